Source: an optimization exercise on an open RTL-to-GDS flow (aim: small area, a short achievable clock period and few clock cycles). Production flows keep margins and buffers that such runs may drop.
Only simulation tests tie the RTL to the original design; equivalence was not proved.
Order is by start time. A run may have started before the one above it ended, and the first run may already hold edits.
Some runs may be left out. An edit can pass the tests and still lose a function that they never use.

`flow/run.sh`:
```
#!/bin/bash
# synth_recipe.tcl (not shown) runs the flow's synth.tcl, then flattens the netlist and writes it again
# the make line also repeats each setting of config.mk as NAME=value (left out here)
make -C /OpenROAD-flow-scripts/flow DESIGN_CONFIG=/design/flow/config.mk WORK_HOME=/design/flow/orfs CLKGATE_MAP_FILE= SYNTH_SCRIPT=/design/flow/synth_recipe.tcl finish
```
`flow/config.mk`:
```
export PLATFORM = sky130hd
export DESIGN_NAME = sorted_set_engine
export DESIGN_NICKNAME = sorted_set_engine
export VERILOG_FILES = /design/flow/design.v
export SDC_FILE = /design/flow/constraint.sdc
export NUM_CORES = 4
export LEC_CHECK = 0
export CAP_MARGIN = 20
export CORE_MARGIN = 2
export CORE_UTILIZATION = 30
export PLACE_DENSITY = 0.35
export SLEW_MARGIN = 20
```
`flow/constraint.sdc`:
```
create_clock -name core_clock -period 6.0 [get_ports {aclk}]
set_input_delay 1.2000 -clock core_clock [delete_from_list [all_inputs] [get_ports {aclk}]]
set_output_delay 1.2000 -clock core_clock [all_outputs]
set_load 0.01 [all_outputs]
```
`flow/design.v`:
```
package sse_pkg;
    typedef enum logic [1:0] {
        OP_INSERT  = 2'd0,
        OP_DELETE  = 2'd1,
        OP_ASCEND  = 2'd2,
        OP_DESCEND = 2'd3
    } op_t;
    typedef enum logic [2:0] {
        ST_INSERTED  = 3'd0,
        ST_DUPLICATE = 3'd1,
        ST_FULL      = 3'd2,
        ST_DELETED   = 3'd3,
        ST_NOT_FOUND = 3'd4,
        ST_LISTED    = 3'd5,
        ST_EMPTY     = 3'd6
    } status_t;
    localparam int VALUE_W = 32;
    typedef struct packed {
        logic capture;      
        logic compare;      
        logic update;       
        logic emit_empty;   
        logic emit_list;    
        logic list_last;    
        logic rot_left;     
        logic rot_right;    
        logic rot_ring;     
    } cmd_t;
    typedef struct packed {
        op_t  op;           
        logic out_free;     
    } dp_status_t;
endpackage
module sse_ctrl #(
    parameter int CAPACITY = 64
) (
    input  logic                            aclk,
    input  logic                            aresetn,
    input  logic                            s_tvalid,
    output logic                            s_tready,
    input  sse_pkg::dp_status_t             stat,
    input  logic [$clog2(CAPACITY+1)-1:0]   occ,
    output sse_pkg::cmd_t                   cmd
);
    localparam int OCC_W = $clog2(CAPACITY + 1);
    typedef enum logic [2:0] {
        S_IDLE,
        S_CMP,
        S_UPD,
        S_EMPTY,
        S_SEEK,
        S_LIST
    } state_t;
    state_t           state_reg;
    state_t           state_next;
    logic [OCC_W-1:0] cnt_reg;
    logic [OCC_W-1:0] cnt_next;
    logic             accept;
    logic             is_last;
    assign s_tready = (state_reg == S_IDLE) ||
                      (((state_reg == S_UPD) || (state_reg == S_EMPTY)) && stat.out_free);
    assign accept   = s_tvalid && s_tready;
    assign is_last  = (cnt_reg == (occ - OCC_W'(1)));
    always_comb begin
        cmd         = '0;
        cmd.capture = accept;
        state_next  = state_reg;
        cnt_next    = cnt_reg;
        unique case (state_reg)
            S_IDLE: begin
                if (accept) begin
                    state_next = S_CMP;
                end
            end
            S_CMP: begin
                cmd.compare = 1'b1;
                cnt_next    = '0;
                if ((stat.op == sse_pkg::OP_INSERT) || (stat.op == sse_pkg::OP_DELETE)) begin
                    state_next = S_UPD;
                end else if (occ == '0) begin
                    state_next = S_EMPTY;
                end else if ((stat.op == sse_pkg::OP_ASCEND) || (occ == OCC_W'(1))) begin
                    state_next = S_LIST;
                end else begin
                    state_next = S_SEEK;
                end
            end
            S_UPD: begin
                if (stat.out_free) begin
                    cmd.update = 1'b1;
                    state_next = accept ? S_CMP : S_IDLE;
                end
            end
            S_EMPTY: begin
                if (stat.out_free) begin
                    cmd.emit_empty = 1'b1;
                    state_next     = accept ? S_CMP : S_IDLE;
                end
            end
            S_SEEK: begin
                cmd.rot_left = 1'b1;
                cnt_next     = cnt_reg + OCC_W'(1);
                if (cnt_reg == (occ - OCC_W'(2))) begin
                    cnt_next   = '0;
                    state_next = S_LIST;
                end
            end
            S_LIST: begin
                if (stat.out_free) begin
                    cmd.emit_list = 1'b1;
                    cmd.list_last = is_last;
                    if (stat.op == sse_pkg::OP_ASCEND) begin
                        cmd.rot_ring = 1'b1;
                    end else begin
                        cmd.rot_right = !is_last;
                    end
                    cnt_next = cnt_reg + OCC_W'(1);
                    if (is_last) begin
                        state_next = S_IDLE;
                    end
                end
            end
            default: begin
                state_next = S_IDLE;
            end
        endcase
    end
    always_ff @(posedge aclk) begin
        if (!aresetn) begin
            state_reg <= S_IDLE;
            cnt_reg   <= '0;
        end else begin
            state_reg <= state_next;
            cnt_reg   <= cnt_next;
        end
    end
endmodule
module sse_datapath #(
    parameter int CAPACITY = 64
) (
    input  logic                            aclk,
    input  logic                            aresetn,
    input  logic [31:0]                     s_tdata,    
    input  logic [1:0]                      s_tuser,    
    input  sse_pkg::cmd_t                   cmd,
    output sse_pkg::dp_status_t             stat,
    output logic [$clog2(CAPACITY+1)-1:0]   occ,
    output logic                            m_tvalid,
    input  logic                            m_tready,
    output logic [31:0]                     m_tdata,    
    output logic [2:0]                      m_tuser,    
    output logic                            m_tlast
);
    localparam int OCC_W = $clog2(CAPACITY + 1);
    logic signed [sse_pkg::VALUE_W-1:0] row_reg  [CAPACITY];
    logic signed [sse_pkg::VALUE_W-1:0] row_next [CAPACITY];
    logic [CAPACITY-1:0] lt_reg;
    logic [CAPACITY-1:0] lt_next;
    logic [CAPACITY-1:0] eq_reg;
    logic [CAPACITY-1:0] eq_next;
    logic [CAPACITY-1:0] prev_lt;
    sse_pkg::op_t                       op_reg;
    logic signed [sse_pkg::VALUE_W-1:0] val_reg;
    logic [OCC_W-1:0]                   occ_reg;
    logic [OCC_W-1:0]                   occ_next;
    logic [OCC_W-1:0]                   occ_last;
    logic                               out_valid_reg;
    sse_pkg::status_t                   out_status_reg;
    sse_pkg::status_t                   out_status_next;
    logic signed [sse_pkg::VALUE_W-1:0] out_item_reg;
    logic signed [sse_pkg::VALUE_W-1:0] out_item_next;
    logic                               out_last_reg;
    logic                               out_last_next;
    logic dup;
    logic full;
    logic do_ins;
    logic do_del;
    logic load;
    assign dup      = |eq_reg;
    assign full     = (occ_reg >= OCC_W'(CAPACITY));
    assign do_ins   = cmd.update && (op_reg == sse_pkg::OP_INSERT) && !dup && !full;
    assign do_del   = cmd.update && (op_reg == sse_pkg::OP_DELETE) && dup;
    assign occ_last = occ_reg - OCC_W'(1);
    assign load     = cmd.update || cmd.emit_empty || cmd.emit_list;
    for (genvar i = 0; i < CAPACITY; i++) begin : g_cell
        localparam int NXT = (i + 1) % CAPACITY;
        localparam int PRV = (i + CAPACITY - 1) % CAPACITY;
        assign lt_next[i] = (OCC_W'(i) < occ_reg) && (row_reg[i] < val_reg);
        assign eq_next[i] = (OCC_W'(i) < occ_reg) && (row_reg[i] == val_reg);
        if (i == 0) begin : g_head
            assign prev_lt[i] = 1'b1;
        end else begin : g_body
            assign prev_lt[i] = lt_reg[i-1];
        end
        always_comb begin
            row_next[i] = row_reg[i];
            if (do_ins) begin
                if (!lt_reg[i]) begin
                    row_next[i] = prev_lt[i] ? val_reg : row_reg[PRV];
                end
            end else if (do_del) begin
                if (!lt_reg[i]) begin
                    row_next[i] = row_reg[NXT];
                end
            end else if (cmd.rot_left) begin
                row_next[i] = row_reg[NXT];
            end else if (cmd.rot_right) begin
                row_next[i] = row_reg[PRV];
            end else if (cmd.rot_ring) begin
                row_next[i] = (OCC_W'(i) == occ_last) ? row_reg[0] : row_reg[NXT];
            end
        end
    end
    always_comb begin
        occ_next = occ_reg;
        if (do_ins) begin
            occ_next = occ_reg + OCC_W'(1);
        end else if (do_del) begin
            occ_next = occ_last;
        end
    end
    always_comb begin
        out_item_next = val_reg;
        out_last_next = 1'b1;
        if (cmd.emit_list) begin
            out_status_next = sse_pkg::ST_LISTED;
            out_item_next   = row_reg[0];
            out_last_next   = cmd.list_last;
        end else if (cmd.emit_empty) begin
            out_status_next = sse_pkg::ST_EMPTY;
        end else begin
            case (op_reg)
                sse_pkg::OP_INSERT: begin
                    if (dup) begin
                        out_status_next = sse_pkg::ST_DUPLICATE;
                    end else if (full) begin
                        out_status_next = sse_pkg::ST_FULL;
                    end else begin
                        out_status_next = sse_pkg::ST_INSERTED;
                    end
                end
                sse_pkg::OP_DELETE: begin
                    out_status_next = dup ? sse_pkg::ST_DELETED : sse_pkg::ST_NOT_FOUND;
                end
                default: begin
                    out_status_next = sse_pkg::ST_EMPTY;
                end
            endcase
        end
    end
    always_ff @(posedge aclk) begin
        for (int k = 0; k < CAPACITY; k++) begin
            row_reg[k] <= row_next[k];
        end
        if (cmd.capture) begin
            op_reg  <= sse_pkg::op_t'(s_tuser);
            val_reg <= s_tdata;
        end
        if (cmd.compare) begin
            lt_reg <= lt_next;
            eq_reg <= eq_next;
        end
        if (load) begin
            out_status_reg <= out_status_next;
            out_item_reg   <= out_item_next;
            out_last_reg   <= out_last_next;
        end
    end
    always_ff @(posedge aclk) begin
        if (!aresetn) begin
            occ_reg       <= '0;
            out_valid_reg <= 1'b0;
        end else begin
            occ_reg <= occ_next;
            if (load) begin
                out_valid_reg <= 1'b1;
            end else if (m_tready) begin
                out_valid_reg <= 1'b0;
            end
        end
    end
    assign stat.op       = op_reg;
    assign stat.out_free = !out_valid_reg || m_tready;
    assign occ           = occ_reg;
    assign m_tvalid      = out_valid_reg;
    assign m_tdata       = out_item_reg;
    assign m_tuser       = out_status_reg;
    assign m_tlast       = out_last_reg;
endmodule
module sorted_set_engine #(
    parameter int CAPACITY = 32
) (
    input  logic        aclk,
    input  logic        aresetn,
    input  logic        s_tvalid,
    output logic        s_tready,
    input  logic [31:0] s_tdata,    
    input  logic [1:0]  s_tuser,    
    output logic        m_tvalid,
    input  logic        m_tready,
    output logic [31:0] m_tdata,    
    output logic [2:0]  m_tuser,    
    output logic        m_tlast
);
    localparam int OCC_W = $clog2(CAPACITY + 1);
    sse_pkg::cmd_t       cmd;
    sse_pkg::dp_status_t stat;
    logic [OCC_W-1:0]    occ;
    sse_ctrl #(
        .CAPACITY (CAPACITY)
    ) u_ctrl (
        .aclk     (aclk),
        .aresetn  (aresetn),
        .s_tvalid (s_tvalid),
        .s_tready (s_tready),
        .stat     (stat),
        .occ      (occ),
        .cmd      (cmd)
    );
    sse_datapath #(
        .CAPACITY (CAPACITY)
    ) u_datapath (
        .aclk     (aclk),
        .aresetn  (aresetn),
        .s_tdata  (s_tdata),
        .s_tuser  (s_tuser),
        .cmd      (cmd),
        .stat     (stat),
        .occ      (occ),
        .m_tvalid (m_tvalid),
        .m_tready (m_tready),
        .m_tdata  (m_tdata),
        .m_tuser  (m_tuser),
        .m_tlast  (m_tlast)
    );
endmodule
```
==> reports/metrics.cfg, run 1 <==
[timing]
rsz0062_at_grt=false
final.setup.tns_ns=0
achievable-frequency_mhz=198
setup_violations=0
hold_viol=0
final_period_minus_worst_setup_slack_ns=5.06
final.setup_skew_ns=0.0677
maxSlewHeadroom_pct=14.3
maxSlewViolCount=0
transition_time_at_the_pin_with_the_least_slew_margin_ns=1.29
finalCritPeriodShare_pct=84.4

[grt]
grt.total_usage_pct=33.4
grt_pass1_vias=100000
maximum_number_of_pins_on_one_net_before_global_route_repair=158
grt_overflow=0
grt_antenna_before_repair=39
grt_pass1_wl_mm=867

[cts]
max_root_sink_buffers=4
clock_root_buffer=clkbuf_16
post-cts-setup-buffer-count=0
cts-hold-fix-buffers=0
clk_pin_slew_ns=0.06
clock_sinks=1174
cts-buffers-inserted=180
h_tree_depth=4
worstSkewPairLatency_ns=0.95
cts-resized-gates=0
clock_tree_from_tritoncts=done

[synthesis]
yosys_warnings=4
ys.flop_type=edfxtp_1
syn_area_sq_um=109000
synth_sequential_area_ratio_pct=32.3
synth_edf_count=1158
synthArstFlopShare_pct=0
postSynthAreaPerCell_sq_um=9.56
postSynthRegisterBits=1174
synth.lib_cells_used.distinct=89
synth_nets=12400
post_synth_inst_count=11400

[floorplanning]
floorplan.initialDensity_pct=30.2
core.rowCount=220
die-width_um=606
dieArea_sq_um=367000
ios=76
floorplan.core_area_sq_um=360000
die_h_um=606

[critical_path]
crit_path_max_fanout=17
worst_ep_required_ns=6.63
critical-path-top-cell-by-count=buf_4
critical_path.max_stage_delay_ns=1.00
critical_path_start_type=register
critPathBufInv=3
timing.critical_path.to_type=register
r2r_slack_ns=0.94
cp_num_cells=10
worst_reg2reg_path_depth=10
timing_worst_setup_path_type=reg -> reg
timing.critical_path.cells=buf_4, clkinv_2, buf_4, ha_1, and4_1, nor4bb_1, nand3_1, a31oi_1, nor4_1, mux2i_1
slowest_stage=nor4bb_1
cp.arrival_ns=5.70
crit_family=buffers and inverters

[layout]
largest_register_ffs=1024
final_util_pct=33.6
fin_nets=12000
multiInputGateArea_sq_um=69100
areaGrowthSynthToFinish_pct=11.4
most_common_cell_after_layout_fill_and_taps_aside=edfxtp_1
n_fill_cell=36200
seq_area_sq_um=35100
layout.cells.most_common_list=edfxtp_1 (1158), nand3_1 (1096), ha_1 (1035), mux2i_1 (966), mux2_2 (868)
post_route_cells_drive_above_1_share_pct=15.2

[place]
place.gp.congestion=0.885
place_hpwl_mm=414
place.port_buffers=75

[job]
cap_viol_max_count=0

[detailed_routing]
drt_iter0_markers=15100
routed_wl_mm=638
dr.pass1.iters=9
vias_after_detailed_routing=106000
viasPerCell=6.69
antenna_violating_nets_post_route=0
routed_wire_length_per_instance_um=40.3
drcViolationCount=0

[worst_hold_path]
hold_path.class=reg -> reg
whs_path_depth=2

[status]
status=finished clean

[logic make-up (layout without fill, tap and decap cells)]
group | count (synthesis) | count (layout) | synth area share (%)
compound gates | 3447 | 3447 | 21.3
xor+xnor | 24 | 24 | 0.213
fa+ha+maj | 1035 | 1035 | 11.9
buf+inv | 1260 | 931 | 4.70
flops | 1174 | 1174 | 32.3
mux | 1839 | 1839 | 18.0
other cells | 0 | 24 | 0
simple gates | 2584 | 2584 | 11.6
[final cells by class]
class                   count  share of cell area, %
multi-input cells        8929                   57.1
inverters                  98                  0.330
repair buffers            517                   4.08
clock buffers             241                   3.97
flip-flops and latches   1174                   29.0
diodes                     24                 0.0496
well taps                4773                   4.93
clock inverters            75                  0.558
[final timing paths]
path,from,endpoint
setup / recovery,u_datapath.val_reg[23],u_datapath.lt_reg[0]
hold / removal,u_ctrl.cnt_reg[4],u_ctrl.cnt_reg[4]
setup reg to reg,u_datapath.val_reg[23],u_datapath.lt_reg[0]
hold reg to reg,u_ctrl.cnt_reg[4],u_ctrl.cnt_reg[4]
[metrics by stage]
stage / setup WS, ns / area [sq um] / cells / hold WS [ns]
final: 0.938 / 121000 / 15800 / 0.561
after global routing: 0.966 / 121000 / 15800 / 0.597
after CTS: 1.02 / 121000 / 15800 / 0.560
after detailed placement: 1.06 / 115000 / 15500 / 0.548
after global placement: 1.08 / 115000 / 15500 / 0.535
after floorplan: 1.35 / 109000 / 11400 / 0.502
[tightest hold or removal path: cells and delay by family (launching register included)]
kind          cells  cell delay (ns)
xor+xnor          1             0.09
flops             1             0.37
simple gates      1             0.07
[routing by layer]
metal	GRT usage (%)	vias up	part of all wire, %
met5	0	-	0
met4	15.2	0	4.9
met3	5.76	1122	8.0
met2	53.0	5981	45
met1	44.2	54100	42
li1	-	44700	-
[cells in the mapped netlist, types with 19 or more instances]
master	n	area (sq um)
mux2_2	868	9770
buf_2	172	861
a221oi_1	24	210
and3_1	93	582
a31oi_1	458	2870
buf_1	39	146
o21a_1	27	203
mux2i_1	966	9670
a21oi_1	877	4390
nand4_1	170	1060
a222oi_1	452	4520
o31ai_1	498	3740
nor3_1	50	250
o2111ai_1	19	166
a211oi_1	57	428
ha_1	1035	12900
edfxtp_1	1158	34800
a221o_1	67	671
o21ai_0	219	1100
and4_1	34	298
a21o_1	121	908
nand3_1	1101	5510
o211ai_1	89	668
clkbuf_1	913	3430
o31a_1	41	359
nor2b_1	40	250
nor2_1	202	758
o21ai_1	403	2020
nand2b_1	25	156
nand2_1	736	2760
inv_1	97	364
nor4_1	45	282
buf_4	33	248
Testbench counts, summed over its fixed seeds: cycles 21,015.
Power of run 1 is not shown: the default activity estimate is doubtful for this run.
==> run 2: changes to the inputs <==
==> flow/design.v (replaced) <==
package sse_pkg;
    typedef enum logic [1:0] {
        OP_INSERT  = 2'd0,
        OP_DELETE  = 2'd1,
        OP_ASCEND  = 2'd2,
        OP_DESCEND = 2'd3
    } op_t;
    typedef enum logic [2:0] {
        ST_INSERTED  = 3'd0,
        ST_DUPLICATE = 3'd1,
        ST_FULL      = 3'd2,
        ST_DELETED   = 3'd3,
        ST_NOT_FOUND = 3'd4,
        ST_LISTED    = 3'd5,
        ST_EMPTY     = 3'd6
    } status_t;
    localparam int VALUE_W = 32;
endpackage
module sorted_set_engine #(
    parameter int CAPACITY = 32
) (
    input  logic        aclk,
    input  logic        aresetn,
    input  logic        s_tvalid,
    output logic        s_tready,
    input  logic [31:0] s_tdata,    
    input  logic [1:0]  s_tuser,    
    output logic        m_tvalid,
    input  logic        m_tready,
    output logic [31:0] m_tdata,    
    output logic [2:0]  m_tuser,    
    output logic        m_tlast
);
    localparam int N  = CAPACITY;
    localparam int W  = sse_pkg::VALUE_W;
    localparam int OW = $clog2(CAPACITY + 1);
    localparam int PW = $clog2(CAPACITY);
    logic signed [W-1:0] row_reg [N];
    logic signed [W-1:0] row_next [N];
    logic [OW-1:0] occ_reg;
    logic [OW-1:0] occ_next;
    logic          a_valid;
    logic [1:0]    a_op;
    logic signed [W-1:0] a_val;
    logic          c_valid;
    logic [1:0]    c_op;
    logic signed [W-1:0] c_val;
    logic [N-1:0]  c_lt;      
    logic          c_dup;     
    logic [PW-1:0] c_ptr;     
    logic [PW-1:0] c_rem;     
    logic          o_valid;
    logic [W-1:0]  o_data;
    logic [2:0]    o_user;
    logic          o_last;
    logic          k_valid;
    logic [W-1:0]  k_data;
    logic [2:0]    k_user;
    logic          k_last;
    logic          rdy_reg;
    logic full;
    logic empty;
    logic fire;
    logic c_list;
    logic do_ins;
    logic do_del;
    logic c_last;
    logic c_done;
    logic a_move;
    logic accept;
    assign full   = (occ_reg == OW'(N));
    assign empty  = (occ_reg == '0);
    assign fire   = c_valid && !(o_valid && k_valid);
    assign c_list = c_op[1];
    assign do_ins = fire && (c_op == sse_pkg::OP_INSERT) && !c_dup && !full;
    assign do_del = fire && (c_op == sse_pkg::OP_DELETE) && c_dup;
    assign c_last = !c_list || empty || (c_rem == '0);
    assign c_done = fire && c_last;
    assign a_move = a_valid && (!c_valid || c_done);
    assign accept = s_tvalid && rdy_reg;
    for (genvar i = 0; i < N; i++) begin : g_row
        logic prev_lt;
        if (i == 0) begin : g_head
            assign prev_lt = 1'b1;
        end else begin : g_body
            assign prev_lt = c_lt[i-1];
        end
        always_comb begin
            row_next[i] = row_reg[i];
            if (do_ins && !c_lt[i]) begin
                if (prev_lt) begin
                    row_next[i] = c_val;
                end else if (i > 0) begin
                    row_next[i] = row_reg[(i > 0) ? i - 1 : 0];
                end
            end else if (do_del && !c_lt[i]) begin
                if (i < N - 1) begin
                    row_next[i] = row_reg[(i < N - 1) ? i + 1 : i];
                end
            end
        end
    end
    always_comb begin
        occ_next = occ_reg;
        if (do_ins) begin
            occ_next = occ_reg + OW'(1);
        end else if (do_del) begin
            occ_next = occ_reg - OW'(1);
        end
    end
    logic [W-1:0] rd_val;
    always_comb begin
        rd_val = '0;
        for (int i = 0; i < N; i++) begin
            if (c_ptr == PW'(i)) begin
                rd_val = rd_val | row_reg[i];
            end
        end
    end
    logic [W-1:0] r_data;
    logic [2:0]   r_user;
    logic         r_last;
    always_comb begin
        r_data = c_val;
        r_last = 1'b1;
        if (c_list) begin
            if (empty) begin
                r_user = sse_pkg::ST_EMPTY;
            end else begin
                r_user = sse_pkg::ST_LISTED;
                r_data = rd_val;
                r_last = (c_rem == '0);
            end
        end else if (c_op == sse_pkg::OP_INSERT) begin
            if (c_dup) begin
                r_user = sse_pkg::ST_DUPLICATE;
            end else if (full) begin
                r_user = sse_pkg::ST_FULL;
            end else begin
                r_user = sse_pkg::ST_INSERTED;
            end
        end else begin
            r_user = c_dup ? sse_pkg::ST_DELETED : sse_pkg::ST_NOT_FOUND;
        end
    end
    logic [N-1:0] lt_raw;
    logic [N-1:0] eq_raw;
    logic [N-1:0] lt_new;
    logic         dup_new;
    logic         ca_lt;
    logic         ca_eq;
    assign ca_lt = c_val < a_val;
    assign ca_eq = (c_val == a_val);
    for (genvar i = 0; i < N; i++) begin : g_cmp
        logic prev_lt;
        if (i == 0) begin : g_head
            assign prev_lt = 1'b1;
        end else begin : g_body
            assign prev_lt = c_lt[i-1];
        end
        assign lt_raw[i] = (OW'(i) < occ_reg) && (row_reg[i] < a_val);
        assign eq_raw[i] = (OW'(i) < occ_reg) && (row_reg[i] == a_val);
        always_comb begin
            lt_new[i] = lt_raw[i];
            if (do_ins && !c_lt[i]) begin
                if (prev_lt) begin
                    lt_new[i] = ca_lt;
                end else if (i > 0) begin
                    lt_new[i] = lt_raw[(i > 0) ? i - 1 : 0];
                end
            end else if (do_del && !c_lt[i]) begin
                if (i < N - 1) begin
                    lt_new[i] = lt_raw[(i < N - 1) ? i + 1 : i];
                end else begin
                    lt_new[i] = 1'b0;
                end
            end
        end
    end
    assign dup_new = ((|eq_raw) && !(do_del && ca_eq)) || (do_ins && ca_eq);
    logic          a_valid_n;
    logic          c_valid_n;
    logic [1:0]    c_op_n;
    logic [PW-1:0] c_rem_n;
    logic          o_valid_n;
    logic          k_valid_n;
    logic          pop;
    logic          fire_n;
    logic          c_last_n;
    logic          rdy_n;
    logic [PW-1:0] occ_m1;
    assign pop    = o_valid && m_tready;
    assign occ_m1 = PW'(occ_next - OW'(1));
    always_comb begin
        a_valid_n = accept || (a_valid && !a_move);
        c_valid_n = a_move || (c_valid && !c_done);
        c_op_n    = a_move ? a_op : c_op;
        c_rem_n   = a_move ? occ_m1 : ((fire && c_list) ? c_rem - PW'(1) : c_rem);
        if (!o_valid) begin
            o_valid_n = fire;
            k_valid_n = 1'b0;
        end else if (!k_valid) begin
            o_valid_n = fire || !pop;
            k_valid_n = fire && !pop;
        end else begin
            o_valid_n = 1'b1;
            k_valid_n = !pop;
        end
        fire_n   = c_valid_n && !(o_valid_n && k_valid_n);
        c_last_n = !c_op_n[1] || (occ_next == '0) || (c_rem_n == '0);
        rdy_n    = !a_valid_n || (!c_valid_n || (fire_n && c_last_n));
    end
    always_ff @(posedge aclk) begin
        for (int k = 0; k < N; k++) begin
            row_reg[k] <= row_next[k];
        end
        if (accept) begin
            a_op  <= s_tuser;
            a_val <= s_tdata;
        end
        if (a_move) begin
            c_op  <= a_op;
            c_val <= a_val;
            c_lt  <= lt_new;
            c_dup <= dup_new;
            c_ptr <= a_op[0] ? occ_m1 : '0;
        end else if (fire && c_list) begin
            c_ptr <= c_op[0] ? c_ptr - PW'(1) : c_ptr + PW'(1);
        end
        c_rem <= c_rem_n;
        if (!o_valid || pop) begin
            if (k_valid) begin
                o_data <= k_data;
                o_user <= k_user;
                o_last <= k_last;
            end else begin
                o_data <= r_data;
                o_user <= r_user;
                o_last <= r_last;
            end
        end
        if (!k_valid) begin
            k_data <= r_data;
            k_user <= r_user;
            k_last <= r_last;
        end
    end
    always_ff @(posedge aclk) begin
        if (!aresetn) begin
            occ_reg <= '0;
            a_valid <= 1'b0;
            c_valid <= 1'b0;
            o_valid <= 1'b0;
            k_valid <= 1'b0;
            rdy_reg <= 1'b1;
        end else begin
            occ_reg <= occ_next;
            a_valid <= a_valid_n;
            c_valid <= c_valid_n;
            o_valid <= o_valid_n;
            k_valid <= k_valid_n;
            rdy_reg <= rdy_n;
        end
    end
    assign s_tready = rdy_reg;
    assign m_tvalid = o_valid;
    assign m_tdata  = o_data;
    assign m_tuser  = o_user;
    assign m_tlast  = o_last;
endmodule
==> reports/metrics.cfg, run 2 <==
[cts]
cts-buffers-inserted=174  ; was 180
max_root_sink_buffers=4  ; unchanged
post-cts-setup-buffer-count=0  ; unchanged
cts-resized-gates=0  ; unchanged
cts-hold-fix-buffers=0  ; unchanged
clock_sinks=1218  ; was 1174
clk_pin_slew_ns=0.06  ; about the same
clock_root_buffer=clkbuf_16  ; unchanged
clock_tree_from_tritoncts=done  ; unchanged
worstSkewPairLatency_ns=0.90  ; was 0.95 ns
h_tree_depth=4  ; unchanged

[synthesis]
post_synth_inst_count=8784  ; was 11400
synth_edf_count=1165  ; was 1158
synth_sequential_area_ratio_pct=40.7  ; was 32.3%
syn_area_sq_um=88500  ; was 109000 sq um
postSynthAreaPerCell_sq_um=10.1  ; was 9.56 sq um
postSynthRegisterBits=1218  ; was 1174
synth.area.top_cells=edfxtp_1 (40%), ha_1 (15%), mux2i_1 (11%)  ; was edfxtp_1 (32%), ha_1 (12%), mux2_2 (9.0%)
post-synth-top-area-fraction_pct=39.5  ; was 32.0%
synth.cells.most_frequent=a21oi_1 (1375), nor2_1 (1170), edfxtp_1 (1165), ha_1 (1068), mux2i_1 (980)  ; was edfxtp_1 (1158), nand3_1 (1101), ha_1 (1035), mux2i_1 (966), clkbuf_1 (913)
ys.flop_type=edfxtp_1  ; unchanged
synth_nets=9890  ; was 12400
top_count_cell_post_synth=a21oi_1  ; was edfxtp_1
synth_largest_area_cell=edfxtp_1  ; unchanged
yosys_warnings=3  ; was 4
synthArstFlopShare_pct=0  ; unchanged
synth.lib_cells_used.distinct=80  ; was 89

[floorplanning]
die_h_um=547  ; was 606 um
floorplan.core_area_sq_um=294000  ; was 360000 sq um
floorplan.initialDensity_pct=30.1  ; was 30.2%
dieArea_sq_um=299000  ; was 367000 sq um
core.rowCount=199  ; was 220
die-width_um=547  ; was 606 um
ios=76  ; unchanged

[critical_path]
timing_worst_setup_path_type=reg -> reg  ; unchanged
timing.critical_path.cells=clkinv_1, buf_4, ha_1, nand4_1, nor4_2, buf_2, nand3_1, a21oi_1, a2111oi_0, mux2i_1, nor3_1, a211o_1  ; was buf_4, clkinv_2, buf_4, ha_1, and4_1, nor4bb_1, nand3_1, a31oi_1, nor4_1, mux2i_1
timing.critical_path.to_type=register  ; unchanged
critical_path_start_type=register  ; unchanged
slowest_stage=nor4_2  ; was nor4bb_1
worst_ep_required_ns=6.63  ; about the same
critical_path.max_stage_delay_ns=0.73  ; was 1.00 ns
crit_path_max_fanout=12  ; was 17
cp.arrival_ns=5.79  ; was 5.70 ns

[place]
place.gp.congestion=0.996  ; was 0.885
place.port_buffers=75  ; unchanged
place_hpwl_mm=425  ; was 414 mm

[layout]
largest_register_ffs=1024  ; unchanged
most_common_cell_after_layout_fill_and_taps_aside=a21oi_1  ; was edfxtp_1
fin_nets=9863  ; was 12000
n_fill_cell=29600  ; was 36200
layout.cells.most_common_list=a21oi_1 (1373), edfxtp_1 (1165), nor2_1 (1099), ha_1 (1066), mux2i_1 (980)  ; was edfxtp_1 (1158), nand3_1 (1096), ha_1 (1035), mux2i_1 (966), mux2_2 (868)
areaGrowthSynthToFinish_pct=14.0  ; was 11.4%
post_route_cells_drive_above_1_share_pct=9.09  ; was 15.2%

[timing]
achievable-frequency_mhz=194  ; was 198 MHz
maxSlewViolCount=0  ; unchanged
hold_viol=0  ; unchanged
timing.hold.ws_ns=0.449  ; was 0.561 ns
setup_violations=0  ; unchanged
rsz0062_at_grt=false  ; unchanged
finalCritPeriodShare_pct=86.0  ; was 84.4%
final.setup_skew_ns=0.0426  ; was 0.0677 ns
maxSlewHeadroom_pct=11.7  ; was 14.3%
transition_time_at_the_pin_with_the_least_slew_margin_ns=1.31  ; was 1.29 ns
final_period_minus_worst_setup_slack_ns=5.16  ; was 5.06 ns

[detailed_routing]
routed_wire_length_per_instance_um=42.1  ; was 40.3 um
viasPerCell=6.09  ; was 6.69
drcViolationCount=0  ; unchanged
routed_wl_mm=539  ; was 638 mm
drt_iter0_markers=9280  ; was 15100
vias_after_detailed_routing=78100  ; was 106000
antenna_violating_nets_post_route=0  ; unchanged
dr.pass1.iters=9  ; unchanged

[job]
cap_viol_max_count=0  ; unchanged

[grt]
maximum_number_of_pins_on_one_net_before_global_route_repair=66  ; was 158
grt_pass1_wl_mm=708  ; was 867 mm
grt_pass1_vias=73700  ; was 100000
grt.total_usage_pct=34.8  ; was 33.4%
grt_overflow=0  ; unchanged
grt_antenna_before_repair=20  ; was 39

[status]
status=finished clean  ; unchanged

[worst_hold_path]
hold_path.class=reg -> reg  ; unchanged

==> run 2: cell types whose count changed in the layout (fill, tap and decap cells not counted), sizes merged, moves of 442 or more <==
cell | previous run | this run
a21oi | 878 | 1375
a31oi | 462 | 18
mux2 | 873 | 73
nand2 | 736 | 294
nand3 | 1102 | 101
nor2 | 202 | 1170
o31ai | 498 | 14
==> run 2: final timing paths <==
kind	startpoint	end	slack [ns]	cells after the start
worst max-delay path	a_val[30]	c_lt[13]	0.84	12
worst min-delay path	a_val[29]	c_val[29]	0.45	0
worst max register to register	a_val[30]	c_lt[13]	0.84	12
worst min register to register	a_val[29]	c_val[29]	0.45	0
==> run 2: layout make-up <==
class                      instances  area (sq um)  share of cell area [%]
inverter                          99           372                   0.368
clock buffer                     241          4800                    4.75
clock inverter                    68           526                   0.521
antenna                           12          30.0                  0.0298
tap                             3919          4900                    4.86
timing repair buffer             408          3580                    3.54
sequential                      1218         36000                    35.7
multi-input combinational       6856         50700                    50.2
==> run 2: critical path, delay by kind of cell, from the launching register on <==
family / cells / cell delay [ns]
adder cells (fa/ha/maj): 1 / 0.32
buffers and inverters: 3 / 1.32
multiplexers: 1 / 0.33
AND/OR/NAND/NOR: 4 / 1.46
flip-flops: 1 / 0.34
AO/OA/AOI/OAI: 3 / 1.08
==> run 2: cells by family (layout without fill, tap and decap cells) <==
logic type      Yosys count  in the layout  synth area share, %
compound gates         2488           2488                 17.3
simple gates           2224           2224                 11.6
flops                  1218           1218                 40.7
fa+ha+maj              1068           1068                 15.1
mux                    1053           1053                 12.0
buf+inv                 710            816                 3.03
xor+xnor                 23             23                0.236
other cells               0             12                    0
==> run 2: stage by stage <==
step           setup slack [ns]  util [%]  cells  TNS (ns)  area (sq um)
2_1_floorplan              1.38         -   8784         0         88500
3_3_place_gp            -0.0626      32.5  12500   -0.0991         95300
3_5_place_dp               1.09      32.5  12500         0         95500
4_1_cts                    1.06      34.4  12800         0        101000
5_1_grt                   0.759      34.4  12800         0        101000
6_report                  0.843      34.4  12800         0        101000
==> run 2: metal layers <==
layer  global-route usage, %  share of wire (%)
met1                    44.0                 41
met2                    55.1                 45
met5                       0                  0
met3                    3.72                4.9
met4                    25.8                9.0
Testbench counts for the RTL of run 2, summed over its fixed seeds: cycles 12,075.
Power of run 2 is not shown: the default activity estimate is doubtful for this run.
==> run 3: changes to the inputs <==
--- a/flow/config.mk
+++ b/flow/config.mk
@@ -7,6 +7,7 @@
 export LEC_CHECK = 0
 export CAP_MARGIN = 20
 export CORE_MARGIN = 2
-export CORE_UTILIZATION = 30
-export PLACE_DENSITY = 0.35
+export CORE_UTILIZATION = 45
+export PLACE_DENSITY = 0.55
+export SETUP_SLACK_MARGIN = 3.0
 export SLEW_MARGIN = 20
==> reports/metrics.cfg, run 3 <==
[timing]
maxSlewHeadroom_pct=16.9  ; was 11.7%
final.setup.tns_ns=0  ; unchanged
transition_time_at_the_pin_with_the_least_slew_margin_ns=1.25  ; was 1.31 ns
setup_slack_ns=2.04  ; was 0.843 ns
achievable-frequency_mhz=252  ; was 194 MHz
final_period_minus_worst_setup_slack_ns=3.96  ; was 5.16 ns
rsz0062_at_grt=true  ; was false
final.setup_skew_ns=0.0352  ; was 0.0426 ns
setup_violations=0  ; unchanged
finalCritPeriodShare_pct=66.0  ; was 86.0%
maxSlewViolCount=0  ; unchanged
hold_viol=0  ; unchanged

[floorplanning]
core.rowCount=162  ; was 199
floorplan.initialDensity_pct=45.3  ; was 30.1%
die-width_um=447  ; was 547 um
ios=76  ; unchanged
dieArea_sq_um=200000  ; was 299000 sq um
floorplan.core_area_sq_um=195000  ; was 294000 sq um
die_h_um=447  ; was 547 um

[synthesis]
post-synth-top-area-fraction_pct=39.5  ; unchanged
synthMuxAreaShare_pct=12.0  ; unchanged
synth.cells.most_frequent=a21oi_1 (1375), nor2_1 (1170), edfxtp_1 (1165), ha_1 (1068), mux2i_1 (980)  ; unchanged
synth_comb_area_leader=compound AO/OA/AOI/OAI gates  ; unchanged
synth_largest_area_cell=edfxtp_1  ; unchanged
synth_sequential_area_ratio_pct=40.7  ; unchanged
postSynthRegisterBits=1218  ; unchanged
postSynthAreaPerCell_sq_um=10.1  ; unchanged
syn_area_sq_um=88500  ; unchanged
post_synth_inst_count=8784  ; unchanged
synthAdderAreaFrac_pct=15.1  ; unchanged
synthArstFlopShare_pct=0  ; unchanged
complex_gate_fraction_of_the_synthesized_area_pct=17.3  ; unchanged
synth.area.top_cells=edfxtp_1 (40%), ha_1 (15%), mux2i_1 (11%)  ; unchanged
synth_edf_count=1165  ; unchanged
synth_nets=9890  ; unchanged
synth_xor_area_share_pct=0.236  ; unchanged
top_count_cell_post_synth=a21oi_1  ; unchanged
yosys_warnings=3  ; unchanged
synth.lib_cells_used.distinct=80  ; unchanged
post_synthesis_simple_gate_area_fraction_pct=11.6  ; unchanged
ys.flop_type=edfxtp_1  ; unchanged

[layout]
seq_area_sq_um=36100  ; was 36000 sq um
fin_nets=10300  ; was 9863
largest_register_ffs=1024  ; unchanged
post_route_cells_drive_above_1_share_pct=18.3  ; was 9.09%
n_fill_cell=17000  ; was 29600
areaGrowthSynthToFinish_pct=22.2  ; was 14.0%
multiInputGateArea_sq_um=54400  ; was 50700 sq um
layout.cells.most_common_list=a21oi_1 (1348), edfxtp_1 (1165), nor2_1 (1091), ha_1 (1012), mux2i_1 (973)  ; was a21oi_1 (1373), edfxtp_1 (1165), nor2_1 (1099), ha_1 (1066), mux2i_1 (980)
postLayoutCellArea_sq_um=108000  ; was 101000 sq um
most_common_cell_after_layout_fill_and_taps_aside=a21oi_1  ; unchanged

[cts]
cts-buffers-inserted=152  ; was 174
clock_sinks=1218  ; unchanged
clock_tree_from_tritoncts=done  ; unchanged
worstSkewPairLatency_ns=0.85  ; was 0.90 ns
clk_pin_slew_ns=0.06  ; about the same
clock_root_buffer=clkbuf_16  ; unchanged
max_root_sink_buffers=3  ; was 4
h_tree_depth=4  ; unchanged

[place]
dpl_worst_slack_ns=1.05  ; was 1.09 ns
place.port_buffers=75  ; unchanged
place_hpwl_mm=364  ; was 425 mm
placedInstanceArea_sq_um=93900  ; was 95500 sq um
place.gp.congestion=1.11  ; was 0.996

[status]
status=finished clean  ; unchanged

[job]
cap_viol_max_count=0  ; unchanged

[grt]
grt_pass1_vias=78100  ; was 73700
maximum_number_of_pins_on_one_net_before_global_route_repair=76  ; was 66
grt_overflow=0  ; unchanged
grt_pass1_wl_mm=679  ; was 708 mm
grt.total_usage_pct=49.6  ; was 34.8%
grt_antenna_before_repair=21  ; was 20

[detailed_routing]
drt_iter0_markers=13900  ; was 9280
routed_wl_mm=519  ; was 539 mm
viasPerCell=7.21  ; was 6.09
antenna_violating_nets_post_route=0  ; unchanged
drcViolationCount=0  ; unchanged
dr.pass1.iters=11  ; was 9
vias_after_detailed_routing=86300  ; was 78100
routed_wire_length_per_instance_um=43.4  ; was 42.1 um

[critical_path]
timing_worst_setup_path_type=reg -> reg  ; unchanged
worst_ep_required_ns=6.59  ; was 6.63 ns
critical_path_start_type=register  ; unchanged
timing.critical_path.to_type=register  ; unchanged
cp.arrival_ns=4.55  ; was 5.79 ns
crit_path_max_fanout=4  ; was 12

[worst_hold_path]
hold_path.class=reg -> reg  ; unchanged

-- run 3: cell counts after synthesis --
No cell type changed its count.
-- run 3: repair_timing --
action | 4_1_cts | 5_1_grt
setup buffers | 288 | 182
setup endpoints to repair | 1872 | 794
resized for setup | 511 | 415
pin swaps | 170 | 271
cloned | 39 | 13
hold buffers | 0 | 0
-- run 3: critical path, cell delays in order (launching register included) --
cell and delay, ns:
edfxtp_1 0.75, ha_4 0.31, a21o_1 0.18, a221o_2 0.50
a221oi_4 0.59, a211oi_2 0.16, a2111oi_2 0.28, mux2_4 0.36
mux2_4 0.27, a221o_1 0.30
-- run 3: logic make-up (layout without fill, tap and decap cells) --
kind of cell,after synthesis,count (layout)
other cells,0,15
compound gates,2488,2490
flops,1218,1218
simple gates,2224,2244
fa+ha+maj,1068,1068
buf+inv,710,1245
xor+xnor,23,23
mux,1053,1053
-- run 3: cell type report --
cell class | count | share of cell area, %
Antenna cell | 15 | 0.0347
Clock buffer | 200 | 3.84
Clock inverter | 81 | 0.707
Inverter | 99 | 0.451
Multi-Input combinational cell | 6878 | 50.3
Sequential cell | 1218 | 33.4
Tap cell | 2624 | 3.04
Timing Repair Buffer | 857 | 8.17
Timing Repair inverter | 8 | 0.0556
-- run 3: final timing paths --
path	endpoint	depth (start not counted)	start	slack, ns
worst min register to register	k_data[18]	2	k_data[18]	0.45
worst max-delay path	c_lt[24]	9	row_reg[23][13]	2.04
worst max register to register	c_lt[24]	9	row_reg[23][13]	2.04
worst min-delay path	k_data[18]	2	k_data[18]	0.45
-- run 3: routing by layer --
layer | routed length [um] | up-vias | GRT usage, %
li1 | - | 35000 | -
met1 | 181000 | 42100 | 58.4
met2 | 213000 | 7002 | 72.6
met3 | 56100 | 2263 | 12.1
met4 | 68700 | 10 | 49.6
met5 | 255 | - | 0.659
-- run 3: metrics by stage --
step                      hold slack, ns  std cells  utilization [%]
after floorplan                    0.426       8784                -
after global routing               0.459      12000             55.4
after detailed placement           0.437      11200             48.1
final                              0.445      12000             55.4
after global placement             0.441      11200             48.0
after CTS                          0.456      11800             53.4
Power of run 3 is not shown: the default activity estimate is doubtful for this run.
==> run 4: changes to the inputs <==
==> flow/design.v (replaced) <==
package sse_pkg;
    typedef enum logic [1:0] {
        OP_INSERT  = 2'd0,
        OP_DELETE  = 2'd1,
        OP_ASCEND  = 2'd2,
        OP_DESCEND = 2'd3
    } op_t;
    typedef enum logic [2:0] {
        ST_INSERTED  = 3'd0,
        ST_DUPLICATE = 3'd1,
        ST_FULL      = 3'd2,
        ST_DELETED   = 3'd3,
        ST_NOT_FOUND = 3'd4,
        ST_LISTED    = 3'd5,
        ST_EMPTY     = 3'd6
    } status_t;
    localparam int VALUE_W = 32;
endpackage
module sorted_set_engine #(
    parameter int CAPACITY = 32
) (
    input  logic        aclk,
    input  logic        aresetn,
    input  logic        s_tvalid,
    output logic        s_tready,
    input  logic [31:0] s_tdata,    
    input  logic [1:0]  s_tuser,    
    output logic        m_tvalid,
    input  logic        m_tready,
    output logic [31:0] m_tdata,    
    output logic [2:0]  m_tuser,    
    output logic        m_tlast
);
    localparam int N  = CAPACITY;
    localparam int W  = sse_pkg::VALUE_W;
    localparam int OW = $clog2(CAPACITY + 1);
    localparam int PW = $clog2(CAPACITY);
    logic signed [W-1:0] slot_reg [N];
    logic [PW-1:0]       rank_reg [N];
    logic [N-1:0]        valid_reg;
    logic [N-1:0]        valid_next;
    logic [OW-1:0]       occ_reg;
    logic [OW-1:0]       occ_next;
    logic                c_valid;
    logic [1:0]          c_op;
    logic signed [W-1:0] c_val;
    logic [N-1:0]        c_lt;      
    logic [N-1:0]        c_eq;      
    logic                c_dup;     
    logic [PW-1:0]       c_pos;     
    logic [PW-1:0]       c_rem;     
    logic                pr_valid;
    logic [N-1:0]        pr_slot;
    logic [3:0]          pr_cnt [4];
    logic                o_valid;
    logic [W-1:0]        o_data;
    logic [2:0]          o_user;
    logic                o_last;
    logic                k_valid;
    logic [W-1:0]        k_data;
    logic [2:0]          k_user;
    logic                k_last;
    logic                rdy_reg;
    logic full;
    logic empty;
    logic fire;
    logic c_list;
    logic do_ins;
    logic do_del;
    logic c_last;
    logic c_done;
    logic accept;
    logic signed [W-1:0] a_val;      
    assign full   = (occ_reg == OW'(N));
    assign empty  = (occ_reg == '0);
    assign c_list = c_op[1];
    assign c_dup  = |c_eq;
    assign fire   = c_valid && !(o_valid && k_valid) && !(c_list && pr_valid);
    assign do_ins = fire && (c_op == sse_pkg::OP_INSERT) && !c_dup && !full;
    assign do_del = fire && (c_op == sse_pkg::OP_DELETE) && c_dup;
    assign c_last = !c_list || empty || (c_rem == '0);
    assign c_done = fire && c_last;
    assign accept = s_tvalid && rdy_reg;
    assign a_val  = s_tdata;
    logic [N-1:0] free_1h;
    logic [N-1:0] wr;
    always_comb begin
        logic seen;
        seen = 1'b0;
        for (int i = 0; i < N; i++) begin
            free_1h[i] = !valid_reg[i] && !seen;
            seen       = seen || !valid_reg[i];
        end
    end
    assign wr = do_ins ? free_1h : '0;
    logic [3:0] grp_cnt [4];
    for (genvar g = 0; g < 4; g++) begin : g_grp
        logic [7:0] x;
        logic [1:0] s2 [4];
        logic [2:0] s3 [2];
        assign x = c_lt[g*8 +: 8];
        for (genvar k = 0; k < 4; k++) begin : g_s2
            assign s2[k] = {1'b0, x[2*k]} + {1'b0, x[2*k+1]};
        end
        assign s3[0] = {1'b0, s2[0]} + {1'b0, s2[1]};
        assign s3[1] = {1'b0, s2[2]} + {1'b0, s2[3]};
        assign grp_cnt[g] = {1'b0, s3[0]} + {1'b0, s3[1]};
    end
    logic          pr_inc;
    logic          pr_dec;
    logic [PW-1:0] pr_rank;
    assign pr_inc  = do_ins && |(pr_slot & ~c_lt);
    assign pr_dec  = do_del && |(pr_slot & ~c_lt & ~c_eq);
    assign pr_rank = (PW'(pr_cnt[0]) + PW'(pr_cnt[1])) + (PW'(pr_cnt[2]) + PW'(pr_cnt[3]))
                     + (pr_inc ? PW'(1) : (pr_dec ? '1 : '0));
    always_comb begin
        for (int i = 0; i < N; i++) begin
            valid_next[i] = (valid_reg[i] && !(do_del && c_eq[i])) || wr[i];
        end
    end
    always_comb begin
        occ_next = occ_reg;
        if (do_ins) begin
            occ_next = occ_reg + OW'(1);
        end else if (do_del) begin
            occ_next = occ_reg - OW'(1);
        end
    end
    logic [W-1:0] rd_val;
    always_comb begin
        rd_val = '0;
        for (int i = 0; i < N; i++) begin
            if (valid_reg[i] && (rank_reg[i] == c_pos)) begin
                rd_val = rd_val | slot_reg[i];
            end
        end
    end
    logic [W-1:0] r_data;
    logic [2:0]   r_user;
    logic         r_last;
    always_comb begin
        r_data = c_val;
        r_last = 1'b1;
        if (c_list) begin
            if (empty) begin
                r_user = sse_pkg::ST_EMPTY;
            end else begin
                r_user = sse_pkg::ST_LISTED;
                r_data = rd_val;
                r_last = (c_rem == '0);
            end
        end else if (c_op == sse_pkg::OP_INSERT) begin
            if (c_dup) begin
                r_user = sse_pkg::ST_DUPLICATE;
            end else if (full) begin
                r_user = sse_pkg::ST_FULL;
            end else begin
                r_user = sse_pkg::ST_INSERTED;
            end
        end else begin
            r_user = c_dup ? sse_pkg::ST_DELETED : sse_pkg::ST_NOT_FOUND;
        end
    end
    logic [N-1:0] lt_new;
    logic [N-1:0] eq_new;
    logic         ca_lt;
    logic         ca_eq;
    assign ca_lt = c_val < a_val;
    assign ca_eq = (c_val == a_val);
    for (genvar i = 0; i < N; i++) begin : g_cmp
        logic lt_raw;
        logic eq_raw;
        assign lt_raw    = (slot_reg[i] < a_val);
        assign eq_raw    = (slot_reg[i] == a_val);
        assign lt_new[i] = valid_next[i] && (wr[i] ? ca_lt : lt_raw);
        assign eq_new[i] = valid_next[i] && (wr[i] ? ca_eq : eq_raw);
    end
    logic          c_valid_n;
    logic [1:0]    c_op_n;
    logic [PW-1:0] c_rem_n;
    logic          o_valid_n;
    logic          k_valid_n;
    logic          pop;
    logic          fire_n;
    logic          c_last_n;
    logic          rdy_n;
    logic [PW-1:0] occ_m1;
    assign pop    = o_valid && m_tready;
    assign occ_m1 = PW'(occ_next - OW'(1));
    always_comb begin
        c_valid_n = accept || (c_valid && !c_done);
        c_op_n    = accept ? s_tuser : c_op;
        c_rem_n   = accept ? occ_m1 : ((fire && c_list) ? c_rem - PW'(1) : c_rem);
        if (!o_valid) begin
            o_valid_n = fire;
            k_valid_n = 1'b0;
        end else if (!k_valid) begin
            o_valid_n = fire || !pop;
            k_valid_n = fire && !pop;
        end else begin
            o_valid_n = 1'b1;
            k_valid_n = !pop;
        end
        fire_n   = c_valid_n && !(o_valid_n && k_valid_n) && !(c_op_n[1] && do_ins);
        c_last_n = !c_op_n[1] || (occ_next == '0) || (c_rem_n == '0);
        rdy_n    = !c_valid_n || (fire_n && c_last_n);
    end
    always_ff @(posedge aclk) begin
        for (int i = 0; i < N; i++) begin
            if (wr[i]) begin
                slot_reg[i] <= c_val;
            end
            if (pr_valid && pr_slot[i]) begin
                rank_reg[i] <= pr_rank;
            end else if (do_ins && valid_reg[i] && !c_lt[i]) begin
                rank_reg[i] <= rank_reg[i] + PW'(1);
            end else if (do_del && valid_reg[i] && !c_lt[i] && !c_eq[i]) begin
                rank_reg[i] <= rank_reg[i] - PW'(1);
            end
        end
        if (accept) begin
            c_op  <= s_tuser;
            c_val <= a_val;
            c_lt  <= lt_new;
            c_eq  <= eq_new;
            c_pos <= s_tuser[0] ? occ_m1 : '0;
        end else if (fire && c_list) begin
            c_pos <= c_op[0] ? c_pos - PW'(1) : c_pos + PW'(1);
        end
        c_rem <= c_rem_n;
        pr_slot <= free_1h;
        for (int g = 0; g < 4; g++) begin
            pr_cnt[g] <= grp_cnt[g];
        end
        if (!o_valid || pop) begin
            if (k_valid) begin
                o_data <= k_data;
                o_user <= k_user;
                o_last <= k_last;
            end else begin
                o_data <= r_data;
                o_user <= r_user;
                o_last <= r_last;
            end
        end
        if (!k_valid) begin
            k_data <= r_data;
            k_user <= r_user;
            k_last <= r_last;
        end
    end
    always_ff @(posedge aclk) begin
        if (!aresetn) begin
            valid_reg <= '0;
            occ_reg   <= '0;
            c_valid   <= 1'b0;
            o_valid   <= 1'b0;
            k_valid   <= 1'b0;
            pr_valid  <= 1'b0;
            rdy_reg   <= 1'b1;
        end else begin
            valid_reg <= valid_next;
            occ_reg   <= occ_next;
            c_valid   <= c_valid_n;
            o_valid   <= o_valid_n;
            k_valid   <= k_valid_n;
            pr_valid  <= do_ins;
            rdy_reg   <= rdy_n;
        end
    end
    assign s_tready = rdy_reg;
    assign m_tvalid = o_valid;
    assign m_tdata  = o_data;
    assign m_tuser  = o_user;
    assign m_tlast  = o_last;
endmodule
--- a/flow/config.mk
+++ b/flow/config.mk
@@ -7,7 +7,7 @@
 export LEC_CHECK = 0
 export CAP_MARGIN = 20
 export CORE_MARGIN = 2
-export CORE_UTILIZATION = 45
-export PLACE_DENSITY = 0.55
+export CORE_UTILIZATION = 35
+export PLACE_DENSITY = 0.45
 export SETUP_SLACK_MARGIN = 3.0
 export SLEW_MARGIN = 20
==> reports/metrics.cfg, run 4 <==
[grt]
maximum_number_of_pins_on_one_net_before_global_route_repair=85  ; was 76
grt_antenna_before_repair=40  ; was 21
grt.total_usage_pct=38.4  ; was 49.6%
grt_overflow=0  ; unchanged
grt_pass1_vias=68100  ; was 78100
grt_pass1_wl_mm=628  ; was 679 mm

[layout]
n_fill_cell=21200  ; was 17000
post_route_cells_drive_above_1_share_pct=27.8  ; was 18.3%
largest_register_ffs=1024  ; unchanged
postLayoutCellArea_sq_um=113000  ; was 108000 sq um
fin_nets=9184  ; was 10300
areaGrowthSynthToFinish_pct=34.6  ; was 22.2%
layout.cells.most_common_list=edfxtp_1 (1322), ha_1 (1151), buf_4 (486), a21oi_1 (396), nand2_1 (390)  ; was a21oi_1 (1348), edfxtp_1 (1165), nor2_1 (1091), ha_1 (1012), mux2i_1 (973)
most_common_cell_after_layout_fill_and_taps_aside=edfxtp_1  ; was a21oi_1

[timing]
maxSlewViolCount=0  ; unchanged
final.setup_skew_ns=0.0542  ; was 0.0352 ns
setup_violations=0  ; unchanged
rsz0062_at_grt=true  ; unchanged
hold_viol=0  ; unchanged
transition_time_at_the_pin_with_the_least_slew_margin_ns=1.20  ; was 1.25 ns
finalCritPeriodShare_pct=65.0  ; was 66.0%
achievable-frequency_mhz=257  ; was 252 MHz
maxSlewHeadroom_pct=20.0  ; was 16.9%
final_period_minus_worst_setup_slack_ns=3.90  ; was 3.96 ns

[floorplanning]
die-width_um=493  ; was 447 um
die_h_um=493  ; was 447 um
dieArea_sq_um=243000  ; was 200000 sq um
floorplan.core_area_sq_um=238000  ; was 195000 sq um
ios=76  ; unchanged
core.rowCount=179  ; was 162
floorplan.initialDensity_pct=35.2  ; was 45.3%

[worst_hold_path]
timing.hold.worst_endpoint=k_data[4]  ; was k_data[18]
hold_path.class=reg -> reg  ; unchanged
hold_wc_startpoint=k_data[4]  ; was k_data[18]
whs_path_depth=2  ; unchanged

[critical_path]
timing.critical_path.to_type=register  ; unchanged
timing_worst_setup_path_type=reg -> reg  ; unchanged
r2r_end=rank_reg[26][2]  ; was c_lt[24]
worst_reg2reg_path_depth=15  ; was 9
reg2reg_from=c_eq[26]  ; was row_reg[23][13]
r2r_slack_ns=2.10  ; was 2.04 ns
crit_path_max_fanout=5  ; was 4
worst_ep_required_ns=6.60  ; was 6.59 ns
cp.arrival_ns=4.50  ; was 4.55 ns
critical_path_start_type=register  ; unchanged

[synthesis]
post-synth-top-area-fraction_pct=47.4  ; was 39.5%
postSynthRegisterBits=1455  ; was 1218
postSynthAreaPerCell_sq_um=12.2  ; was 10.1 sq um
synth.cells.most_frequent=edfxtp_1 (1322), ha_1 (1176), a21oi_1 (458), nand2_1 (420), o21ai_0 (347)  ; was a21oi_1 (1375), nor2_1 (1170), edfxtp_1 (1165), ha_1 (1068), mux2i_1 (980)
post_synth_inst_count=6868  ; was 8784
synth_sequential_area_ratio_pct=50.6  ; was 40.7%
synth_edf_count=1322  ; was 1165
synth.lib_cells_used.distinct=80  ; unchanged
yosys_warnings=13  ; was 3
synth.area.top_cells=edfxtp_1 (47%), ha_1 (18%), dfxtp_1 (3.2%)  ; was edfxtp_1 (40%), ha_1 (15%), mux2i_1 (11%)
ys.flop_type=edfxtp_1  ; unchanged
synth_largest_area_cell=edfxtp_1  ; unchanged
synth_nets=8142  ; was 9890
top_count_cell_post_synth=edfxtp_1  ; was a21oi_1
synthArstFlopShare_pct=0  ; unchanged
syn_area_sq_um=83700  ; was 88500 sq um

[detailed_routing]
routed_wl_mm=486  ; was 519 mm
drt_iter0_markers=11300  ; was 13900
antenna_violating_nets_post_route=0  ; unchanged
routed_wire_length_per_instance_um=43.2  ; was 43.4 um
drcViolationCount=0  ; unchanged
vias_after_detailed_routing=73600  ; was 86300
dr.pass1.iters=9  ; was 11
viasPerCell=6.54  ; was 7.21

[cts]
worstSkewPairLatency_ns=0.90  ; was 0.85 ns
clock_root_buffer=clkbuf_16  ; unchanged
cts-buffers-inserted=178  ; was 152
clk_pin_slew_ns=0.06  ; about the same
max_root_sink_buffers=3  ; unchanged
clock_tree_from_tritoncts=done  ; unchanged
clock_sinks=1455  ; was 1218
h_tree_depth=4  ; unchanged

[place]
placedInstanceArea_sq_um=90900  ; was 93900 sq um
place.gp.congestion=1.06  ; was 1.11
place.port_buffers=75  ; unchanged
place_hpwl_mm=320  ; was 364 mm

[status]
status=finished clean  ; unchanged

[job]
cap_viol_max_count=0  ; unchanged

-- run 4: changes by cell type after synthesis, moves of 72 or more --
cell | previous run | this run
nor2_1 | 1170 | 205
mux2i_1 | 980 | 41
a21o_1 | 128 | 283
xor2_1 | 8 | 163
a21oi_1 | 1375 | 458
o21ai_0 | 215 | 347
dfxtp_1 | 53 | 133
inv_1 | 98 | 170
edfxtp_1 | 1165 | 1322
ha_1 | 1068 | 1176
xnor2_1 | 14 | 162
clkbuf_1 | 521 | 182
nand2_1 | 294 | 420
-- run 4: logic make-up (layout without fill, tap and decap cells) --
| logic type | after synthesis | after routing | synth area share, % |
|---|---|---|---|
| DFF | 1455 | 1455 | 50.6 |
| xor gates and xnor gates | 325 | 325 | 3.40 |
| and+or+nand+nor | 1521 | 1524 | 9.34 |
| adders and majority gates | 1236 | 1236 | 19.0 |
| other | 0 | 19 | 0 |
| AOI/OAI and AO/OA | 1852 | 1854 | 14.8 |
| buffers and inverters | 392 | 1582 | 1.80 |
| muxes | 87 | 87 | 1.11 |
-- run 4: through the flow --
step                setup TNS [ns]  worst slack [ns]  instances  utilization [%]  hold WS [ns]
floorplan                        0              1.82       6868                -         0.423
global placement            -0.234            -0.234      10200             38.2         0.447
detailed placement          -0.183            -0.183      10200             38.2         0.456
CTS                              0              2.21      11100             45.9         0.448
global route                     0              2.06      11200             47.4         0.469
finish                           0              2.10      11200             47.4         0.443
-- run 4: what timing repair did --
action                                 in CTS  in global routing
gates cloned                               84                 17
setup buffers                             462                132
pin swaps                                 309                257
setup endpoints to repair                1511               1298
hold buffers                                0                  0
endpoints found under the hold margin       0                  0
resized for setup                        1305                416
-- run 4: critical path, cell delays in order (launching register included) --
cell and delay [ns]:
edfxtp_1 0.55, nor4_2 0.32, and4_4 0.32, and2_4 0.18
nor2b_4 0.06, buf_6 0.13, o21ai_4 0.07, inv_2 0.09
fa_2 0.57, ha_4 0.15, inv_2 0.04, fa_2 0.67
buf_6 0.15, buf_12 0.10, buf_16 0.14, o21ai_2 0.05
-- run 4: worst max path at each step --
stage	startpoint	endpoint	slack, ns	cells after the start
after floorplan	s_tdata[19]	c_eq[15]	1.82	10
after global placement	s_tdata[28]	c_lt[29]	-0.23	13
after detailed placement	s_tdata[28]	c_lt[29]	-0.18	13
after CTS	c_eq[26]	rank_reg[15][4]	2.21	16
after global routing	c_eq[26]	rank_reg[19][4]	2.06	16
final	c_eq[26]	rank_reg[26][2]	2.10	15
-- run 4: routing by layer --
layer / GRT usage [%] / wire (um) / vias up
met1: 48.0 / 180000 / 37000
met3: 13.1 / 60700 / 1586
met5: 0 / 419 / -
li1: - / - / 29400
met2: 54.4 / 198000 / 5545
met4: 29.4 / 47500 / 24
-- run 4: layout make-up --
type	instances	area, sq um	area share (%)
Multi-Input combinational cell	5026	45500	40.4
Antenna cell	19	47.5	0.0422
Sequential cell	1455	42400	37.6
Clock buffer	234	4810	4.26
Clock inverter	99	960	0.851
Timing Repair inverter	3	26.3	0.0233
Tap cell	3167	3960	3.51
Timing Repair Buffer	1074	14100	12.5
Inverter	172	911	0.808
Testbench counts for the RTL of run 4, summed over its fixed seeds: cycles 12,158.
Power of run 4 is not shown: the default activity estimate is doubtful for this run.
==> run 5: changes to the inputs <==
--- a/flow/design.v
+++ b/flow/design.v
@@ -108,11 +108,12 @@
     end
     logic          pr_inc;
     logic          pr_dec;
+    logic [PW-1:0] pr_sum;
     logic [PW-1:0] pr_rank;
     assign pr_inc  = do_ins && |(pr_slot & ~c_lt);
     assign pr_dec  = do_del && |(pr_slot & ~c_lt & ~c_eq);
-    assign pr_rank = (PW'(pr_cnt[0]) + PW'(pr_cnt[1])) + (PW'(pr_cnt[2]) + PW'(pr_cnt[3]))
-                     + (pr_inc ? PW'(1) : (pr_dec ? '1 : '0));
+    assign pr_sum  = (PW'(pr_cnt[0]) + PW'(pr_cnt[1])) + (PW'(pr_cnt[2]) + PW'(pr_cnt[3]));
+    assign pr_rank = pr_inc ? pr_sum + PW'(1) : (pr_dec ? pr_sum - PW'(1) : pr_sum);
     always_comb begin
         for (int i = 0; i < N; i++) begin
             valid_next[i] = (valid_reg[i] && !(do_del && c_eq[i])) || wr[i];
@@ -207,7 +208,7 @@
     end
     always_ff @(posedge aclk) begin
         for (int i = 0; i < N; i++) begin
-            if (wr[i]) begin
+            if (!valid_reg[i]) begin
                 slot_reg[i] <= c_val;
             end
             if (pr_valid && pr_slot[i]) begin
--- a/flow/config.mk
+++ b/flow/config.mk
@@ -7,7 +7,7 @@
 export LEC_CHECK = 0
 export CAP_MARGIN = 20
 export CORE_MARGIN = 2
-export CORE_UTILIZATION = 35
-export PLACE_DENSITY = 0.45
+export CORE_UTILIZATION = 40
+export PLACE_DENSITY = 0.5
 export SETUP_SLACK_MARGIN = 3.0
 export SLEW_MARGIN = 20
==> reports/metrics.cfg, run 5 <==
[status]
status=finished clean  ; unchanged

[synthesis]
syn_area_sq_um=83200  ; was 83700 sq um
yosys_warnings=13  ; unchanged
synth_largest_area_cell=edfxtp_1  ; unchanged
post-synth-top-area-fraction_pct=47.7  ; was 47.4%
synth_sequential_area_ratio_pct=50.9  ; was 50.6%
synth.area.top_cells=edfxtp_1 (48%), ha_1 (18%), dfxtp_1 (3.2%)  ; was edfxtp_1 (47%), ha_1 (18%), dfxtp_1 (3.2%)
top_count_cell_post_synth=edfxtp_1  ; unchanged
synth.lib_cells_used.distinct=73  ; was 80
synth.cells.most_frequent=edfxtp_1 (1322), ha_1 (1177), a21oi_1 (487), nand2_1 (394), nand4_1 (351)  ; was edfxtp_1 (1322), ha_1 (1176), a21oi_1 (458), nand2_1 (420), o21ai_0 (347)
ys.flop_type=edfxtp_1  ; unchanged
postSynthAreaPerCell_sq_um=12.2  ; about the same
synth_nets=8098  ; was 8142
postSynthRegisterBits=1455  ; unchanged
synthArstFlopShare_pct=0  ; unchanged
post_synth_inst_count=6826  ; was 6868
synth_edf_count=1322  ; unchanged

[critical_path]
crit_path_max_fanout=7  ; was 5
timing.critical_path.to_type=register  ; unchanged
cp.arrival_ns=4.14  ; was 4.50 ns
timing_worst_setup_path_type=in -> reg  ; was reg -> reg
critical_path_start_type=input pin  ; was register
worst_ep_required_ns=6.61  ; was 6.60 ns

[floorplanning]
ios=76  ; unchanged
floorplan.initialDensity_pct=40.2  ; was 35.2%
core.rowCount=167  ; was 179
die_h_um=460  ; was 493 um
dieArea_sq_um=212000  ; was 243000 sq um
die-width_um=460  ; was 493 um
floorplan.core_area_sq_um=207000  ; was 238000 sq um

[place]
dpl_worst_slack_ns=0.183  ; was -0.183 ns
place.port_buffers=75  ; unchanged
place_hpwl_mm=291  ; was 320 mm
place.gp.congestion=1.04  ; was 1.06

[cts]
cts-buffers-inserted=172  ; was 178
clock_tree_from_tritoncts=done  ; unchanged
clk_pin_slew_ns=0.06  ; about the same
max_root_sink_buffers=3  ; unchanged
clock_sinks=1455  ; unchanged
worstSkewPairLatency_ns=0.87  ; was 0.90 ns
clock_root_buffer=clkbuf_16  ; unchanged
h_tree_depth=4  ; unchanged

[detailed_routing]
antenna_violating_nets_post_route=0  ; unchanged
routed_wl_mm=471  ; was 486 mm
vias_after_detailed_routing=72600  ; was 73600
dr.pass1.iters=7  ; was 9
drcViolationCount=0  ; unchanged
viasPerCell=6.75  ; was 6.54
drt_iter0_markers=12200  ; was 11300
routed_wire_length_per_instance_um=43.8  ; was 43.2 um

[timing]
final_period_minus_worst_setup_slack_ns=3.53  ; was 3.90 ns
final.setup_skew_ns=0.0337  ; was 0.0542 ns
finalCritPeriodShare_pct=58.9  ; was 65.0%
transition_time_at_the_pin_with_the_least_slew_margin_ns=1.27  ; was 1.20 ns
maxSlewViolCount=0  ; unchanged
achievable-frequency_mhz=283  ; was 257 MHz
setup_violations=0  ; unchanged
setup_slack_ns=2.47  ; was 2.10 ns
final.setup.tns_ns=0  ; unchanged
rsz0062_at_grt=true  ; unchanged
maxSlewHeadroom_pct=15.7  ; was 20.0%
hold_viol=0  ; unchanged

[layout]
areaGrowthSynthToFinish_pct=34.3  ; was 34.6%
largest_register_ffs=1024  ; unchanged
fin_nets=9075  ; was 9184
post_route_cells_drive_above_1_share_pct=29.4  ; was 27.8%
layout.cells.most_common_list=edfxtp_1 (1322), ha_1 (1058), buf_4 (495), nand2_1 (360), nand4_1 (351)  ; was edfxtp_1 (1322), ha_1 (1151), buf_4 (486), a21oi_1 (396), nand2_1 (390)
most_common_cell_after_layout_fill_and_taps_aside=edfxtp_1  ; unchanged

[grt]
grt.total_usage_pct=42.4  ; was 38.4%
grt_antenna_before_repair=30  ; was 40
grt_pass1_wl_mm=602  ; was 628 mm
grt_pass1_vias=67600  ; was 68100
grt_overflow=0  ; unchanged
maximum_number_of_pins_on_one_net_before_global_route_repair=78  ; was 85

[job]
cap_viol_max_count=0  ; unchanged

[worst_hold_path]
hold_path.class=reg -> reg  ; unchanged

[run 5: cell types whose count changed in the layout (fill, tap and decap cells not counted), moves of 38 or more]
cell and delta:
o21ai_0 -48, xnor2_1 +64, ha_1 -93, ha_4 +89, buf_12 -59, a21oi_2 +75, a22oi_1 +49, mux2_2 -38
xor2_1 -50, a21oi_1 -57
[run 5: stage by stage]
| stage | std cells | hold WS, ns | area [sq um] | util [%] |
|---|---|---|---|---|
| final | 10800 | 0.445 | 112000 | 54.0 |
| after global routing | 10700 | 0.466 | 112000 | 54.0 |
| after CTS | 10600 | 0.448 | 107000 | 51.9 |
| after detailed placement | 9791 | 0.454 | 90300 | 43.6 |
| after global placement | 9790 | 0.443 | 90200 | 43.6 |
| after floorplan | 6826 | 0.423 | 83800 | - |
[run 5: area by class of cell]
type	instances	area (sq um)
Fill cell	17300	95300
Multi-Input combinational cell	5027	47200
Sequential cell	1455	42400
Timing Repair Buffer	988	12200
Clock buffer	230	4770
Tap cell	2788	3490
Clock inverter	88	985
Inverter	159	722
Antenna cell	22	55.1
[run 5: worst paths after layout]
path / cells after the start / start / end / slack (ns)
worst max-delay path: 13 / s_tdata[17] / c_lt[20] / 2.47
worst min-delay path: 2 / k_data[19] / k_data[19] / 0.44
worst max register to register: 14 / c_eq[15] / rank_reg[10][4] / 2.48
worst min register to register: 2 / k_data[19] / k_data[19] / 0.44
[run 5: metal layers]
layer	routed length, um	global-route usage (%)	share of wire (%)	vias to the layer above
li1	-	-	-	29100
met1	171000	52.8	36	36200
met2	190000	59.8	40	5602
met3	62100	14.1	13	1568
met4	47200	33.7	10	32
met5	458	0.299	0.097	-
[run 5: cells by family (layout without fill, tap and decap cells)]
family	after synthesis	count (layout)	synth area share (%)
adder cells (fa/ha/maj)	1234	1234	19.1
buffers and inverters	345	1465	1.59
other	0	22	0
AO/OA/AOI/OAI	1915	1915	15.2
multiplexers	60	60	0.740
AND/OR/NAND/NOR	1496	1497	9.14
flip-flops	1455	1455	50.9
XOR/XNOR	321	321	3.38
[run 5: worst max-delay path: stages]
cell	delay, ns
buf_8	0.07
clkinvlp_4	0.21
buf_12	0.21
buf_6	0.11
buf_16	0.15
buf_4	0.15
ha_4	0.25
nand4_1	0.55
nor4_4	0.47
nand2_2	0.16
o311ai_4	0.29
xnor2_2	0.20
o2bb2ai_2	0.08
[run 5: repair_timing]
action                                  4_1_cts  5_1_grt
pin swaps                                   517      384
setup buffers                               398      150
hold buffers                                  0        0
endpoints found under the hold margin         0        0
resized for setup                          1421      565
cloned                                       61       17
endpoints found under the setup margin      510      389
Testbench counts for the RTL of run 5, summed over its fixed seeds: cycles 12,158.
Power of run 5 is not shown: the default activity estimate is doubtful for this run.
==> run 6: changes to the inputs <==
--- a/flow/design.v
+++ b/flow/design.v
@@ -35,6 +35,9 @@
     localparam int W  = sse_pkg::VALUE_W;
     localparam int OW = $clog2(CAPACITY + 1);
     localparam int PW = $clog2(CAPACITY);
+    localparam int NG = 4;           
+    localparam int GS = N / NG;
+    localparam int GW = $clog2(GS + 1);
     logic signed [W-1:0] slot_reg [N];
     logic [PW-1:0]       rank_reg [N];
     logic [N-1:0]        valid_reg;
@@ -44,14 +47,19 @@
     logic                c_valid;
     logic [1:0]          c_op;
     logic signed [W-1:0] c_val;
-    logic [N-1:0]        c_lt;      
-    logic [N-1:0]        c_eq;      
-    logic                c_dup;     
-    logic [PW-1:0]       c_pos;     
-    logic [PW-1:0]       c_rem;     
-    logic                pr_valid;
+    logic [N-1:0]        c_lt_raw;   
+    logic [N-1:0]        c_eq_raw;   
+    logic                c_plt;      
+    logic                c_peq;      
+    logic [N-1:0]        c_pwr;      
+    logic [PW-1:0]       c_pos;      
+    logic [PW-1:0]       c_rem;      
+    logic                rk_pend;    
+    logic [N-1:0]        rk_step;    
+    logic                rk_up;      
+    logic                pr_valid;   
     logic [N-1:0]        pr_slot;
-    logic [3:0]          pr_cnt [4];
+    logic [GW-1:0]       pr_cnt [NG];
     logic                o_valid;
     logic [W-1:0]        o_data;
     logic [2:0]          o_user;
@@ -61,27 +69,34 @@
     logic [2:0]          k_user;
     logic                k_last;
     logic                rdy_reg;
-    logic full;
-    logic empty;
-    logic fire;
-    logic c_list;
-    logic do_ins;
-    logic do_del;
-    logic c_last;
-    logic c_done;
-    logic accept;
-    logic signed [W-1:0] a_val;      
+    logic [N-1:0] c_lt;
+    logic [N-1:0] c_eq;
+    logic         c_dup;
+    logic         full;
+    logic         empty;
+    logic         fire;
+    logic         c_list;
+    logic         c_ins;
+    logic         do_ins;
+    logic         do_del;
+    logic         c_last;
+    logic         c_done;
+    logic         accept;
+    for (genvar i = 0; i < N; i++) begin : g_mask
+        assign c_lt[i] = valid_reg[i] && (c_pwr[i] ? c_plt : c_lt_raw[i]);
+        assign c_eq[i] = valid_reg[i] && (c_pwr[i] ? c_peq : c_eq_raw[i]);
+    end
     assign full   = (occ_reg == OW'(N));
     assign empty  = (occ_reg == '0);
     assign c_list = c_op[1];
+    assign c_ins  = (c_op == sse_pkg::OP_INSERT);
     assign c_dup  = |c_eq;
-    assign fire   = c_valid && !(o_valid && k_valid) && !(c_list && pr_valid);
-    assign do_ins = fire && (c_op == sse_pkg::OP_INSERT) && !c_dup && !full;
+    assign fire   = c_valid && !(o_valid && k_valid) && !(c_list && rk_pend);
+    assign do_ins = fire && c_ins && !c_dup && !full;
     assign do_del = fire && (c_op == sse_pkg::OP_DELETE) && c_dup;
     assign c_last = !c_list || empty || (c_rem == '0);
     assign c_done = fire && c_last;
     assign accept = s_tvalid && rdy_reg;
-    assign a_val  = s_tdata;
     logic [N-1:0] free_1h;
     logic [N-1:0] wr;
     always_comb begin
@@ -93,27 +108,6 @@
         end
     end
     assign wr = do_ins ? free_1h : '0;
-    logic [3:0] grp_cnt [4];
-    for (genvar g = 0; g < 4; g++) begin : g_grp
-        logic [7:0] x;
-        logic [1:0] s2 [4];
-        logic [2:0] s3 [2];
-        assign x = c_lt[g*8 +: 8];
-        for (genvar k = 0; k < 4; k++) begin : g_s2
-            assign s2[k] = {1'b0, x[2*k]} + {1'b0, x[2*k+1]};
-        end
-        assign s3[0] = {1'b0, s2[0]} + {1'b0, s2[1]};
-        assign s3[1] = {1'b0, s2[2]} + {1'b0, s2[3]};
-        assign grp_cnt[g] = {1'b0, s3[0]} + {1'b0, s3[1]};
-    end
-    logic          pr_inc;
-    logic          pr_dec;
-    logic [PW-1:0] pr_sum;
-    logic [PW-1:0] pr_rank;
-    assign pr_inc  = do_ins && |(pr_slot & ~c_lt);
-    assign pr_dec  = do_del && |(pr_slot & ~c_lt & ~c_eq);
-    assign pr_sum  = (PW'(pr_cnt[0]) + PW'(pr_cnt[1])) + (PW'(pr_cnt[2]) + PW'(pr_cnt[3]));
-    assign pr_rank = pr_inc ? pr_sum + PW'(1) : (pr_dec ? pr_sum - PW'(1) : pr_sum);
     always_comb begin
         for (int i = 0; i < N; i++) begin
             valid_next[i] = (valid_reg[i] && !(do_del && c_eq[i])) || wr[i];
@@ -127,6 +121,21 @@
             occ_next = occ_reg - OW'(1);
         end
     end
+    logic [GW-1:0] grp_cnt [NG];
+    for (genvar g = 0; g < NG; g++) begin : g_grp
+        logic [1:0] s2 [4];
+        logic [2:0] s3 [2];
+        for (genvar k = 0; k < 4; k++) begin : g_s2
+            assign s2[k] = {1'b0, c_lt[g*GS + 2*k]} + {1'b0, c_lt[g*GS + 2*k + 1]};
+        end
+        assign s3[0] = {1'b0, s2[0]} + {1'b0, s2[1]};
+        assign s3[1] = {1'b0, s2[2]} + {1'b0, s2[3]};
+        assign grp_cnt[g] = {1'b0, s3[0]} + {1'b0, s3[1]};
+    end
+    logic [PW-1:0] pr_sum;
+    assign pr_sum = (PW'(pr_cnt[0]) + PW'(pr_cnt[1])) + (PW'(pr_cnt[2]) + PW'(pr_cnt[3]));
+    logic [N-1:0] step_next;
+    assign step_next = (do_ins || do_del) ? (~c_lt & (c_ins ? valid_reg : ~c_eq & valid_reg)) : '0;
     logic [W-1:0] rd_val;
     always_comb begin
         rd_val = '0;
@@ -150,7 +159,7 @@
                 r_data = rd_val;
                 r_last = (c_rem == '0);
             end
-        end else if (c_op == sse_pkg::OP_INSERT) begin
+        end else if (c_ins) begin
             if (c_dup) begin
                 r_user = sse_pkg::ST_DUPLICATE;
             end else if (full) begin
@@ -162,20 +171,18 @@
             r_user = c_dup ? sse_pkg::ST_DELETED : sse_pkg::ST_NOT_FOUND;
         end
     end
-    logic [N-1:0] lt_new;
-    logic [N-1:0] eq_new;
-    logic         ca_lt;
-    logic         ca_eq;
-    assign ca_lt = c_val < a_val;
-    assign ca_eq = (c_val == a_val);
+    logic [N-1:0] lt_raw;
+    logic [N-1:0] eq_raw;
+    logic         plt_raw;
+    logic         peq_raw;
+    logic signed [W-1:0] a_val;
+    assign a_val = s_tdata;
     for (genvar i = 0; i < N; i++) begin : g_cmp
-        logic lt_raw;
-        logic eq_raw;
-        assign lt_raw    = (slot_reg[i] < a_val);
-        assign eq_raw    = (slot_reg[i] == a_val);
-        assign lt_new[i] = valid_next[i] && (wr[i] ? ca_lt : lt_raw);
-        assign eq_new[i] = valid_next[i] && (wr[i] ? ca_eq : eq_raw);
-    end
+        assign lt_raw[i] = (slot_reg[i] < a_val);
+        assign eq_raw[i] = (slot_reg[i] == a_val);
+    end
+    assign plt_raw = (c_val < a_val);
+    assign peq_raw = (c_val == a_val);
     logic          c_valid_n;
     logic [1:0]    c_op_n;
     logic [PW-1:0] c_rem_n;
@@ -202,7 +209,7 @@
             o_valid_n = 1'b1;
             k_valid_n = !pop;
         end
-        fire_n   = c_valid_n && !(o_valid_n && k_valid_n) && !(c_op_n[1] && do_ins);
+        fire_n   = c_valid_n && !(o_valid_n && k_valid_n) && !(c_op_n[1] && (do_ins || do_del));
         c_last_n = !c_op_n[1] || (occ_next == '0) || (c_rem_n == '0);
         rdy_n    = !c_valid_n || (fire_n && c_last_n);
     end
@@ -212,25 +219,28 @@
                 slot_reg[i] <= c_val;
             end
             if (pr_valid && pr_slot[i]) begin
-                rank_reg[i] <= pr_rank;
-            end else if (do_ins && valid_reg[i] && !c_lt[i]) begin
-                rank_reg[i] <= rank_reg[i] + PW'(1);
-            end else if (do_del && valid_reg[i] && !c_lt[i] && !c_eq[i]) begin
-                rank_reg[i] <= rank_reg[i] - PW'(1);
+                rank_reg[i] <= pr_sum;
+            end else if (rk_step[i]) begin
+                rank_reg[i] <= rk_up ? rank_reg[i] + PW'(1) : rank_reg[i] - PW'(1);
             end
         end
         if (accept) begin
-            c_op  <= s_tuser;
-            c_val <= a_val;
-            c_lt  <= lt_new;
-            c_eq  <= eq_new;
-            c_pos <= s_tuser[0] ? occ_m1 : '0;
+            c_op     <= s_tuser;
+            c_val    <= s_tdata;
+            c_lt_raw <= lt_raw;
+            c_eq_raw <= eq_raw;
+            c_plt    <= plt_raw;
+            c_peq    <= peq_raw;
+            c_pwr    <= wr;
+            c_pos    <= s_tuser[0] ? occ_m1 : '0;
         end else if (fire && c_list) begin
             c_pos <= c_op[0] ? c_pos - PW'(1) : c_pos + PW'(1);
         end
-        c_rem <= c_rem_n;
+        c_rem   <= c_rem_n;
+        rk_step <= step_next;
+        rk_up   <= c_ins;
         pr_slot <= free_1h;
-        for (int g = 0; g < 4; g++) begin
+        for (int g = 0; g < NG; g++) begin
             pr_cnt[g] <= grp_cnt[g];
         end
         if (!o_valid || pop) begin
@@ -257,6 +267,7 @@
             c_valid   <= 1'b0;
             o_valid   <= 1'b0;
             k_valid   <= 1'b0;
+            rk_pend   <= 1'b0;
             pr_valid  <= 1'b0;
             rdy_reg   <= 1'b1;
         end else begin
@@ -265,6 +276,7 @@
             c_valid   <= c_valid_n;
             o_valid   <= o_valid_n;
             k_valid   <= k_valid_n;
+            rk_pend   <= do_ins || do_del;
             pr_valid  <= do_ins;
             rdy_reg   <= rdy_n;
         end
==> reports/metrics.cfg, run 6 <==
[synthesis]
postSynthRegisterBits=1523  ; was 1455
synth.cells.most_frequent=edfxtp_1 (1356), ha_1 (1175), a21oi_1 (408), o21ai_0 (335), nand2_1 (332)  ; was edfxtp_1 (1322), ha_1 (1177), a21oi_1 (487), nand2_1 (394), nand4_1 (351)
synth_sequential_area_ratio_pct=51.7  ; was 50.9%
synth_nets=8113  ; was 8098
synth_edf_count=1356  ; was 1322
yosys_warnings=13  ; unchanged
post_synth_inst_count=6843  ; was 6826
post-synth-top-area-fraction_pct=47.8  ; was 47.7%
synth.lib_cells_used.distinct=65  ; was 73
synth_largest_area_cell=edfxtp_1  ; unchanged
postSynthAreaPerCell_sq_um=12.5  ; was 12.2 sq um
top_count_cell_post_synth=edfxtp_1  ; unchanged
synthArstFlopShare_pct=0  ; unchanged
ys.flop_type=edfxtp_1  ; unchanged
syn_area_sq_um=85200  ; was 83200 sq um
synth.area.top_cells=edfxtp_1 (48%), ha_1 (17%), dfxtp_1 (3.9%)  ; was edfxtp_1 (48%), ha_1 (18%), dfxtp_1 (3.2%)

[cts]
clock_tree_from_tritoncts=done  ; unchanged
clk_pin_slew_ns=0.06  ; about the same
max_root_sink_buffers=3  ; unchanged
clock_root_buffer=clkbuf_16  ; unchanged
cts-buffers-inserted=180  ; was 172
cts-hold-fix-buffers=0  ; unchanged
clock_sinks=1523  ; was 1455
worstSkewPairLatency_ns=0.88  ; was 0.87 ns
h_tree_depth=4  ; unchanged

[detailed_routing]
vias_after_detailed_routing=71500  ; was 72600
drcViolationCount=0  ; unchanged
antenna_violating_nets_post_route=0  ; unchanged
dr.pass1.iters=6  ; was 7
routed_wire_length_per_instance_um=42.0  ; was 43.8 um
routed_wl_mm=452  ; was 471 mm
drt_iter0_markers=11000  ; was 12200
viasPerCell=6.65  ; was 6.75

[critical_path]
cp.arrival_ns=4.61  ; was 4.14 ns
crit_path_max_fanout=16  ; was 7
critical_path_start_type=register  ; was input pin
worst_reg2reg_path_depth=18  ; was 14
timing_worst_setup_path_type=reg -> reg  ; was in -> reg
r2r_slack_ns=2.15  ; was 2.48 ns
r2r_end=rdy_reg  ; was rank_reg[10][4]
timing.critical_path.to_type=register  ; unchanged
worst_ep_required_ns=6.77  ; was 6.61 ns
reg2reg_from=c_peq  ; was c_eq[15]

[place]
place.gp.congestion=1.12  ; was 1.04
place_hpwl_mm=288  ; was 291 mm
place.port_buffers=75  ; unchanged

[floorplanning]
dieArea_sq_um=217000  ; was 212000 sq um
floorplan.core_area_sq_um=212000  ; was 207000 sq um
die-width_um=466  ; was 460 um
ios=76  ; unchanged
floorplan.initialDensity_pct=40.2  ; about the same
core.rowCount=169  ; was 167
die_h_um=466  ; was 460 um

[worst_hold_path]
hold_wc_startpoint=k_data[1]  ; was k_data[19]
hold_path.class=reg -> reg  ; unchanged
whs_path_depth=2  ; unchanged
timing.hold.worst_endpoint=k_data[1]  ; was k_data[19]

[layout]
fin_nets=9036  ; was 9075
areaGrowthSynthToFinish_pct=31.8  ; was 34.3%
seq_area_sq_um=44100  ; was 42400 sq um
largest_register_ffs=1024  ; unchanged
layout.cells.most_common_list=edfxtp_1 (1356), ha_1 (1066), buf_4 (453), nand4_1 (322), nand2_1 (308)  ; was edfxtp_1 (1322), ha_1 (1058), buf_4 (495), nand2_1 (360), nand4_1 (351)
final_util_pct=53.0  ; was 54.0%
multiInputGateArea_sq_um=46600  ; was 47200 sq um
most_common_cell_after_layout_fill_and_taps_aside=edfxtp_1  ; unchanged
n_fill_cell=18000  ; was 17300
post_route_cells_drive_above_1_share_pct=29.0  ; was 29.4%

[status]
status=finished clean  ; unchanged

[timing]
final.setup_skew_ns=0.0565  ; was 0.0337 ns
maxSlewHeadroom_pct=24.4  ; was 15.7%
final_period_minus_worst_setup_slack_ns=3.85  ; was 3.53 ns
setup_violations=0  ; unchanged
rsz0062_at_grt=true  ; unchanged
hold_viol=0  ; unchanged
finalCritPeriodShare_pct=64.1  ; was 58.9%
transition_time_at_the_pin_with_the_least_slew_margin_ns=1.13  ; was 1.27 ns
maxSlewViolCount=0  ; unchanged
achievable-frequency_mhz=260  ; was 283 MHz

[grt]
grt_pass1_vias=66800  ; was 67600
grt_overflow=0  ; unchanged
grt.total_usage_pct=40.3  ; was 42.4%
maximum_number_of_pins_on_one_net_before_global_route_repair=77  ; was 78
grt_pass1_wl_mm=592  ; was 602 mm
grt_antenna_before_repair=36  ; was 30

[job]
cap_viol_max_count=0  ; unchanged

[run 6: how the worst max path moves through the flow]
stage,cells past startpoint,startpoint,endpoint
final,18,c_peq,rdy_reg
after CTS,16,c_eq_raw[2],rdy_reg
after global routing,18,c_peq,rdy_reg
after global placement,11,s_tdata[31],c_lt_raw[11]
after detailed placement,11,s_tdata[31],c_lt_raw[11]
after floorplan,9,rk_up,rank_reg[10][4]
[run 6: worst max-delay path, cell delays in order, from the launching register on]
cell and delay [ns]:
edfxtp_1 0.43, buf_4 0.18, clkbuf_16 0.18, mux2_4 0.29, a22oi_2 0.19, nand4_1 0.26
nor4_4 0.22, buf_6 0.17, nand2b_4 0.18, clkinvlp_4 0.13, buf_12 0.14, a21oi_4 0.10
a21oi_2 0.09, ha_4 0.19, or4b_4 0.47, a41o_1 0.19, nand4_1 0.08, a21oi_2 0.05
o31ai_2 0.20
[run 6: what timing repair did]
| item | in CTS | in global routing |
|---|---|---|
| gates resized for setup | 1320 | 479 |
| pin swaps | 407 | 365 |
| setup buffers | 377 | 135 |
| setup endpoints to repair | 404 | 246 |
| gates cloned | 48 | 8 |
[run 6: per-stage QoR]
step	std cells	hold WS [ns]	area (sq um)	worst slack [ns]	setup TNS, ns
finish	10800	0.444	112000	2.15	0
detailed placement	9836	0.441	92300	-0.227	-0.227
global placement	9834	0.434	92200	-0.303	-0.321
floorplan	6843	0.423	86100	2.04	0
CTS	10600	0.453	109000	2.13	0
global route	10700	0.458	112000	1.97	0
[run 6: final cells by class]
type	count	area share, %
multi-input cells	4974	41.5
flip-flops and latches	1523	39.3
repair buffers	935	10.1
clock buffers	239	4.51
well taps	2821	3.14
clock inverters	93	0.805
inverters	149	0.661
diodes	18	0.0401
repair inverters	3	0.0200
[run 6: kinds of logic (layout without fill, tap and decap cells)]
logic type,count (synthesis),in the layout,share of synthesized area (%)
AOI/OAI and AO/OA,1779,1779,13.9
DFF,1523,1523,51.7
and+or+nand+nor,1521,1521,9.39
adders and majority gates,1232,1232,18.6
buffers and inverters,346,1419,1.54
xor gates and xnor gates,314,314,3.23
muxes,128,128,1.62
other,0,18,0
[run 6: layer usage]
metal / GRT usage (%) / part of all wire (%)
met2: 58.0 / 41
met3: 11.8 / 12
met5: 0 / 0.028
met4: 30.8 / 9.6
met1: 51.0 / 37
Testbench counts for the RTL of run 6, summed over its fixed seeds: cycles 12,248.
Power of run 6 is not shown: the default activity estimate is doubtful for this run.
==> run 7: changes to the inputs <==
--- a/flow/design.v
+++ b/flow/design.v
@@ -184,20 +184,19 @@
     assign plt_raw = (c_val < a_val);
     assign peq_raw = (c_val == a_val);
     logic          c_valid_n;
-    logic [1:0]    c_op_n;
     logic [PW-1:0] c_rem_n;
     logic          o_valid_n;
     logic          k_valid_n;
     logic          pop;
-    logic          fire_n;
-    logic          c_last_n;
     logic          rdy_n;
     logic [PW-1:0] occ_m1;
-    assign pop    = o_valid && m_tready;
-    assign occ_m1 = PW'(occ_next - OW'(1));
+    logic          q_full_n;
+    logic          occ_le1;
+    assign pop     = o_valid && m_tready;
+    assign occ_m1  = do_ins ? PW'(occ_reg) : (do_del ? PW'(occ_reg - OW'(2)) : PW'(occ_reg - OW'(1)));
+    assign occ_le1 = (occ_reg <= OW'(1));
     always_comb begin
         c_valid_n = accept || (c_valid && !c_done);
-        c_op_n    = accept ? s_tuser : c_op;
         c_rem_n   = accept ? occ_m1 : ((fire && c_list) ? c_rem - PW'(1) : c_rem);
         if (!o_valid) begin
             o_valid_n = fire;
@@ -209,9 +208,14 @@
             o_valid_n = 1'b1;
             k_valid_n = !pop;
         end
-        fire_n   = c_valid_n && !(o_valid_n && k_valid_n) && !(c_op_n[1] && (do_ins || do_del));
-        c_last_n = !c_op_n[1] || (occ_next == '0) || (c_rem_n == '0);
-        rdy_n    = !c_valid_n || (fire_n && c_last_n);
+        q_full_n = o_valid_n && k_valid_n;
+        if (accept) begin
+            rdy_n = !q_full_n && (!s_tuser[1] || (!(do_ins || do_del) && occ_le1));
+        end else if (c_valid && !c_done) begin
+            rdy_n = !q_full_n && (!c_list || empty || (c_rem_n == '0));
+        end else begin
+            rdy_n = 1'b1;
+        end
     end
     always_ff @(posedge aclk) begin
         for (int i = 0; i < N; i++) begin
==> reports/metrics.cfg, run 7 <==
[detailed_routing]
drcViolationCount=0  ; unchanged
drt_iter0_markers=10700  ; was 11000
dr.pass1.iters=9  ; was 6
routed_wl_mm=483  ; was 452 mm
vias_after_detailed_routing=72200  ; was 71500
routed_wire_length_per_instance_um=44.6  ; was 42.0 um
viasPerCell=6.67  ; was 6.65
antenna_violating_nets_post_route=0  ; unchanged

[cts]
clock_root_buffer=clkbuf_16  ; unchanged
worstSkewPairLatency_ns=0.88  ; about the same
clock_sinks=1523  ; unchanged
max_root_sink_buffers=3  ; unchanged
cts-buffers-inserted=181  ; was 180
h_tree_depth=4  ; unchanged
clock_tree_from_tritoncts=done  ; unchanged
cts-hold-fix-buffers=0  ; unchanged
clk_pin_slew_ns=0.06  ; about the same

[critical_path]
setup.worst_path.start=s_tdata[30]  ; was c_peq
timing.critical_path.to_type=register  ; unchanged
critPathCapture=c_lt_raw[31]  ; was rdy_reg
reg2reg_from=c_pos[2]  ; was c_peq
crit_path_max_fanout=6  ; was 16
worst_ep_required_ns=6.61  ; was 6.77 ns
critical_path_start_type=input pin  ; was register
worst_reg2reg_path_depth=12  ; was 18
r2r_slack_ns=2.51  ; was 2.15 ns
cp.arrival_ns=4.19  ; was 4.61 ns
r2r_end=o_data[0]  ; was rdy_reg
timing_worst_setup_path_type=in -> reg  ; was reg -> reg

[floorplanning]
floorplan.core_area_sq_um=212000  ; about the same
core.rowCount=169  ; unchanged
ios=76  ; unchanged
die_h_um=466  ; about the same
dieArea_sq_um=217000  ; about the same
floorplan.initialDensity_pct=40.3  ; was 40.2%
die-width_um=466  ; about the same

[synthesis]
synthArstFlopShare_pct=0  ; unchanged
post_synth_inst_count=6791  ; was 6843
syn_area_sq_um=85400  ; was 85200 sq um
top_count_cell_post_synth=edfxtp_1  ; unchanged
postSynthRegisterBits=1523  ; unchanged
synth_edf_count=1357  ; was 1356
postSynthAreaPerCell_sq_um=12.6  ; was 12.5 sq um
synth_sequential_area_ratio_pct=51.6  ; was 51.7%
post-synth-top-area-fraction_pct=47.7  ; was 47.8%
yosys_warnings=13  ; unchanged
synth.lib_cells_used.distinct=74  ; was 65
synth_nets=8064  ; was 8113
synth_largest_area_cell=edfxtp_1  ; unchanged
ys.flop_type=edfxtp_1  ; unchanged
synth.cells.most_frequent=edfxtp_1 (1357), ha_1 (1178), a21oi_1 (388), nand2_1 (360), nand4_1 (349)  ; was edfxtp_1 (1356), ha_1 (1175), a21oi_1 (408), o21ai_0 (335), nand2_1 (332)
synth.area.top_cells=edfxtp_1 (48%), ha_1 (17%), dfxtp_1 (3.9%)  ; unchanged

[worst_hold_path]
whs_path_depth=2  ; unchanged
hold_path.class=reg -> reg  ; unchanged

[timing]
final_period_minus_worst_setup_slack_ns=3.58  ; was 3.85 ns
hold_viol=0  ; unchanged
achievable-frequency_mhz=280  ; was 260 MHz
setup_violations=0  ; unchanged
final.setup_skew_ns=0.0413  ; was 0.0565 ns
maxSlewHeadroom_pct=20.6  ; was 24.4%
setup_slack_ns=2.42  ; was 2.15 ns
finalCritPeriodShare_pct=59.6  ; was 64.1%
transition_time_at_the_pin_with_the_least_slew_margin_ns=1.19  ; was 1.13 ns
maxSlewViolCount=0  ; unchanged
rsz0062_at_grt=true  ; unchanged

[grt]
grt_pass1_vias=68100  ; was 66800
maximum_number_of_pins_on_one_net_before_global_route_repair=90  ; was 77
grt.total_usage_pct=43.0  ; was 40.3%
grt_overflow=0  ; unchanged
grt_antenna_before_repair=33  ; was 36
grt_pass1_wl_mm=624  ; was 592 mm

[place]
place.gp.congestion=1.02  ; was 1.12
place.port_buffers=75  ; unchanged
place_hpwl_mm=311  ; was 288 mm
dpl_worst_slack_ns=-0.126  ; was -0.227 ns
place_inst=9798  ; was 9836

[layout]
largest_register_ffs=1024  ; unchanged
layout.cells.most_common_list=edfxtp_1 (1357), ha_1 (1013), buf_4 (570), nand4_1 (349), nand2_1 (311)  ; was edfxtp_1 (1356), ha_1 (1066), buf_4 (453), nand4_1 (322), nand2_1 (308)
n_fill_cell=17700  ; was 18000
seq_area_sq_um=44100  ; about the same
areaGrowthSynthToFinish_pct=34.2  ; was 31.8%
post_route_cells_drive_above_1_share_pct=30.8  ; was 29.0%
most_common_cell_after_layout_fill_and_taps_aside=edfxtp_1  ; unchanged
fin_nets=9100  ; was 9036
final_util_pct=54.0  ; was 53.0%
multiInputGateArea_sq_um=47700  ; was 46600 sq um
post_layout_nonfiller_instances=10800  ; about the same

[job]
cap_viol_max_count=0  ; unchanged

[status]
status=finished clean  ; unchanged

[run 7: final cells by class]
cell class / count / share of cell area [%]
Antenna cell: 15 / 0.0328
Clock buffer: 240 / 4.41
Clock inverter: 99 / 0.966
Inverter: 138 / 0.599
Multi-Input combinational cell: 4933 / 41.6
Sequential cell: 1523 / 38.5
Tap cell: 2821 / 3.08
Timing Repair Buffer: 1048 / 10.8
Timing Repair inverter: 2 / 0.0131
[run 7: logic make-up (layout without fill, tap and decap cells)]
family | Yosys count | in the layout | share of synthesized area [%]
AND/OR/NAND/NOR | 1521 | 1521 | 9.24
multiplexers | 129 | 129 | 1.66
AO/OA/AOI/OAI | 1735 | 1736 | 14.1
XOR/XNOR | 312 | 312 | 3.20
buffers and inverters | 336 | 1527 | 1.64
adder cells (fa/ha/maj) | 1235 | 1235 | 18.6
other | 0 | 15 | 0
flip-flops | 1523 | 1523 | 51.6
[run 7: worst min-delay path by stage]
stage | from | end | slack [ns]
5_1_grt | k_data[5] | k_data[5] | 0.47
3_5_place_dp | k_data[27] | k_data[27] | 0.44
4_1_cts | k_data[19] | k_data[19] | 0.45
6_report | k_data[19] | k_data[19] | 0.44
3_3_place_gp | k_data[13] | k_data[13] | 0.43
2_1_floorplan | k_data[10] | k_data[10] | 0.42
[run 7: timing repair]
action                                  in CTS  in global routing
cloned                                      53                  8
setup buffers                              442                163
pin swaps                                  445                365
gates resized for setup                   1359                391
endpoints found under the setup margin     359                279
[run 7: critical path, cell delays in order]
cell	delay (ns)
buf_2	0.11
clkinvlp_4	0.12
buf_12	0.16
buf_4	0.18
buf_4	0.16
ha_1	0.28
nand2_1	0.22
nor3_4	0.09
nand2_2	0.14
nor3_4	0.07
buf_4	0.15
a221oi_1	0.42
o21ai_0	0.21
nor3_2	0.39
o31ai_4	0.13
mux2i_1	0.14
[run 7: through the flow]
stage,area (sq um),hold WS (ns),setup TNS [ns]
3_5_place_dp,93000,0.442,-0.126
6_report,115000,0.444,0
5_1_grt,115000,0.470,0
4_1_cts,111000,0.450,0
3_3_place_gp,93000,0.434,-0.692
2_1_floorplan,86600,0.423,0
[run 7: layer usage]
metal	vias to the layer above	part of all wire, %	track usage, %
met4	18	11	37.4
met3	1583	11	10.8
li1	29000	-	-
met1	36200	37	53.0
met5	-	0.024	0
met2	5319	42	62.6
Testbench counts for the RTL of run 7, summed over its fixed seeds: cycles 12,248.
Power of run 7 is not shown: the default activity estimate is doubtful for this run.
==> run 8: changes to the inputs <==
--- a/flow/design.v
+++ b/flow/design.v
@@ -44,6 +44,9 @@
     logic [N-1:0]        valid_next;
     logic [OW-1:0]       occ_reg;
     logic [OW-1:0]       occ_next;
+    logic                a_valid;
+    logic [1:0]          a_op;
+    logic signed [W-1:0] a_val;
     logic                c_valid;
     logic [1:0]          c_op;
     logic signed [W-1:0] c_val;
@@ -58,6 +61,7 @@
     logic [N-1:0]        rk_step;    
     logic                rk_up;      
     logic                pr_valid;   
+    logic                pr_valid2;  
     logic [N-1:0]        pr_slot;
     logic [GW-1:0]       pr_cnt [NG];
     logic                o_valid;
@@ -82,6 +86,7 @@
     logic         c_last;
     logic         c_done;
     logic         accept;
+    logic         a_move;
     for (genvar i = 0; i < N; i++) begin : g_mask
         assign c_lt[i] = valid_reg[i] && (c_pwr[i] ? c_plt : c_lt_raw[i]);
         assign c_eq[i] = valid_reg[i] && (c_pwr[i] ? c_peq : c_eq_raw[i]);
@@ -91,12 +96,13 @@
     assign c_list = c_op[1];
     assign c_ins  = (c_op == sse_pkg::OP_INSERT);
     assign c_dup  = |c_eq;
-    assign fire   = c_valid && !(o_valid && k_valid) && !(c_list && rk_pend);
+    assign fire   = c_valid && !(o_valid && k_valid) && !(c_list && (rk_pend || pr_valid2));
     assign do_ins = fire && c_ins && !c_dup && !full;
     assign do_del = fire && (c_op == sse_pkg::OP_DELETE) && c_dup;
     assign c_last = !c_list || empty || (c_rem == '0);
     assign c_done = fire && c_last;
     assign accept = s_tvalid && rdy_reg;
+    assign a_move = a_valid && (!c_valid || c_done);
     logic [N-1:0] free_1h;
     logic [N-1:0] wr;
     always_comb begin
@@ -134,13 +140,23 @@
     end
     logic [PW-1:0] pr_sum;
     assign pr_sum = (PW'(pr_cnt[0]) + PW'(pr_cnt[1])) + (PW'(pr_cnt[2]) + PW'(pr_cnt[3]));
+    logic [PW-1:0] rank_step [N];
+    logic [PW-1:0] rank_next [N];
+    always_comb begin
+        for (int i = 0; i < N; i++) begin
+            rank_step[i] = rk_step[i] ? (rk_up ? rank_reg[i] + PW'(1) : rank_reg[i] - PW'(1))
+                                      : rank_reg[i];
+            rank_next[i] = (pr_valid && pr_slot[i]) ? pr_sum : rank_step[i];
+        end
+    end
     logic [N-1:0] step_next;
     assign step_next = (do_ins || do_del) ? (~c_lt & (c_ins ? valid_reg : ~c_eq & valid_reg)) : '0;
+    logic [N-1:0] rd_sel;
     logic [W-1:0] rd_val;
     always_comb begin
         rd_val = '0;
         for (int i = 0; i < N; i++) begin
-            if (valid_reg[i] && (rank_reg[i] == c_pos)) begin
+            if (rd_sel[i]) begin
                 rd_val = rd_val | slot_reg[i];
             end
         end
@@ -175,16 +191,18 @@
     logic [N-1:0] eq_raw;
     logic         plt_raw;
     logic         peq_raw;
-    logic signed [W-1:0] a_val;
-    assign a_val = s_tdata;
     for (genvar i = 0; i < N; i++) begin : g_cmp
         assign lt_raw[i] = (slot_reg[i] < a_val);
         assign eq_raw[i] = (slot_reg[i] == a_val);
     end
     assign plt_raw = (c_val < a_val);
     assign peq_raw = (c_val == a_val);
+    logic          a_valid_n;
     logic          c_valid_n;
+    logic          c_free_n;
     logic [PW-1:0] c_rem_n;
+    logic [PW-1:0] c_pos_n;
+    logic [PW-1:0] c_pos_f;    
     logic          o_valid_n;
     logic          k_valid_n;
     logic          pop;
@@ -196,8 +214,19 @@
     assign occ_m1  = do_ins ? PW'(occ_reg) : (do_del ? PW'(occ_reg - OW'(2)) : PW'(occ_reg - OW'(1)));
     assign occ_le1 = (occ_reg <= OW'(1));
     always_comb begin
-        c_valid_n = accept || (c_valid && !c_done);
-        c_rem_n   = accept ? occ_m1 : ((fire && c_list) ? c_rem - PW'(1) : c_rem);
+        a_valid_n = accept || (a_valid && !a_move);
+        c_valid_n = a_move || (c_valid && !c_done);
+        c_rem_n   = a_move ? occ_m1 : ((fire && c_list) ? c_rem - PW'(1) : c_rem);
+        if (a_move) begin
+            c_pos_n = a_op[0] ? occ_m1 : '0;
+            c_pos_f = a_op[0] ? PW'(occ_reg - OW'(1)) : '0;
+        end else if (fire && c_list) begin
+            c_pos_n = c_op[0] ? c_pos - PW'(1) : c_pos + PW'(1);
+            c_pos_f = c_pos_n;
+        end else begin
+            c_pos_n = c_pos;
+            c_pos_f = c_pos;
+        end
         if (!o_valid) begin
             o_valid_n = fire;
             k_valid_n = 1'b0;
@@ -209,36 +238,36 @@
             k_valid_n = !pop;
         end
         q_full_n = o_valid_n && k_valid_n;
-        if (accept) begin
-            rdy_n = !q_full_n && (!s_tuser[1] || (!(do_ins || do_del) && occ_le1));
+        if (a_move) begin
+            c_free_n = !q_full_n && (!a_op[1] || (!(do_ins || do_del) && !pr_valid && occ_le1));
         end else if (c_valid && !c_done) begin
-            rdy_n = !q_full_n && (!c_list || empty || (c_rem_n == '0));
+            c_free_n = !q_full_n && (!c_list || ((empty || (c_rem_n == '0)) && !pr_valid));
         end else begin
-            rdy_n = 1'b1;
+            c_free_n = 1'b1;
         end
+        rdy_n = !a_valid_n || c_free_n;
     end
     always_ff @(posedge aclk) begin
         for (int i = 0; i < N; i++) begin
             if (!valid_reg[i]) begin
                 slot_reg[i] <= c_val;
             end
-            if (pr_valid && pr_slot[i]) begin
-                rank_reg[i] <= pr_sum;
-            end else if (rk_step[i]) begin
-                rank_reg[i] <= rk_up ? rank_reg[i] + PW'(1) : rank_reg[i] - PW'(1);
-            end
+            rank_reg[i] <= rank_next[i];
+            rd_sel[i]   <= valid_reg[i] && (rank_step[i] == c_pos_f);
         end
+        c_pos <= c_pos_n;
         if (accept) begin
-            c_op     <= s_tuser;
-            c_val    <= s_tdata;
+            a_op  <= s_tuser;
+            a_val <= s_tdata;
+        end
+        if (a_move) begin
+            c_op     <= a_op;
+            c_val    <= a_val;
             c_lt_raw <= lt_raw;
             c_eq_raw <= eq_raw;
             c_plt    <= plt_raw;
             c_peq    <= peq_raw;
             c_pwr    <= wr;
-            c_pos    <= s_tuser[0] ? occ_m1 : '0;
-        end else if (fire && c_list) begin
-            c_pos <= c_op[0] ? c_pos - PW'(1) : c_pos + PW'(1);
         end
         c_rem   <= c_rem_n;
         rk_step <= step_next;
@@ -268,20 +297,24 @@
         if (!aresetn) begin
             valid_reg <= '0;
             occ_reg   <= '0;
+            a_valid   <= 1'b0;
             c_valid   <= 1'b0;
             o_valid   <= 1'b0;
             k_valid   <= 1'b0;
             rk_pend   <= 1'b0;
             pr_valid  <= 1'b0;
+            pr_valid2 <= 1'b0;
             rdy_reg   <= 1'b1;
         end else begin
             valid_reg <= valid_next;
             occ_reg   <= occ_next;
+            a_valid   <= a_valid_n;
             c_valid   <= c_valid_n;
             o_valid   <= o_valid_n;
             k_valid   <= k_valid_n;
             rk_pend   <= do_ins || do_del;
             pr_valid  <= do_ins;
+            pr_valid2 <= pr_valid;
             rdy_reg   <= rdy_n;
         end
     end
==> reports/metrics.cfg, run 8 <==
[detailed_routing]
vias_after_detailed_routing=71900  ; was 72200
viasPerCell=6.58  ; was 6.67
routed_wl_mm=442  ; was 483 mm
dr.pass1.iters=6  ; was 9
antenna_violating_nets_post_route=0  ; unchanged
drt_iter0_markers=11400  ; was 10700
drcViolationCount=0  ; unchanged
routed_wire_length_per_instance_um=40.5  ; was 44.6 um

[layout]
fin_nets=9159  ; was 9100
areaGrowthSynthToFinish_pct=23.7  ; was 34.2%
largest_register_ffs=1024  ; unchanged
postLayoutCellArea_sq_um=108000  ; was 115000 sq um
most_common_cell_after_layout_fill_and_taps_aside=edfxtp_1  ; unchanged
layout.cells.most_common_list=edfxtp_1 (1226), ha_1 (1095), buf_4 (418), a21oi_1 (406), a22oi_1 (390)  ; was edfxtp_1 (1357), ha_1 (1013), buf_4 (570), nand4_1 (349), nand2_1 (311)
post_layout_nonfiller_instances=10900  ; was 10800
post_route_cells_drive_above_1_share_pct=20.6  ; was 30.8%

[cts]
clock_tree_from_tritoncts=done  ; unchanged
clock_root_buffer=clkbuf_16  ; unchanged
worstSkewPairLatency_ns=0.90  ; was 0.88 ns
clock_sinks=1591  ; was 1523
max_root_sink_buffers=3  ; unchanged
h_tree_depth=4  ; unchanged
cts-buffers-inserted=189  ; was 181
clk_pin_slew_ns=0.06  ; about the same

[synthesis]
synth.cells.most_frequent=edfxtp_1 (1226), ha_1 (1178), a21oi_1 (498), a22oi_1 (400), dfxtp_1 (365)  ; was edfxtp_1 (1357), ha_1 (1178), a21oi_1 (388), nand2_1 (360), nand4_1 (349)
synth_largest_area_cell=edfxtp_1  ; unchanged
post_synth_inst_count=7253  ; was 6791
top_count_cell_post_synth=edfxtp_1  ; unchanged
complex_gate_fraction_of_the_synthesized_area_pct=14.0  ; was 14.1%
synth.lib_cells_used.distinct=78  ; was 74
synthAdderAreaFrac_pct=18.2  ; was 18.6%
postSynthAreaPerCell_sq_um=12.1  ; was 12.6 sq um
postSynthRegisterBits=1591  ; was 1523
synth_comb_area_leader=adder cells  ; unchanged
syn_area_sq_um=87500  ; was 85400 sq um
post-synth-top-area-fraction_pct=42.1  ; was 47.7%
synth_xor_area_share_pct=3.64  ; was 3.20%
synth_edf_count=1226  ; was 1357
synth.area.top_cells=edfxtp_1 (42%), ha_1 (17%), dfxtp_1 (8.4%)  ; was edfxtp_1 (48%), ha_1 (17%), dfxtp_1 (3.9%)
synth_nets=8526  ; was 8064
post_synthesis_simple_gate_area_fraction_pct=9.26  ; was 9.24%
synth_sequential_area_ratio_pct=50.4  ; was 51.6%
yosys_warnings=15  ; was 13
synthMuxAreaShare_pct=2.38  ; was 1.66%
ys.flop_type=edfxtp_1  ; unchanged
synthArstFlopShare_pct=0  ; unchanged

[grt]
grt_pass1_vias=67100  ; was 68100
grt_pass1_wl_mm=579  ; was 624 mm
grt_antenna_before_repair=35  ; was 33
grt.total_usage_pct=38.1  ; was 43.0%
grt_overflow=0  ; unchanged
maximum_number_of_pins_on_one_net_before_global_route_repair=52  ; was 90

[timing]
maxSlewViolCount=0  ; unchanged
timing.hold.ws_ns=0.452  ; was 0.444 ns
transition_time_at_the_pin_with_the_least_slew_margin_ns=1.24  ; was 1.19 ns
rsz0062_at_grt=true  ; unchanged
final_period_minus_worst_setup_slack_ns=3.45  ; was 3.58 ns
finalCritPeriodShare_pct=57.6  ; was 59.6%
achievable-frequency_mhz=290  ; was 280 MHz
maxSlewHeadroom_pct=17.3  ; was 20.6%
setup_violations=0  ; unchanged
final.setup_skew_ns=0.0502  ; was 0.0413 ns
final.setup.tns_ns=0  ; unchanged
hold_viol=0  ; unchanged

[critical_path]
cp.arrival_ns=4.07  ; was 4.19 ns
reg2reg_from=a_val[27]  ; was c_pos[2]
timing_worst_setup_path_type=reg -> reg  ; was in -> reg
r2r_slack_ns=2.55  ; was 2.51 ns
timing.critical_path.to_type=register  ; unchanged
r2r_end=c_lt_raw[18]  ; was o_data[0]
critical_path_start_type=register  ; was input pin
worst_reg2reg_path_depth=13  ; was 12
worst_ep_required_ns=6.62  ; was 6.61 ns
crit_path_max_fanout=7  ; was 6

[worst_hold_path]
hold_wc_startpoint=a_val[18]  ; was k_data[19]
hold_path.class=reg -> reg  ; unchanged
whs_path_depth=0  ; was 2
timing.hold.worst_endpoint=c_val[18]  ; was k_data[19]

[floorplanning]
dieArea_sq_um=222000  ; was 217000 sq um
die-width_um=472  ; was 466 um
die_h_um=472  ; was 466 um
floorplan.initialDensity_pct=40.3  ; about the same
ios=76  ; unchanged
floorplan.core_area_sq_um=217000  ; was 212000 sq um
core.rowCount=171  ; was 169

[place]
place.port_buffers=75  ; unchanged
place_hpwl_mm=303  ; was 311 mm
place.gp.congestion=1.04  ; was 1.02
place_inst=10200  ; was 9798
placedInstanceArea_sq_um=93000  ; about the same

[job]
cap_viol_max_count=0  ; unchanged

[status]
status=finished clean  ; unchanged

run 8: what timing repair did:
action / in CTS / in global routing
gates resized for setup: 623 / 435
hold buffers: 0 / 0
setup buffers: 204 / 138
endpoints found under the setup margin: 392 / 232
cloned: 15 / 18
pin swaps: 223 / 314
run 8: critical path: stages, from the launching register on:
cell and delay, ns:
edfxtp_1 0.39, clkinvlp_4 0.24, buf_12 0.21, buf_12 0.14
ha_1 0.32, nand4_1 0.27, nor2_1 0.19, nand4_1 0.25
nor4_4 0.20, buf_4 0.19, nand3_2 0.20, a21oi_4 0.33
or4b_4 0.19, o21ai_1 0.05
run 8: stage by stage:
step / utilization, % / setup slack [ns]
after floorplan: - / 2.66
after global placement: 42.8 / 0.461
after detailed placement: 42.8 / 0.970
after CTS: 48.1 / 2.65
after global routing: 49.8 / 2.54
final: 49.8 / 2.55
run 8: how the worst max path moves through the flow:
stage             startpoint            to  slack (ns)
2_1_floorplan  valid_reg[27]  pr_cnt[3][2]        2.66
3_3_place_gp       a_val[24]  c_lt_raw[25]        0.46
3_5_place_dp       a_val[24]  c_lt_raw[19]        0.97
4_1_cts                c_plt  pr_cnt[3][2]        2.65
5_1_grt             a_val[9]  c_lt_raw[18]        2.54
6_report           a_val[27]  c_lt_raw[18]        2.55
run 8: layout make-up:
class,count,area [sq um]
Antenna cell,18,45.0
Multi-Input combinational cell,5197,46000
Sequential cell,1591,44200
Tap cell,2854,3570
Clock inverter,95,1200
Clock buffer,264,5320
Inverter,238,1100
Fill cell,18900,109000
Timing Repair inverter,6,50.0
Timing Repair Buffer,663,6710
run 8: layer usage:
| metal | up-vias | share of wire, % | global-route usage, % |
|---|---|---|---|
| li1 | 29400 | - | - |
| met1 | 36100 | 39 | 51.1 |
| met2 | 5201 | 40 | 53.6 |
| met3 | 1163 | 13 | 11.7 |
| met4 | 26 | 7.4 | 23.1 |
| met5 | - | 0.050 | 0.195 |
run 8: cells by family after synthesis:
| group | count (synthesis) |
|---|---|
| flops | 1591 |
| buf+inv | 466 |
| simple gates | 1554 |
| xor+xnor | 364 |
| compound gates | 1841 |
| fa+ha+maj | 1235 |
| mux | 202 |
Testbench counts for the RTL of run 8, summed over its fixed seeds: cycles 12,374.
Power of run 8 is not shown: the default activity estimate is doubtful for this run.
==> run 9: changes to the inputs <==
--- a/flow/config.mk
+++ b/flow/config.mk
@@ -7,7 +7,7 @@
 export LEC_CHECK = 0
 export CAP_MARGIN = 20
 export CORE_MARGIN = 2
-export CORE_UTILIZATION = 40
-export PLACE_DENSITY = 0.5
+export CORE_UTILIZATION = 45
+export PLACE_DENSITY = 0.55
 export SETUP_SLACK_MARGIN = 3.0
 export SLEW_MARGIN = 20
==> reports/metrics.cfg, run 9 <==
[floorplanning]
floorplan.initialDensity_pct=45.4  ; was 40.3%
die_h_um=445  ; was 472 um
dieArea_sq_um=198000  ; was 222000 sq um
core.rowCount=161  ; was 171
floorplan.core_area_sq_um=193000  ; was 217000 sq um
die-width_um=445  ; was 472 um
ios=76  ; unchanged

[timing]
final.setup_skew_ns=0.0482  ; was 0.0502 ns
final.setup.tns_ns=0  ; unchanged
hold_viol=0  ; unchanged
maxSlewHeadroom_pct=20.0  ; was 17.3%
timing.hold.ws_ns=0.433  ; was 0.452 ns
rsz0062_at_grt=true  ; unchanged
maxSlewViolCount=0  ; unchanged
setup_violations=0  ; unchanged
achievable-frequency_mhz=297  ; was 290 MHz
transition_time_at_the_pin_with_the_least_slew_margin_ns=1.20  ; was 1.24 ns
final_period_minus_worst_setup_slack_ns=3.36  ; was 3.45 ns
finalCritPeriodShare_pct=56.0  ; was 57.6%

[cts]
clock_root_buffer=clkbuf_16  ; unchanged
worstSkewPairLatency_ns=0.86  ; was 0.90 ns
h_tree_depth=4  ; unchanged
cts-hold-fix-buffers=0  ; unchanged
clock_sinks=1591  ; unchanged
cts-buffers-inserted=182  ; was 189
max_root_sink_buffers=3  ; unchanged
clk_pin_slew_ns=0.06  ; about the same
clock_tree_from_tritoncts=done  ; unchanged

[critical_path]
critical_path_start_type=register  ; unchanged
worst_ep_required_ns=6.73  ; was 6.62 ns
crit_path_max_fanout=8  ; was 7
timing.critical_path.to_type=register  ; unchanged
timing_worst_setup_path_type=reg -> reg  ; unchanged
cp.arrival_ns=4.10  ; was 4.07 ns

[synthesis]
postSynthAreaPerCell_sq_um=12.1  ; unchanged
ys.flop_type=edfxtp_1  ; unchanged
synthMuxAreaShare_pct=2.38  ; unchanged
synthAdderAreaFrac_pct=18.2  ; unchanged
synthArstFlopShare_pct=0  ; unchanged
complex_gate_fraction_of_the_synthesized_area_pct=14.0  ; unchanged
top_count_cell_post_synth=edfxtp_1  ; unchanged
synth_largest_area_cell=edfxtp_1  ; unchanged
yosys_warnings=15  ; unchanged
synth.lib_cells_used.distinct=78  ; unchanged
syn_area_sq_um=87500  ; unchanged
synth_edf_count=1226  ; unchanged
post_synthesis_simple_gate_area_fraction_pct=9.26  ; unchanged
synth_comb_area_leader=adder cells  ; unchanged
postSynthRegisterBits=1591  ; unchanged
post-synth-top-area-fraction_pct=42.1  ; unchanged
synth_nets=8526  ; unchanged
synth.area.top_cells=edfxtp_1 (42%), ha_1 (17%), dfxtp_1 (8.4%)  ; unchanged
post_synth_inst_count=7253  ; unchanged
synth_xor_area_share_pct=3.64  ; unchanged
synth.cells.most_frequent=edfxtp_1 (1226), ha_1 (1178), a21oi_1 (498), a22oi_1 (400), dfxtp_1 (365)  ; unchanged
synth_sequential_area_ratio_pct=50.4  ; unchanged

[detailed_routing]
antenna_violating_nets_post_route=0  ; unchanged
routed_wire_length_per_instance_um=40.9  ; was 40.5 um
drcViolationCount=0  ; unchanged
viasPerCell=6.85  ; was 6.58
vias_after_detailed_routing=72500  ; was 71900
dr.pass1.iters=8  ; was 6
routed_wl_mm=433  ; was 442 mm
drt_iter0_markers=12300  ; was 11400

[grt]
grt_antenna_before_repair=29  ; was 35
maximum_number_of_pins_on_one_net_before_global_route_repair=63  ; was 52
grt_overflow=0  ; unchanged
grt_pass1_wl_mm=573  ; was 579 mm
grt_pass1_vias=67100  ; about the same
grt.total_usage_pct=42.4  ; was 38.1%

[layout]
largest_register_ffs=1024  ; unchanged
seq_area_sq_um=44200  ; about the same
most_common_cell_after_layout_fill_and_taps_aside=edfxtp_1  ; unchanged
layout.cells.most_common_list=edfxtp_1 (1226), ha_1 (1102), a21oi_1 (416), buf_4 (391), a22oi_1 (386)  ; was edfxtp_1 (1226), ha_1 (1095), buf_4 (418), a21oi_1 (406), a22oi_1 (390)
fin_nets=9162  ; was 9159
multiInputGateArea_sq_um=45900  ; was 46000 sq um
n_fill_cell=16100  ; was 18900
postLayoutCellArea_sq_um=108000  ; about the same
areaGrowthSynthToFinish_pct=23.1  ; was 23.7%
post_route_cells_drive_above_1_share_pct=20.4  ; was 20.6%

[place]
placedInstanceArea_sq_um=92500  ; was 93000 sq um
place.gp.congestion=1.06  ; was 1.04
place.port_buffers=75  ; unchanged
place_hpwl_mm=297  ; was 303 mm

[job]
cap_viol_max_count=0  ; unchanged

[status]
status=finished clean  ; unchanged

[worst_hold_path]
hold_path.class=reg -> reg  ; unchanged

-- run 9: cell types whose count changed in the layout (fill, tap and decap cells not counted), moves of 10 or more --
cell / change
mux2_2: -10
buf_6: +17
mux2_4: +10
clkinvlp_4: -13
clkinv_2: +13
buf_12: +13
buf_4: -27
a21oi_1: +10
clkbuf_16: -12
-- run 9: timing repair --
| action | in CTS | in global routing |
|---|---|---|
| endpoints found under the hold margin | 0 | 0 |
| gates resized for setup | 613 | 488 |
| setup buffers | 198 | 157 |
| pin swaps | 186 | 274 |
| cloned | 24 | 8 |
| endpoints found under the setup margin | 391 | 268 |
-- run 9: layout make-up --
type / count / area share, %
clock buffers: 245 / 4.75
multi-input cells: 5197 / 42.6
well taps: 2526 / 2.94
clock inverters: 97 / 1.05
diodes: 17 / 0.0395
inverters: 238 / 0.948
repair inverters: 8 / 0.0616
repair buffers: 671 / 6.53
flip-flops and latches: 1591 / 41.1
-- run 9: worst max-delay path, cell delays in order, from the launching register on --
cell and delay [ns]:
edfxtp_1 0.38, buf_6 0.16, buf_12 0.17, mux2i_4 0.17, nor2_4 0.06, fa_1 0.55, inv_1 0.05, fa_1 0.45
fa_1 0.50, inv_1 0.05, ha_2 0.20, fa_2 0.33, xor2_1 0.15
-- run 9: path summary, 6_finish.rpt --
| kind | start | to | slack, ns | depth (start not counted) |
|---|---|---|---|---|
| max | c_plt | pr_cnt[2][2] | 2.64 | 12 |
| min | a_val[15] | c_val[15] | 0.43 | 0 |
| max reg2reg | c_plt | pr_cnt[2][2] | 2.64 | 12 |
| min reg2reg | a_val[15] | c_val[15] | 0.43 | 0 |
-- run 9: per-stage QoR --
| stage | instances | utilization [%] | setup WS (ns) |
|---|---|---|---|
| 4_1_cts | 10400 | 53.9 | 2.62 |
| 2_1_floorplan | 7253 | - | 2.66 |
| 3_3_place_gp | 9838 | 47.9 | 0.412 |
| 6_report | 10600 | 55.8 | 2.64 |
| 5_1_grt | 10600 | 55.8 | 2.59 |
| 3_5_place_dp | 9843 | 48.0 | 0.908 |
-- run 9: cell families after synthesis --
family / Yosys count
buf+inv: 466
xor+xnor: 364
simple gates: 1554
fa+ha+maj: 1235
flops: 1591
compound gates: 1841
mux: 202
-- run 9: per-layer routing --
metal  vias up  share of wire (%)  GRT usage [%]
li1      29400                  -              -
met1     36100                 38           57.6
met2      5784                 40           57.8
met3      1267                 14           13.7
met4        24                7.7           26.9
met5         -              0.033              0
Power of run 9 is not shown: the default activity estimate is doubtful for this run.
==> run 10: changes to the inputs <==
--- a/flow/config.mk
+++ b/flow/config.mk
@@ -7,7 +7,7 @@
 export LEC_CHECK = 0
 export CAP_MARGIN = 20
 export CORE_MARGIN = 2
-export CORE_UTILIZATION = 45
-export PLACE_DENSITY = 0.55
-export SETUP_SLACK_MARGIN = 3.0
+export CORE_UTILIZATION = 40
+export PLACE_DENSITY = 0.5
+export SETUP_SLACK_MARGIN = 2.5
 export SLEW_MARGIN = 20
==> reports/metrics.cfg, run 10 <==
[status]
status=finished clean  ; unchanged

[detailed_routing]
viasPerCell=6.55  ; was 6.85
routed_wire_length_per_instance_um=40.7  ; was 40.9 um
antenna_violating_nets_post_route=0  ; unchanged
drcViolationCount=0  ; unchanged
dr.pass1.iters=8  ; unchanged
routed_wl_mm=435  ; was 433 mm
vias_after_detailed_routing=70000  ; was 72500
drt_iter0_markers=11300  ; was 12300

[floorplanning]
floorplan.initialDensity_pct=40.3  ; was 45.4%
ios=76  ; unchanged
floorplan.core_area_sq_um=217000  ; was 193000 sq um
die-width_um=472  ; was 445 um
die_h_um=472  ; was 445 um
core.rowCount=171  ; was 161
dieArea_sq_um=222000  ; was 198000 sq um

[layout]
post_route_cells_drive_above_1_share_pct=13.8  ; was 20.4%
final_util_pct=47.1  ; was 55.8%
post_layout_nonfiller_instances=10700  ; was 10600
fin_nets=8951  ; was 9162
largest_register_ffs=1024  ; unchanged
layout.cells.most_common_list=edfxtp_1 (1226), ha_1 (1165), a21oi_1 (472), a22oi_1 (400), buf_4 (336)  ; was edfxtp_1 (1226), ha_1 (1102), a21oi_1 (416), buf_4 (391), a22oi_1 (386)
most_common_cell_after_layout_fill_and_taps_aside=edfxtp_1  ; unchanged
areaGrowthSynthToFinish_pct=17.0  ; was 23.1%
n_fill_cell=19500  ; was 16100

[timing]
rsz0062_at_grt=true  ; unchanged
transition_time_at_the_pin_with_the_least_slew_margin_ns=1.35  ; was 1.20 ns
maxSlewHeadroom_pct=9.44  ; was 20.0%
final.setup_skew_ns=0.0360  ; was 0.0482 ns
hold_viol=0  ; unchanged
final_period_minus_worst_setup_slack_ns=3.73  ; was 3.36 ns
achievable-frequency_mhz=268  ; was 297 MHz
setup_violations=0  ; unchanged
final.setup.tns_ns=0  ; unchanged
maxSlewViolCount=0  ; unchanged
finalCritPeriodShare_pct=62.1  ; was 56.0%

[synthesis]
synth_edf_count=1226  ; unchanged
synth.lib_cells_used.distinct=78  ; unchanged
yosys_warnings=15  ; unchanged
synth.area.top_cells=edfxtp_1 (42%), ha_1 (17%), dfxtp_1 (8.4%)  ; unchanged
synth_sequential_area_ratio_pct=50.4  ; unchanged
synthArstFlopShare_pct=0  ; unchanged
ys.flop_type=edfxtp_1  ; unchanged
top_count_cell_post_synth=edfxtp_1  ; unchanged
post-synth-top-area-fraction_pct=42.1  ; unchanged
postSynthRegisterBits=1591  ; unchanged
synth_nets=8526  ; unchanged
post_synth_inst_count=7253  ; unchanged
postSynthAreaPerCell_sq_um=12.1  ; unchanged
syn_area_sq_um=87500  ; unchanged
synth_largest_area_cell=edfxtp_1  ; unchanged
synth.cells.most_frequent=edfxtp_1 (1226), ha_1 (1178), a21oi_1 (498), a22oi_1 (400), dfxtp_1 (365)  ; unchanged

[cts]
clk_pin_slew_ns=0.06  ; about the same
max_root_sink_buffers=3  ; unchanged
h_tree_depth=4  ; unchanged
cts-buffers-inserted=186  ; was 182
worstSkewPairLatency_ns=0.88  ; was 0.86 ns
clock_sinks=1591  ; unchanged
clock_tree_from_tritoncts=done  ; unchanged
clock_root_buffer=clkbuf_16  ; unchanged
cts-hold-fix-buffers=0  ; unchanged

[grt]
grt_overflow=0  ; unchanged
grt_pass1_vias=65700  ; was 67100
grt.total_usage_pct=38.1  ; was 42.4%
maximum_number_of_pins_on_one_net_before_global_route_repair=85  ; was 63
grt_antenna_before_repair=32  ; was 29
grt_pass1_wl_mm=578  ; was 573 mm

[place]
place_inst=10200  ; was 9843
place.port_buffers=75  ; unchanged
place_hpwl_mm=312  ; was 297 mm
place.gp.congestion=1.06  ; about the same

[worst_hold_path]
hold_path.class=reg -> reg  ; unchanged

[critical_path]
cp.arrival_ns=4.34  ; was 4.10 ns
critical_path_start_type=register  ; unchanged
worst_ep_required_ns=6.61  ; was 6.73 ns
timing.critical_path.to_type=register  ; unchanged
crit_path_max_fanout=16  ; was 8
timing_worst_setup_path_type=reg -> reg  ; unchanged

[job]
cap_viol_max_count=0  ; unchanged

==> run 10: cells by family after synthesis <==
logic type / share of synthesized area (%)
AOI/OAI and AO/OA: 14.0
xor gates and xnor gates: 3.64
adders and majority gates: 18.2
buffers and inverters: 2.09
DFF: 50.4
muxes: 2.38
and+or+nand+nor: 9.26
==> run 10: metal layers <==
metal | up-vias | part of all wire (%) | track usage [%]
li1 | 29000 | - | -
met1 | 35300 | 40 | 52.0
met2 | 4741 | 41 | 54.6
met3 | 1054 | 12 | 10.2
met4 | 16 | 6.8 | 20.7
met5 | - | 0.060 | 0.562
==> run 10: through the flow <==
step / area [sq um] / setup slack [ns] / hold slack, ns
2_1_floorplan: 87600 / 2.50 / 0.423
3_3_place_gp: 93000 / 0.103 / 0.432
3_5_place_dp: 93100 / 0.928 / 0.433
4_1_cts: 101000 / 2.42 / 0.447
5_1_grt: 102000 / 2.37 / 0.443
6_report: 102000 / 2.27 / 0.443
==> run 10: worst paths after layout <==
| check | start | to | slack (ns) | depth (start not counted) |
|---|---|---|---|---|
| setup / recovery | a_val[31] | c_eq_raw[12] | 2.27 | 8 |
| hold / removal | a_val[14] | c_val[14] | 0.44 | 0 |
| setup reg to reg | a_val[31] | c_eq_raw[12] | 2.27 | 8 |
| hold reg to reg | a_val[14] | c_val[14] | 0.44 | 0 |
==> run 10: cell type report <==
class	count	area, sq um	area share (%)
flip-flops and latches	1591	44200	43.2
diodes	8	20.0	0.0196
multi-input cells	5197	43100	42.1
repair inverters	2	20.0	0.0196
clock buffers	257	5300	5.18
repair buffers	462	4110	4.02
well taps	2854	3570	3.49
inverters	238	1030	1.01
clock inverters	90	1010	0.990
==> run 10: what timing repair did <==
| action | CTS | global route |
|---|---|---|
| pin swaps | 43 | 76 |
| setup endpoints to repair | 221 | 87 |
| setup buffers | 61 | 79 |
| resized for setup | 219 | 146 |
| cloned | 3 | 3 |
==> run 10: worst max-delay path: stages (launching register included) <==
cell,delay (ns)
edfxtp_1,0.39
clkinvlp_4,0.19
buf_12,0.21
ha_1,0.34
and4_1,0.54
nand2_1,0.12
nor3_2,0.91
nand2_1,0.24
nor3_1,0.47
Power of run 10 is not shown: the default activity estimate is doubtful for this run.

## static timing again, ports no longer ideal
Ports are ideal in the flow. The routed layouts listed here were re-timed in OpenROAD.
Step 1 assumes that a clkbuf_16 drives the clock port and a buf_2 every other input.
Step 2 times the ports against the registers' clock, not the clock port: input delays grow and output delays shrink by t, the midpoint of the rising clock arrivals with the driver on.
a / b / c = ideal ports / drivers / drivers and shift; a / b = the first two.
run	t (ns)	slack for setup (ns)	worst hold slack (ns)	clock arrival spread, ns
run 1	1.022	0.938 / 0.938 / 0.938	0.561 / 0.561 / 0.561	0.069 / 0.069
run 2	0.977	0.843 / 0.843 / 0.843	0.449 / 0.449 / 0.449	0.056 / 0.055
run 3	0.935	2.039 / 2.039 / 2.039	0.445 / 0.445 / 0.445	0.038 / 0.038
run 4	0.970	2.102 / 2.102 / 1.450	0.443 / 0.443 / 0.443	0.055 / 0.055
run 5	0.941	2.467 / 2.479 / 1.558	0.445 / 0.445 / 0.445	0.035 / 0.036
run 6	0.943	2.152 / 2.152 / 1.685	0.444 / 0.444 / 0.444	0.058 / 0.057
run 7	0.959	2.424 / 2.472 / 1.513	0.444 / 0.444 / 0.444	0.046 / 0.046
run 8	0.974	2.547 / 2.547 / 2.547	0.452 / 0.452 / 0.452	0.051 / 0.051
run 9	0.932	2.637 / 2.637 / 2.637	0.433 / 0.433 / 0.433	0.060 / 0.060
run 10	0.959	2.271 / 2.271 / 2.271	0.443 / 0.443 / 0.443	0.042 / 0.042
After both steps every run listed still meets setup and hold. The setup slack of run 7, which loses most, moves by +0.048 ns with the drivers and by -0.911 ns with both steps.
